Source: an optimization exercise on an open RTL-to-GDS flow (aim: a short achievable clock period and few clock cycles per item). Production flows keep margins and buffers that such runs may drop. Function was checked by simulation only, so behaviour that the tests miss may differ from the original. The runs stand in the order in which they began. Some may have run side by side, so a run need not build on the results above it, and the first need not be the original design. Not every run is shown, and edits may drop behaviour that the tests do not exercise. No activity file was given, so power comes from the tool's default toggle rates.

### design/flow/constraint.sdc
create_clock -name core_clock -period 10.0 [get_ports {clk}]
set_input_delay 2.0000 -clock core_clock [delete_from_list [all_inputs] [get_ports {clk}]]
set_output_delay 2.0000 -clock core_clock [all_outputs]
set_load 0.01 [all_outputs]
### design/flow/run.sh
#!/bin/bash
# synth_recipe.tcl (not shown) runs the flow's synth.tcl, then flattens the netlist and writes it again
# the make line also repeats each setting of config.mk as NAME=value (left out here)
make -C /OpenROAD-flow-scripts/flow DESIGN_CONFIG=/design/flow/config.mk WORK_HOME=/design/flow/orfs CLKGATE_MAP_FILE= SYNTH_SCRIPT=/design/flow/synth_recipe.tcl finish
### design/flow/config.mk
export PLATFORM = sky130hd
export DESIGN_NAME = bf_top
export DESIGN_NICKNAME = bf_top
export VERILOG_FILES = /design/flow/design.v
export SDC_FILE = /design/flow/constraint.sdc
export NUM_CORES = 4
export LEC_CHECK = 0
export CAP_MARGIN = 20
export CORE_MARGIN = 2
export CORE_UTILIZATION = 40
export SLEW_MARGIN = 20
### design/flow/design.v
package bf_word_pkg;
   localparam int BUCKET_BITS = 4;
   localparam int NUM_BUCKETS = 12;
   localparam int EPOCH_BITS  = 8;
   localparam int TAG_BITS    = 16;
   localparam int ADDR_BITS   = 19;
   localparam int VEC_BITS   = NUM_BUCKETS * BUCKET_BITS;
   localparam int WORD_BITS  = VEC_BITS + EPOCH_BITS + TAG_BITS;   
   localparam int EPOCH_LSB  = TAG_BITS;
   localparam int BUCKET_LSB = TAG_BITS + EPOCH_BITS;
   typedef logic [BUCKET_BITS-1:0] bucket_t;
   typedef logic [VEC_BITS-1:0]    bucket_vec_t;    
   typedef logic [EPOCH_BITS-1:0]  epoch_t;
   typedef logic [TAG_BITS-1:0]    tag_t;
   typedef logic [ADDR_BITS-1:0]   sram_addr_t;
   typedef logic [WORD_BITS-1:0]   sram_word_t;
endpackage
package bf_ctrl_pkg;
   typedef logic req_kind_t;
   localparam logic KIND_INSERT = 1'b1;
endpackage
`timescale 1ns/100ps
module epoch_timer #(
   parameter int EPOCH_CYCLES = 2032
) (
   input  logic               clk,
   input  logic               rst,
   output bf_word_pkg::epoch_t epoch
);
   localparam int CNT_BITS = $clog2(EPOCH_CYCLES + 1);
   logic [CNT_BITS-1:0] cnt;
   logic                wrap;
   always_ff @(posedge clk) begin
      if (rst) begin
         cnt   <= '0;
         epoch <= '0;
         wrap  <= 1'b0;
      end else begin
         wrap <= (cnt == CNT_BITS'(EPOCH_CYCLES - 2));
         if (wrap) begin
            cnt   <= '0;
            epoch <= epoch + 1'b1;     
         end else begin
            cnt <= cnt + 1'b1;
         end
      end
   end
endmodule
`timescale 1ns/100ps
module small_fifo #(
   parameter int WIDTH      = 8,
   parameter int DEPTH_BITS = 2
) (
   input  logic             clk,
   input  logic             rst,
   input  logic [WIDTH-1:0] din,
   input  logic             wr_en,
   input  logic             rd_en,
   output logic [WIDTH-1:0] dout,
   output logic             empty,
   output logic [DEPTH_BITS:0] count
);
   localparam int DEPTH = 1 << DEPTH_BITS;
   logic [WIDTH-1:0]      mem [DEPTH];
   logic [DEPTH_BITS-1:0] wr_ptr;
   logic [DEPTH_BITS-1:0] rd_ptr;
   assign dout  = mem[rd_ptr];
   assign empty = (count == '0);
   always_ff @(posedge clk) begin
      if (wr_en)
         mem[wr_ptr] <= din;
   end
   always_ff @(posedge clk) begin
      if (rst) begin
         wr_ptr <= '0;
         rd_ptr <= '0;
         count  <= '0;
      end else begin
         if (wr_en)
            wr_ptr <= wr_ptr + 1'b1;
         if (rd_en)
            rd_ptr <= rd_ptr + 1'b1;
         case ({wr_en, rd_en})
            2'b10:   count <= count + 1'b1;
            2'b01:   count <= count - 1'b1;
            default: count <= count;
         endcase
      end
   end
endmodule
`timescale 1ns/100ps
module bucket_age (
   input  bf_word_pkg::bucket_vec_t vec_in,
   input  logic                     clr,       
   input  logic [3:0]               sh,        
   output bf_word_pkg::bucket_vec_t aged,
   output logic [11:0]              nz
);
   bf_word_pkg::bucket_vec_t shifted;
   assign shifted = vec_in >> ({sh, 2'b00});
   assign aged    = clr ? '0 : shifted;
   always_comb begin
      for (int i = 0; i < 12; i++)
         nz[i] = |aged[i*4 +: 4];
   end
endmodule
module bucket_update (
   input  bf_word_pkg::bucket_vec_t aged,
   input  logic [11:0]              nz,
   input  logic                     do_op,
   input  bf_ctrl_pkg::req_kind_t   kind,
   output bf_word_pkg::bucket_vec_t result
);
   logic [11:0] higher;    
   logic [11:0] sel;
   always_comb begin
      higher[11] = 1'b0;
      for (int i = 10; i >= 0; i--)
         higher[i] = higher[i+1] | nz[i+1];
      for (int i = 0; i < 12; i++)
         sel[i] = nz[i] & !higher[i];
   end
   always_comb begin
      result = aged;
      if (do_op) begin
         if (kind == bf_ctrl_pkg::KIND_INSERT) begin
            if (aged[47:44] != 4'hf)
               result[47:44] = aged[47:44] + 4'd1;    
         end else begin
            for (int i = 0; i < 12; i++)
               if (sel[i])
                  result[i*4 +: 4] = aged[i*4 +: 4] - 4'd1;
         end
      end
   end
endmodule
`timescale 1ns/100ps
module bf_engine #(
   parameter int TABLE_DEPTH = 1024,
   parameter int VISIT_GAP   = 12
) (
   input  logic                    clk,
   input  logic                    rst,         
   input  logic                    rst_now,     
   input  bf_word_pkg::epoch_t     epoch,
   output logic                    sram_rd_req,
   output bf_word_pkg::sram_addr_t sram_rd_addr,
   output logic                    sram_wr_req,
   output bf_word_pkg::sram_addr_t sram_wr_addr,
   output bf_word_pkg::sram_word_t sram_wr_data,
   input  bf_word_pkg::sram_word_t rd_data,
   input  logic                    rd_vld,
   input  logic                    req_empty,
   output logic                    req_pop,
   input  bf_ctrl_pkg::req_kind_t  req_kind,
   input  bf_word_pkg::sram_addr_t req_hash0,
   input  bf_word_pkg::sram_addr_t req_hash1
);
   localparam int NE = 8;
   logic [NE-1:0]           ent_v;
   bf_word_pkg::sram_addr_t ent_a [NE];
   logic                    ent_op [NE];    
   logic                    ent_k [NE];
   logic [2:0]              tail, retp, head;
   logic                    cand_v;
   bf_word_pkg::sram_addr_t cand_a;
   logic                    cand_op;
   logic                    cand_k;
   logic                    sel;        
   logic [9:0]              sp;
   logic [9:0]              sc_addr;
   logic                    sc_pend;
   logic [3:0]              vcnt;
   logic [TABLE_DEPTH-1:0]  done;       
   logic                    done_q;
   logic                    visit;
   logic                     r0_v;
   bf_word_pkg::sram_word_t  r0_d;
   logic                     a1_v, a1_op, a1_k, a1_clr;
   logic [3:0]               a1_sh;
   bf_word_pkg::bucket_vec_t a1_vec;
   bf_word_pkg::sram_addr_t  a1_a;
   bf_word_pkg::epoch_t      a1_ep;
   logic                     a2_v, a2_op, a2_k;
   logic [11:0]              a2_nz;
   bf_word_pkg::bucket_vec_t a2_vec;
   bf_word_pkg::sram_addr_t  a2_a;
   bf_word_pkg::epoch_t      a2_ep;
   bf_word_pkg::bucket_vec_t aged, result;
   logic [11:0]              nz;
   bf_word_pkg::epoch_t      age;
   logic hz, issue, cand_free;
   always_comb begin
      hz = 1'b0;
      for (int i = 0; i < NE; i++)
         if (ent_v[i] && ent_a[i] == cand_a)
            hz = 1'b1;
   end
   assign issue     = cand_v && !hz && !ent_v[tail] && !a2_v && !rst;
   assign cand_free = !cand_v || issue;
   assign req_pop   = cand_free && !sc_pend && !req_empty && sel && !rst;
   assign visit     = (vcnt == '0) && !sc_pend;
   always_ff @(posedge clk) begin
      if (rst) begin
         ent_v <= '0;
         tail  <= '0;
         head  <= '0;
      end else begin
         if (issue) begin
            ent_v[tail] <= 1'b1;
            tail        <= tail + 1'b1;
         end
         if (a2_v) begin
            ent_v[head] <= 1'b0;
            head        <= head + 1'b1;
         end
      end
   end
   always_ff @(posedge clk) begin
      if (!ent_v[tail]) begin
         ent_a[tail]  <= cand_a;
         ent_op[tail] <= cand_op;
         ent_k[tail]  <= cand_k;
      end
   end
   always_ff @(posedge clk) begin
      if (rst) begin
         cand_v  <= 1'b0;
         sel     <= 1'b0;
         sc_pend <= 1'b0;
         sp      <= '0;
         vcnt    <= 4'(VISIT_GAP - 1);
      end else begin
         if (cand_free) begin
            if (sc_pend) begin
               cand_v  <= 1'b1;
               cand_a  <= {9'd0, sc_addr};
               cand_op <= 1'b0;
               sc_pend <= 1'b0;
            end else if (!req_empty) begin
               cand_v  <= 1'b1;
               cand_a  <= sel ? req_hash1 : req_hash0;
               cand_op <= 1'b1;
               cand_k  <= req_kind;
               sel     <= !sel;
            end else begin
               cand_v  <= 1'b0;
            end
         end
         if (visit) begin
            vcnt <= 4'(VISIT_GAP - 1);
            sp   <= sp + 1'b1;
            if (!done_q) begin
               sc_pend <= 1'b1;
               sc_addr <= sp;
            end
         end else if (vcnt != '0) begin
            vcnt <= vcnt - 1'b1;
         end
      end
   end
   always_ff @(posedge clk) begin
      done_q <= done[sp];
      for (int i = 0; i < TABLE_DEPTH; i++) begin
         if (rst)
            done[i] <= 1'b0;
         else if (a2_v && a2_a[18:10] == '0 && a2_a[9:0] == 10'(i))
            done[i] <= 1'b1;
         else if (visit && sp == 10'(i))
            done[i] <= 1'b0;
      end
   end
   assign age = epoch - r0_d[bf_word_pkg::EPOCH_LSB +: bf_word_pkg::EPOCH_BITS];
   always_ff @(posedge clk) begin
      r0_v <= rd_vld;
      r0_d <= rd_data;
      if (rst) begin
         a1_v <= 1'b0;
         a2_v <= 1'b0;
         retp <= '0;
      end else begin
         a1_v <= r0_v;
         a2_v <= a1_v;
         if (r0_v)
            retp <= retp + 1'b1;
      end
      a1_vec <= r0_d[bf_word_pkg::BUCKET_LSB +: bf_word_pkg::VEC_BITS];
      a1_clr <= (age >= 8'd12);
      a1_sh  <= age[3:0];
      a1_a   <= ent_a[retp];
      a1_op  <= ent_op[retp];
      a1_k   <= ent_k[retp];
      a1_ep  <= epoch;
      a2_vec <= aged;
      a2_nz  <= nz;
      a2_a   <= a1_a;
      a2_op  <= a1_op;
      a2_k   <= a1_k;
      a2_ep  <= a1_ep;
   end
   bucket_age u_age (
      .vec_in (a1_vec),
      .clr    (a1_clr),
      .sh     (a1_sh),
      .aged   (aged),
      .nz     (nz)
   );
   bucket_update u_update (
      .aged   (a2_vec),
      .nz     (a2_nz),
      .do_op  (a2_op),
      .kind   (a2_k),
      .result (result)
   );
   always_ff @(posedge clk) begin
      sram_rd_req  <= issue && !rst_now;
      sram_wr_req  <= a2_v && !rst && !rst_now;
      sram_rd_addr <= cand_a;
      sram_wr_addr <= a2_a;
      sram_wr_data <= {result, a2_ep, a2_a[bf_word_pkg::TAG_BITS-1:0]};
   end
endmodule
`timescale 1ns/100ps
module bf_top (
   input  logic                    clk,
   input  logic                    rst,
   input  logic                    req_valid,
   input  bf_ctrl_pkg::req_kind_t  req_kind,
   input  bf_word_pkg::sram_addr_t req_hash0,
   input  bf_word_pkg::sram_addr_t req_hash1,
   output logic                    req_ready,
   output logic                    sram_rd_req,
   output bf_word_pkg::sram_addr_t sram_rd_addr,
   input  bf_word_pkg::sram_word_t sram_rd_data,
   input  logic                    sram_rd_vld,
   output logic                    sram_wr_req,
   output bf_word_pkg::sram_addr_t sram_wr_addr,
   output bf_word_pkg::sram_word_t sram_wr_data
);
   localparam int REQ_BITS   = 1 + 2 * bf_word_pkg::ADDR_BITS;
   localparam int DEPTH_BITS = 3;
   bf_word_pkg::epoch_t     epoch;
   logic                    rst_q;
   logic                    cap_v, rdy_d, taken;
   bf_ctrl_pkg::req_kind_t  cap_k;
   bf_word_pkg::sram_addr_t cap_h0, cap_h1;
   logic                    req_empty, req_pop;
   logic [DEPTH_BITS:0]     req_cnt;
   logic [REQ_BITS-1:0]     req_dout;
   bf_ctrl_pkg::req_kind_t  q_kind;
   bf_word_pkg::sram_addr_t q_hash0, q_hash1;
   always_ff @(posedge clk) begin
      rst_q  <= rst;
      cap_v  <= req_valid;
      cap_k  <= req_kind;
      cap_h0 <= req_hash0;
      cap_h1 <= req_hash1;
      rdy_d  <= req_ready;
   end
   assign taken = cap_v && rdy_d && !rst_q;
   assign {q_kind, q_hash1, q_hash0} = req_dout;
   always_ff @(posedge clk) begin
      if (rst_q)
         req_ready <= 1'b0;
      else
         req_ready <= ({1'b0, req_cnt} + taken + req_ready) <= (DEPTH_BITS+2)'((1 << DEPTH_BITS) - 1);
   end
   epoch_timer #(.EPOCH_CYCLES(2032)) u_timer (
      .clk   (clk),
      .rst   (rst_q),
      .epoch (epoch)
   );
   small_fifo #(.WIDTH(REQ_BITS), .DEPTH_BITS(DEPTH_BITS)) req_queue (
      .clk   (clk),
      .rst   (rst_q),
      .din   ({cap_k, cap_h1, cap_h0}),
      .wr_en (taken),
      .rd_en (req_pop),
      .dout  (req_dout),
      .empty (req_empty),
      .count (req_cnt)
   );
   bf_engine #(.TABLE_DEPTH(1024)) u_engine (
      .clk          (clk),
      .rst          (rst_q),
      .rst_now      (rst),
      .epoch        (epoch),
      .sram_rd_req  (sram_rd_req),
      .sram_rd_addr (sram_rd_addr),
      .sram_wr_req  (sram_wr_req),
      .sram_wr_addr (sram_wr_addr),
      .sram_wr_data (sram_wr_data),
      .rd_data      (sram_rd_data),
      .rd_vld       (sram_rd_vld),
      .req_empty    (req_empty),
      .req_pop      (req_pop),
      .req_kind     (q_kind),
      .req_hash0    (q_hash0),
      .req_hash1    (q_hash1)
   );
endmodule
==> results of run 1 <==
## stage by stage
stage / hold WS [ps] / cell area (sq um)
floorplan: 310 / 82000
global placement: 310 / 86200
detailed placement: 312 / 86300
CTS: 317 / 93100
global route: 322 / 93100
finish: 319 / 93100
## placed cells by master, fill, tap and decap left out, types with 9 or more instances in the layout
master,count
nand2b_1,16
clkbuf_16,203
nand2_1,1461
a211oi_1,24
inv_1,53
xnor2_1,138
clkdlybuf4s50_1,211
clkinv_1,12
mux4_2,372
a221oi_1,9
dfxtp_1,1447
clkinv_2,25
nand3_1,69
a21oi_1,1104
mux2i_1,128
nand4_1,49
o21ai_0,1078
nor2b_1,38
clkbuf_8,47
xor2_1,87
a31oi_1,22
nor3_1,29
bufinv_16,12
nor4_1,26
and3_1,21
nand3_2,9
and2_1,30
nor2_1,403
or4_1,13
a22oi_1,70
buf_4,117
o211ai_1,12
edfxtp_1,511
buf_12,12
clkbuf_1,59
ha_1,44
mux2_2,39
## worst max-delay path, cell delays in order (launching register included)
cell,delay (ps)
dfxtp_4,680
buf_12,600
buf_4,790
mux2i_1,280
nand2_1,60
and3_1,270
a22oi_1,320
nand3_1,120
a2111oi_0,1080
and4_1,310
o32ai_1,80
## layout make-up
type / count / share of cell area (%)
repair buffers: 343 / 3.52
multi-input cells: 5438 / 37.4
inverters: 56 / 0.226
well taps: 2688 / 3.61
diodes: 7 / 0.0188
clock inverters: 66 / 0.928
clock buffers: 311 / 6.40
flip-flops and latches: 1972 / 47.9
## flip-flops by register name (all words and copies together) (netlist names), 10 cells and up, named ones only
signal                 cells
u_engine.sram_wr_data     56
u_engine.r0_d             56
u_engine.done           1024
u_engine.a1_a             19
cap_h1                    19
u_engine.a2_vec           48
u_engine.a2_a             19
u_engine.sc_addr          10
cap_h0                    19
u_engine.a1_vec           48
u_engine.a2_nz            12
u_engine.sram_wr_addr     19
u_engine.ent_a           152
u_engine.cand_a           19
u_engine.sp               10
u_timer.cnt               11
req_queue.mem            312
u_engine.sram_rd_addr     19
## power by group through the flow
stage               logic (mW)  clock network (mW)  registers (mW)
floorplan                0.427                   0            8.55
global placement         0.730                   0            8.59
detailed placement       0.734                   0            8.60
CTS                      0.737                7.79            8.42
global route             0.782                8.14            8.43
finish                   0.747                7.69            8.42
## logic make-up (layout without fill, tap and decap cells)
family | Yosys count | after routing
simple gates | 2244 | 2244
xor+xnor | 225 | 225
compound gates | 2380 | 2380
mux | 543 | 543
buf+inv | 707 | 776
flops | 1972 | 1972
fa+ha+maj | 46 | 46
other cells | 0 | 7
## final timing paths
kind	start	cells after the start	slack [ps]	to
max	u_engine.sp[1]	10	5230	u_engine.done_q
min	u_engine.a1_a[10]	0	320	u_engine.a2_a[10]
max reg2reg	u_engine.sp[1]	10	5230	u_engine.done_q
min reg2reg	u_engine.a1_a[10]	0	320	u_engine.a2_a[10]
## metal layers
layer | wire length [um] | GRT usage, %
met5 | 37 | 0
met4 | 12200 | 11.0
met3 | 26100 | 4.91
met2 | 117000 | 37.1
met1 | 107000 | 33.1
==> flow_summary.ini, run 1 <==
[logic_synthesis]
synthAdderAreaFrac_pct = 0.721
syn_area_sq_mm = 0.0820
synth.top_cell.area_share_pct = 35.7
synth-xor-area-share_pct = 2.40
syn_avg_cell_area_sq_um = 10.1
syn_inst = 8117
ys.flop_type = dfxtp_1
synth_mux_area_share_pct = 12.4
yosys.area_share.simple_pct = 11.4
synth_compound_area_share_pct = 15.2
yosysTopAreaCell = dfxtp_1
ys_seq_area_share_pct = 54.4
synth-async-reset-ratio_pct = 0
yosys_warnings = 6
synth_common_cells = 1462 x nand2_1, 1461 x dfxtp_1, 1104 x a21oi_1
netlist_top_cells_area = dfxtp_1 36%, edfxtp_1 19%, mux4_2 10%, a21oi_1 6.7%, nand2_1 6.7%
ys_ff_latch = 1972
synth_edf_count = 511
synthMostInstantiatedCell = nand2_1
synth_cell_types = 72
syn_nets = 8278
synth_comb_area_leader = compound AO/OA/AOI/OAI gates

[placement]
pre_cts_slack_ps = 5310
io_buffers = 211
place_hpwl_um = 156000
dp.cells = 10500
gp_congestion = 0.896

[setup_path]
required_ps = 10730
worst-path-max-fanout = 88
worstPathArrival_ps = 5500
start_kind = flop
criticalPathCategory = flop to flop
worstSetupEndpointType = flop

[route]
dr.pass1.iters = 9
routed_wl_um = 262000
vias_per_cell = 5.92
routedWlPerCell_um = 24.1
drtIter0Drc = 7898
num_vias = 64400
drc = 0
final_antenna_net_count = 0

[run]
drv_cap = 0

[power]
swShare_pct = 22.8
total_power_mw = 16.9
vdd_ir_drop_max_mv = 0.202
power.density_mw_per_mm2 = 181
p_leak_nw = 29.0
p_int_mw = 13.0
sequentialPowerShare_pct = 50.0
power_switching_mw = 3.85
p_clk_share_pct = 45.6
power_frac_comb_pct = 4.4

[clocking]
cts_made_buffers = 201
hold_buffers = 0
cts_tree = done
clk_pin_slew_worst_paths_ps = 60
clock-sinks = 1972
cts_resized = 0
clock_tree.htree_level_count = 4
post_cts_buffers = 0
clk_latency_ps = 870
root_buffer = clkbuf_16
cts.path.max_buffers = 3

[grt]
grt_pass1_wl_um = 389000
grt_pass1_vias = 61000
overflow = 0
track_usage_pct = 24.2
grt_max_degree = 236
antenna_found_initial = 10

[sta]
slew_violations = 0
maxSlewHeadroom_pct = 13.9
worst_pin_slew_ps = 1260
clock_skew_ps = 46.2
layout_min_cycle_time_ps = 4770
rsz0062_at_grt = false
fin_tns_setup_ps = 0
final_hold_viol_count = 0
setup_slack_ps = 5230
finalCritPeriodShare_pct = 47.7
finalSetupViolCount = 0
fmax_mhz = 210

[die]
ios = 228
die_area_sq_mm = 0.209
core.rowCount = 166
die_y_um = 457
dieWidth_um = 457
core_area_sq_mm = 0.204
initial_core_util_pct = 40.1

[final_layout]
regArea_sq_mm = 0.0446
postLayoutCoreUtil_pct = 45.6
multiInputGateArea_sq_mm = 0.0348
fin_nets = 8173
syn2layout_area_growth_pct = 13.6
drive_gt1_share_pct = 11.4
n_fill_cell = 18800
fin_cells = 10900

[hold_path]
min_path_type = flop to flop

[status]
status = no timing/DRC/antenna violations
Testbench counts, summed over its fixed seeds: cycles 386,599, items 96,000.
==> inputs of run 2 (changes only) <==
--- a/design/flow/design.v
+++ b/design/flow/design.v
@@ -51,11 +51,11 @@
    parameter int WIDTH      = 8,
-   parameter int DEPTH_BITS = 2
+   parameter int DEPTH_BITS = 3
 ) (
-   input  logic             clk,
-   input  logic             rst,
-   input  logic [WIDTH-1:0] din,
-   input  logic             wr_en,
-   input  logic             rd_en,
-   output logic [WIDTH-1:0] dout,
-   output logic             empty,
+   input  logic                clk,
+   input  logic                rst,
+   input  logic [WIDTH-1:0]    din,
+   input  logic                wr_en,
+   input  logic                rd_en,
+   output logic [WIDTH-1:0]    dout,
+   output logic                empty,
    output logic [DEPTH_BITS:0] count
@@ -63,10 +63,11 @@
    localparam int DEPTH = 1 << DEPTH_BITS;
-   logic [WIDTH-1:0]      mem [DEPTH];
-   logic [DEPTH_BITS-1:0] wr_ptr;
-   logic [DEPTH_BITS-1:0] rd_ptr;
-   assign dout  = mem[rd_ptr];
-   assign empty = (count == '0);
+   logic [WIDTH-1:0]    mem [DEPTH];
+   logic [DEPTH_BITS:0] wr_ptr;
+   logic [DEPTH_BITS:0] rd_ptr;
+   assign dout  = mem[rd_ptr[DEPTH_BITS-1:0]];
+   assign empty = (wr_ptr == rd_ptr);
+   assign count = wr_ptr - rd_ptr;
    always_ff @(posedge clk) begin
       if (wr_en)
-         mem[wr_ptr] <= din;
+         mem[wr_ptr[DEPTH_BITS-1:0]] <= din;
    end
@@ -76,3 +77,2 @@
          rd_ptr <= '0;
-         count  <= '0;
       end else begin
@@ -82,7 +82,2 @@
             rd_ptr <= rd_ptr + 1'b1;
-         case ({wr_en, rd_en})
-            2'b10:   count <= count + 1'b1;
-            2'b01:   count <= count - 1'b1;
-            default: count <= count;
-         endcase
       end
@@ -164,2 +159,4 @@
    logic [2:0]              tail, retp, head;
+   logic [3:0]              nv;             
+   logic                    full;
    logic                    cand_v;
@@ -168,3 +165,8 @@
    logic                    cand_k;
+   logic [NE-1:0]           cand_m;     
    logic                    sel;        
+   logic                    nx_v, nx_op, nx_k;    
+   bf_word_pkg::sram_addr_t nx_a;
+   logic                    nx_free;
+   logic [NE-1:0]           nx_m;
    logic [9:0]              sp;
@@ -174,4 +176,8 @@
    logic [TABLE_DEPTH-1:0]  done;       
+   logic [31:0]             sp_lo, sp_hi;    
+   logic [31:0]             done_g;
    logic                    done_q;
-   logic                    visit;
+   logic                    visit, visit_q;
+   logic                    st_v;
+   logic [31:0]             st_lo, st_hi;    
    logic                     r0_v;
@@ -191,13 +197,12 @@
    bf_word_pkg::epoch_t      age;
-   logic hz, issue, cand_free;
+   logic issue, cand_free;
+   assign issue     = cand_v && !(|(cand_m & ent_v)) && !full && !a2_v && !rst;
+   assign cand_free = !cand_v || issue;
+   assign nx_free   = !nx_v || cand_free;
+   assign req_pop   = nx_free && !sc_pend && !req_empty && sel && !rst;
+   assign visit     = (vcnt == '0) && !sc_pend;
    always_comb begin
-      hz = 1'b0;
       for (int i = 0; i < NE; i++)
-         if (ent_v[i] && ent_a[i] == cand_a)
-            hz = 1'b1;
+         nx_m[i] = (issue && tail == 3'(i)) ? (cand_a == nx_a) : (ent_a[i] == nx_a);
    end
-   assign issue     = cand_v && !hz && !ent_v[tail] && !a2_v && !rst;
-   assign cand_free = !cand_v || issue;
-   assign req_pop   = cand_free && !sc_pend && !req_empty && sel && !rst;
-   assign visit     = (vcnt == '0) && !sc_pend;
    always_ff @(posedge clk) begin
@@ -207,2 +212,4 @@
          head  <= '0;
+         nv    <= '0;
+         full  <= 1'b0;
       end else begin
@@ -211,2 +218,4 @@
             tail        <= tail + 1'b1;
+            nv          <= nv + 1'b1;
+            full        <= (nv == 4'(NE - 1));
          end
@@ -215,2 +224,4 @@
             head        <= head + 1'b1;
+            nv          <= nv - 1'b1;
+            full        <= 1'b0;
          end
@@ -228,2 +239,3 @@
          cand_v  <= 1'b0;
+         nx_v    <= 1'b0;
          sel     <= 1'b0;
@@ -232,19 +244,14 @@
          vcnt    <= 4'(VISIT_GAP - 1);
+         visit_q <= 1'b0;
       end else begin
-         if (cand_free) begin
-            if (sc_pend) begin
-               cand_v  <= 1'b1;
-               cand_a  <= {9'd0, sc_addr};
-               cand_op <= 1'b0;
+         if (cand_free)
+            cand_v <= nx_v;
+         if (nx_free) begin
+            nx_v <= sc_pend || !req_empty;
+            if (!sc_pend && !req_empty)
+               sel <= !sel;
+            if (sc_pend)
                sc_pend <= 1'b0;
-            end else if (!req_empty) begin
-               cand_v  <= 1'b1;
-               cand_a  <= sel ? req_hash1 : req_hash0;
-               cand_op <= 1'b1;
-               cand_k  <= req_kind;
-               sel     <= !sel;
-            end else begin
-               cand_v  <= 1'b0;
-            end
          end
+         visit_q <= visit;
          if (visit) begin
@@ -262,3 +269,26 @@
    always_ff @(posedge clk) begin
-      done_q <= done[sp];
+      if (cand_free) begin
+         cand_a  <= nx_a;
+         cand_op <= nx_op;
+         cand_k  <= nx_k;
+         cand_m  <= nx_m;
+      end
+      if (nx_free) begin
+         nx_a  <= sc_pend ? {9'd0, sc_addr} : (sel ? req_hash1 : req_hash0);
+         nx_op <= !sc_pend;
+         nx_k  <= req_kind;
+      end
+   end
+   always_ff @(posedge clk) begin
+      for (int j = 0; j < 32; j++) begin
+         sp_lo[j]  <= (sp[4:0] == 5'(j));
+         sp_hi[j]  <= (sp[9:5] == 5'(j));
+         done_g[j] <= |(done[j*32 +: 32] & sp_lo);
+      end
+      done_q <= |(done_g & sp_hi);
+      st_v   <= a1_v && a1_a[18:10] == '0;
+      for (int j = 0; j < 32; j++) begin
+         st_lo[j] <= (a1_a[4:0] == 5'(j));
+         st_hi[j] <= (a1_a[9:5] == 5'(j));
+      end
       for (int i = 0; i < TABLE_DEPTH; i++) begin
@@ -266,5 +296,5 @@
             done[i] <= 1'b0;
-         else if (a2_v && a2_a[18:10] == '0 && a2_a[9:0] == 10'(i))
+         else if (a2_v && st_v && st_hi[i/32] && st_lo[i%32])
             done[i] <= 1'b1;
-         else if (visit && sp == 10'(i))
+         else if (visit_q && sp_hi[i/32] && sp_lo[i%32])
             done[i] <= 1'b0;
@@ -365,3 +395,3 @@
       else
-         req_ready <= ({1'b0, req_cnt} + taken + req_ready) <= (DEPTH_BITS+2)'((1 << DEPTH_BITS) - 1);
+         req_ready <= ({1'b0, req_cnt} + (DEPTH_BITS+2)'(taken) + (DEPTH_BITS+2)'(req_ready)) <= (DEPTH_BITS+2)'((1 << DEPTH_BITS) - 1);
    end
==> design/flow/flow/run.sh (new file) <==
#!/bin/bash
set -uo pipefail
cd "$(dirname "$0")/.."
bash standard.sh synth > log_synth.txt 2>&1 || { tail -20 log_synth.txt; exit 1; }
bash standard.sh SETUP_SLACK_MARGIN=7 finish > log_layout.txt 2>&1 || { tail -20 log_layout.txt; exit 1; }
==> design/flow/standard.sh (new file) <==
#!/bin/bash
# synth_recipe.tcl (not shown) runs the flow's synth.tcl, then flattens the netlist and writes it again
# the make line also repeats each setting of config.mk as NAME=value (left out here)
make -C /OpenROAD-flow-scripts/flow DESIGN_CONFIG=/design/flow/config.mk WORK_HOME=/design/flow/orfs CLKGATE_MAP_FILE= SYNTH_SCRIPT=/design/flow/synth_recipe.tcl "${@:-finish}"
removed: design/flow/run.sh
==> flow_summary.ini, run 2 <==
[final_layout]
fin_nets = 8100
drive_gt1_share_pct = 12.4
layout_commonest_cell = dfxtp_1
postLayoutCoreUtil_pct = 45.6
syn2layout_area_growth_pct = 13.2
n_fill_cell = 19300
multiInputGateArea_sq_mm = 0.0324
largest_reg_flops = 1024
final_cell_mix = 1480 x dfxtp_1, 1425 x a22oi_1, 1247 x nor2_1, 1133 x nand2_1, 540 x edfxtp_1
regArea_sq_mm = 0.0491
fin_cells = 10900

[logic_synthesis]
ys.flop_type = dfxtp_1
syn_area_sq_mm = 0.0845
ys_ff_latch = 2167
synth_common_cells = 1627 x dfxtp_1, 1425 x a22oi_1, 1253 x nor2_1
synthAdderAreaFrac_pct = 0.880
synth-xor-area-share_pct = 2.49
yosys_warnings = 6
synth_cell_types = 69
synth_comb_area_leader = compound AO/OA/AOI/OAI gates
yosys.area_share.simple_pct = 14.2
synth_compound_area_share_pct = 15.3
synthMostInstantiatedCell = dfxtp_1
ys_seq_area_share_pct = 57.7
netlist_top_cells_area = dfxtp_1 39%, edfxtp_1 19%, a22oi_1 13%, nor2_1 5.6%, nand2_1 5.0%
synth_edf_count = 540
syn_avg_cell_area_sq_um = 10.3
synth_mux_area_share_pct = 5.27
yosysTopAreaCell = dfxtp_1
synth-async-reset-ratio_pct = 0
syn_inst = 8212
synth.top_cell.area_share_pct = 38.5
syn_nets = 8384

[setup_path]
r2r_start = u_engine.nx_a[14]
cpMaxStageDelayCell = dfxtp_4
worst-path-buf-inv = 1
worstSetupEndpointType = output port
worstPathArrival_ps = 1390
rr_worst_depth = 5
start_kind = flop
cpPeakStageDelay_ps = 360
r2r_slack_ps = 7130
criticalPathCategory = flop to output port
r2r-end = u_engine.cand_m[5]
worst-path-max-fanout = 2
crit_start = req_ready
path_cells = buf_8
cpLargestDelayFamily = flip-flops
required_ps = 8000

[die]
initial_core_util_pct = 40.3
die_y_um = 464
core_area_sq_mm = 0.210
core.rowCount = 168
die_area_sq_mm = 0.215
ios = 228
dieWidth_um = 464

[clocking]
cts_tree = done
clk_latency_ps = 900
cts.path.max_buffers = 3
clock-sinks = 2167
clock_tree.htree_level_count = 4
hold_buffers = 0
cts_made_buffers = 217
root_buffer = clkbuf_16
clk_pin_slew_worst_paths_ps = 70

[power]
p_leak_nw = 31.6
power.density_mw_per_mm2 = 205
vdd_ir_drop_max_mv = 0.161
power_switching_mw = 5.03
sequentialPowerShare_pct = 49.9
p_int_mw = 14.6
swShare_pct = 25.6
p_clk_share_pct = 41.8
power_frac_comb_pct = 8.3

[grt]
grt_pass1_wl_um = 415000
antenna_found_initial = 15
track_usage_pct = 25.5
overflow = 0
grt_max_degree = 199
grt_pass1_vias = 61700

[sta]
slew_violations = 0
rsz0062_at_grt = true
worst_pin_slew_ps = 1220
maxSlewHeadroom_pct = 18.4
layout_min_cycle_time_ps = 3390
final_hold_viol_count = 0
fin_tns_setup_ps = 0
clock_skew_ps = 77.3
finalSetupViolCount = 0
finalCritPeriodShare_pct = 33.9
fmax_mhz = 295

[route]
drc = 0
vias_per_cell = 6.05
routedWlPerCell_um = 26.2
dr.pass1.iters = 12
routed_wl_um = 286000
num_vias = 66100
final_antenna_net_count = 0
drtIter0Drc = 9812

[hold_path]
holdPathStages = 0
worstHoldEndpoint = u_engine.a1_vec[16]
min_path_type = flop to flop
min_from = u_engine.r0_d[40]

[placement]
gp_congestion = 0.891
io_buffers = 211
dp.cells = 10500
place_hpwl_um = 154000

[status]
status = no timing/DRC/antenna violations

[run]
drv_cap = 0
## run 2: cell count changes after synthesis, moves of 63 or more
cell / previous run / this run
o21ai_0: 1078 / 20
a21oi_1: 1104 / 50
clkbuf_1: 495 / 736
nor2_1: 418 / 1253
mux4_2: 372 / 143
nand2_1: 1462 / 1134
dfxtp_1: 1461 / 1627
xnor2_1: 138 / 212
a22o_1: 7 / 70
a22oi_1: 70 / 1425
buf_2: 87 / 19
nand4_1: 49 / 121
## run 2: area by class of cell
type | count | share of cell area (%)
multi-input cells | 5144 | 33.9
clock buffers | 316 | 6.58
well taps | 2805 | 3.67
inverters | 67 | 0.263
flip-flops and latches | 2167 | 51.3
clock inverters | 86 | 0.991
repair buffers | 331 | 3.30
diodes | 2 | 0.00523
## run 2: worst register-to-register path, stage by stage (launching register included)
cell and delay [ps]:
edfxtp_1 660, xnor2_1 510, nand4_1 160, nor4_1 560, nand4_1 510, mux2i_1 300
## run 2: metal layers
metal	part of all wire [%]	GRT usage (%)	vias up
met5	0.027	0	-
met4	5.1	11.6	12
met3	10	4.94	810
met2	44	38.8	3772
met1	41	35.2	32700
li1	-	-	28700
## run 2: how the worst max path moves through the flow
stage	end	slack, ps	cells after the start
3_5_place_dp	u_engine.done[470]	6030	5
3_3_place_gp	u_engine.done[471]	6120	5
5_1_grt	req_ready	6550	1
2_1_floorplan	u_engine.ent_a[1][0]	6610	3
6_report	req_ready	6610	1
4_1_cts	req_ready	6550	1
## run 2: power by group through the flow
| stage | registers (mW) | logic, mW | clock network [mW] |
|---|---|---|---|
| 2_1_floorplan | 9.72 | 0.920 | 0 |
| 3_3_place_gp | 9.94 | 1.57 | 0 |
| 3_5_place_dp | 9.96 | 1.57 | 0 |
| 4_1_cts | 9.78 | 1.58 | 8.32 |
| 5_1_grt | 9.82 | 1.67 | 8.68 |
| 6_report | 9.79 | 1.63 | 8.21 |
## run 2: what timing repair did
item,4_1_cts,5_1_grt
gates cloned,1,0
setup buffers,2,1
resized for setup,616,28
setup endpoints to repair,660,186
pin swaps,0,0
## run 2: logic make-up (layout without fill, tap and decap cells)
logic type                 count (synthesis)  in the layout
buffers and inverters                    901            800
DFF                                     2167           2167
AOI/OAI and AO/OA                       1711           1711
muxes                                    260            260
xor gates and xnor gates                 240            240
and+or+nand+nor                         2876           2876
adders and majority gates                 57             57
other                                      0              2
## run 2: per-stage QoR
step | area [sq um] | hold WS [ps] | setup WS, ps | power [mW]
floorplan | 84500 | 310 | 6610 | 10.6
global placement | 88100 | 310 | 6120 | 11.5
detailed placement | 88100 | 312 | 6030 | 11.5
CTS | 95400 | 296 | 6550 | 19.7
global route | 95700 | 305 | 6550 | 20.2
finish | 95700 | 297 | 6610 | 19.6
Testbench counts for the RTL of run 2, summed over its fixed seeds: cycles 386,622, items 96,000.
==> inputs of run 3 (changes only) <==
--- a/design/flow/design.v
+++ b/design/flow/design.v
@@ -134,3 +134,3 @@
    parameter int TABLE_DEPTH = 1024,
-   parameter int VISIT_GAP   = 12
+   parameter int VISIT_GAP   = 30
 ) (
@@ -174,10 +174,3 @@
    logic                    sc_pend;
-   logic [3:0]              vcnt;
-   logic [TABLE_DEPTH-1:0]  done;       
-   logic [31:0]             sp_lo, sp_hi;    
-   logic [31:0]             done_g;
-   logic                    done_q;
-   logic                    visit, visit_q;
-   logic                    st_v;
-   logic [31:0]             st_lo, st_hi;    
+   logic [4:0]              vcnt;
    logic                     r0_v;
@@ -243,4 +236,3 @@
          sp      <= '0;
-         vcnt    <= 4'(VISIT_GAP - 1);
-         visit_q <= 1'b0;
+         vcnt    <= 5'(VISIT_GAP - 1);
       end else begin
@@ -255,10 +247,7 @@
          end
-         visit_q <= visit;
          if (visit) begin
-            vcnt <= 4'(VISIT_GAP - 1);
+            vcnt <= 5'(VISIT_GAP - 1);
             sp   <= sp + 1'b1;
-            if (!done_q) begin
-               sc_pend <= 1'b1;
-               sc_addr <= sp;
-            end
+            sc_pend <= 1'b1;
+            sc_addr <= sp;
          end else if (vcnt != '0) begin
@@ -280,23 +269,2 @@
       end
-   end
-   always_ff @(posedge clk) begin
-      for (int j = 0; j < 32; j++) begin
-         sp_lo[j]  <= (sp[4:0] == 5'(j));
-         sp_hi[j]  <= (sp[9:5] == 5'(j));
-         done_g[j] <= |(done[j*32 +: 32] & sp_lo);
-      end
-      done_q <= |(done_g & sp_hi);
-      st_v   <= a1_v && a1_a[18:10] == '0;
-      for (int j = 0; j < 32; j++) begin
-         st_lo[j] <= (a1_a[4:0] == 5'(j));
-         st_hi[j] <= (a1_a[9:5] == 5'(j));
-      end
-      for (int i = 0; i < TABLE_DEPTH; i++) begin
-         if (rst)
-            done[i] <= 1'b0;
-         else if (a2_v && st_v && st_hi[i/32] && st_lo[i%32])
-            done[i] <= 1'b1;
-         else if (visit_q && sp_hi[i/32] && sp_lo[i%32])
-            done[i] <= 1'b0;
-      end
    end
==> flow_summary.ini, run 3 <==
[status]
status = no timing/DRC/antenna violations

[logic_synthesis]
ys_ff_latch = 981
yosys_warnings = 7
yosysTopAreaCell = edfxtp_1
syn_area_sq_mm = 0.0363
synth_edf_count = 540
synth_common_cells = 540 x edfxtp_1, 441 x dfxtp_1, 212 x xnor2_1
synthMostInstantiatedCell = edfxtp_1
netlist_top_cells_area = edfxtp_1 45%, dfxtp_1 24%, mux4_2 9.6%, xnor2_1 5.1%, ha_1 1.7%
ys.flop_type = edfxtp_1
syn_avg_cell_area_sq_um = 15.9
synth-async-reset-ratio_pct = 0
ys_seq_area_share_pct = 69.0
synth.top_cell.area_share_pct = 44.7
synth_cell_types = 64
syn_inst = 2283
syn_nets = 2450

[clocking]
root_buffer = clkbuf_16
cts_tree = done
clk_pin_slew_worst_paths_ps = 60
cts_made_buffers = 102
clock-sinks = 981
clk_latency_ps = 680
cts.path.max_buffers = 3
clock_tree.htree_level_count = 3

[route]
top_layer = met4
wl_met3_um = 3720
routed-wl-met2_um = 40400
routed_wl_um = 79400
routedWlPerCell_um = 21.0
drc = 0
vias_per_cell = 5.16
num_vias = 19500
dr.pass1.iters = 6
drtIter0Drc = 1367
met1_length_um = 33900
final_antenna_net_count = 0

[final_layout]
diodes = 0
syn2layout_area_growth_pct = 19.1
largest_reg_flops = 312
final_cell_mix = 540 x edfxtp_1, 371 x dfxtp_1, 212 x xnor2_1, 155 x mux4_2, 107 x clkbuf_16
layout_commonest_cell = edfxtp_1
drive_gt1_share_pct = 23.7
fin_nets = 2678

[placement]
gp_congestion = 0.867
io_buffers = 211
place_hpwl_um = 51300

[setup_path]
r2r_slack_ps = 7140
r2r-end = u_engine.a2_nz[0]
path_cells = buf_6
worstPathArrival_ps = 1150
worst-path-buf-inv = 1
rr_worst_depth = 5
cpLargestDelayFamily = flip-flops
worst-path-max-fanout = 1
cpPeakStageDelay_ps = 360
cpMaxStageDelayCell = dfxtp_4
start_kind = flop
worstSetupEndpointType = output port
crit_start = u_engine.sram_wr_data[65]
criticalPathCategory = flop to output port
required_ps = 8000
r2r_start = u_engine.a1_sh[0]

[hold_path]
min_from = u_engine.r0_d[46]
worstHoldEndpoint = u_engine.a1_vec[22]
min_path_type = flop to flop
holdPathStages = 0

[grt]
antenna_found_initial = 1
grt_pass1_wl_um = 122000
grt_max_degree = 69
grt_pass1_vias = 20200
overflow = 0
track_usage_pct = 17.1

[power]
power.density_mw_per_mm2 = 223
vdd_ir_drop_max_mv = 0.161
p_leak_nw = 14.9

[sta]
slew_violations = 0
rsz0062_at_grt = true
final.hold.worst_slack_ps = 320
layout_min_cycle_time_ps = 3150
fin_tns_setup_ps = 0
maxSlewHeadroom_pct = 34.7
clock_skew_ps = 43.2
finalCritPeriodShare_pct = 31.5
worst_pin_slew_ps = 976
fmax_mhz = 317
finalSetupViolCount = 0
final_hold_viol_count = 0

[die]
ios = 228
initial_core_util_pct = 40.3
dieWidth_um = 305
die_y_um = 305
core.rowCount = 110
die_area_sq_mm = 0.0931
core_area_sq_mm = 0.0900

[run]
drv_cap = 0
==> run 3: cell types whose count changed in the layout (fill, tap and decap cells not counted), sizes merged, moves of 41 or more <==
cell	change
buf	-88
a221oi	-67
nor2	-1141
clkbuf	-168
nand4	-66
nand2	-1047
a22o	-70
and2	-41
a22oi	-1414
dfxtp	-1186
nand3	-68
==> run 3: worst max-delay path by stage <==
| stage | end | slack (ps) | cells past startpoint |
|---|---|---|---|
| 2_1_floorplan | u_engine.ent_a[1][0] | 6610 | 3 |
| 5_1_grt | sram_wr_data[65] | 6800 | 1 |
| 3_5_place_dp | u_engine.nx_a[15] | 6590 | 4 |
| 3_3_place_gp | u_engine.nx_a[16] | 6620 | 4 |
| 4_1_cts | sram_wr_data[65] | 6790 | 1 |
| 6_report | sram_wr_data[65] | 6850 | 1 |
==> run 3: metrics by stage <==
step / instance area, sq um / power (mW) / util (%) / cells / worst slack (ps)
6_report: 43200 / 9.62 / 48.0 / 3775 / 6850
5_1_grt: 43200 / 10.0 / 48.0 / 3775 / 6800
4_1_cts: 43000 / 9.73 / 47.8 / 3775 / 6790
3_5_place_dp: 39700 / 5.86 / 44.1 / 3581 / 6590
3_3_place_gp: 39700 / 5.85 / 44.1 / 3581 / 6620
2_1_floorplan: 36300 / 5.41 / - / 2283 / 6610
==> run 3: metal layers <==
metal | vias to the layer above | track usage (%)
met5 | - | 0
met4 | 0 | 4.65
met3 | 113 | 2.92
met2 | 473 | 29.4
met1 | 9907 | 22.3
li1 | 8984 | -
==> run 3: cells by family after synthesis <==
kind of cell    synth area share (%)
compound gates                  2.99
xor+xnor                        5.87
fa+ha+maj                       1.88
buf+inv                         2.15
flops                           69.0
mux                             12.2
simple gates                    5.89
==> run 3: what timing repair did <==
item / CTS / global route
pin swaps: 0 / 0
gates cloned: 0 / 0
setup buffers: 2 / 0
hold buffers: 0 / 0
setup endpoints to repair: 126 / 116
resized for setup: 543 / 54
==> run 3: power by group <==
part           internal (mW)  leakage [nW]  switching [mW]  total (mW)
sequential              4.58          8.62           0.290        4.87
combinational          0.499          4.54           0.418       0.918
clock                   2.30          1.71            1.53        3.84
total                   7.38          14.9            2.24        9.62
==> run 3: cell type report <==
cell class,instances,area (sq um)
fill,7691,46800
clock buffer,148,3010
timing repair buffer,242,2280
inverter,67,251
multi-input combinational,1117,10600
clock inverter,44,493
sequential,981,25100
tap,1176,1470
Testbench counts for the RTL of run 3, summed over its fixed seeds: cycles 413,158, items 96,000.
==> inputs of run 4 (changes only) <==
--- a/design/flow/design.v
+++ b/design/flow/design.v
@@ -134,3 +134,3 @@
    parameter int TABLE_DEPTH = 1024,
-   parameter int VISIT_GAP   = 30
+   parameter int VISIT_GAP   = 24
 ) (
@@ -175,2 +175,10 @@
    logic [4:0]              vcnt;
+   logic                    visit, visit_q;
+   logic [255:0]            done;
+   logic [15:0]             sp_lo, sp_hi;    
+   logic [15:0]             done_g;
+   logic                    done_q;
+   logic                    st_v;            
+   logic [15:0]             st_lo, st_hi;
+   logic [9:0]              ahead;
    logic                     r0_v;
@@ -237,2 +245,3 @@
          vcnt    <= 5'(VISIT_GAP - 1);
+         visit_q <= 1'b0;
       end else begin
@@ -247,2 +256,3 @@
          end
+         visit_q <= visit;
          if (visit) begin
@@ -250,4 +260,6 @@
             sp   <= sp + 1'b1;
-            sc_pend <= 1'b1;
-            sc_addr <= sp;
+            if (!done_q) begin
+               sc_pend <= 1'b1;
+               sc_addr <= sp;
+            end
          end else if (vcnt != '0) begin
@@ -269,2 +281,22 @@
       end
+   end
+   assign ahead = a1_a[9:0] - sp;
+   always_ff @(posedge clk) begin
+      for (int j = 0; j < 16; j++) begin
+         sp_lo[j]  <= (sp[3:0] == 4'(j));
+         sp_hi[j]  <= (sp[7:4] == 4'(j));
+         done_g[j] <= |(done[j*16 +: 16] & sp_lo);
+         st_lo[j]  <= (a1_a[3:0] == 4'(j));
+         st_hi[j]  <= (a1_a[7:4] == 4'(j));
+      end
+      done_q <= |(done_g & sp_hi);
+      st_v   <= a1_v && a1_a[18:10] == '0 && ahead[9:8] == 2'b00 && ahead[7:1] != '0;
+      for (int i = 0; i < 256; i++) begin
+         if (rst)
+            done[i] <= 1'b0;
+         else if (a2_v && st_v && st_hi[i/16] && st_lo[i%16])
+            done[i] <= 1'b1;
+         else if (visit_q && sp_hi[i/16] && sp_lo[i%16])
+            done[i] <= 1'b0;
+      end
    end
==> flow_summary.ini, run 4 <==
[sta]
rsz0062_at_grt = true
clock_skew_ps = 38.3
final_hold_viol_count = 0
worst_pin_slew_ps = 1190
final.hold.worst_slack_ps = 318
slew_violations = 0
fin_tns_setup_ps = 0
fmax_mhz = 310
finalSetupViolCount = 0
finalCritPeriodShare_pct = 32.2
maxSlewHeadroom_pct = 20.2
layout_min_cycle_time_ps = 3220

[power]
power.density_mw_per_mm2 = 220
vdd_ir_drop_max_mv = 0.218
total_power_mw = 12.8
p_leak_nw = 19.9

[final_layout]
layout_commonest_cell = dfxtp_1
regArea_sq_mm = 0.0319
syn2layout_area_growth_pct = 16.2
n_fill_cell = 10900
fin_nets = 4189
fin_area_sq_mm = 0.0581
final_cell_mix = 701 x dfxtp_1, 540 x edfxtp_1, 402 x nor2_1, 376 x nand2_1, 260 x a22oi_1
multiInputGateArea_sq_mm = 0.0168
diodes = 0
drive_gt1_share_pct = 17.0
largest_reg_flops = 312

[setup_path]
cpLargestDelayFamily = flip-flops
cpPeakStageDelay_ps = 350
r2r_slack_ps = 7120
rr_worst_depth = 6
worst-path-max-fanout = 2
r2r_start = u_engine.nx_a[11]
worstPathArrival_ps = 1220
criticalPathCategory = flop to output port
path_cells = buf_6
r2r-end = u_engine.cand_m[1]
cpMaxStageDelayCell = dfxtp_4
worst-path-buf-inv = 1
required_ps = 8000
worstSetupEndpointType = output port
start_kind = flop

[grt]
overflow = 0
grt_pass1_vias = 30100
grt_pass1_wl_um = 189000
grt_max_degree = 202
track_usage_pct = 19.6
antenna_found_initial = 2

[die]
dieWidth_um = 357
die_area_sq_mm = 0.128
die_y_um = 357
core_area_sq_mm = 0.124
initial_core_util_pct = 40.4
core.rowCount = 129
ios = 228

[route]
routedWlPerCell_um = 22.0
drc = 0
dr.pass1.iters = 6
routed_wl_um = 127000
drtIter0Drc = 3058
num_vias = 31400
final_antenna_net_count = 0
vias_per_cell = 5.45

[placement]
gp_congestion = 0.856
place_hpwl_um = 76500
postPlaceCellArea_sq_mm = 0.0534
io_buffers = 211

[logic_synthesis]
ys.flop_type = dfxtp_1
synthMostInstantiatedCell = dfxtp_1
yosys_warnings = 6
syn_area_sq_mm = 0.0500
synth.top_cell.area_share_pct = 32.5
synth_edf_count = 540
synth_cell_types = 72
syn_inst = 3909
syn_avg_cell_area_sq_um = 12.8
ys_ff_latch = 1320
synth-async-reset-ratio_pct = 0
ys_seq_area_share_pct = 63.7
netlist_top_cells_area = edfxtp_1 32%, dfxtp_1 31%, mux4_2 7.3%, a22oi_1 3.9%, xnor2_1 3.2%
yosysTopAreaCell = edfxtp_1
syn_nets = 4088
synth_common_cells = 780 x dfxtp_1, 540 x edfxtp_1, 408 x nor2_1

[hold_path]
min_path_type = flop to flop
worstHoldEndpoint = u_engine.a1_vec[10]
min_from = u_engine.r0_d[34]
holdPathStages = 0

[clocking]
clock-sinks = 1320
clock_tree.htree_level_count = 4
cts_tree = done
cts_made_buffers = 139
root_buffer = clkbuf_16
clk_pin_slew_worst_paths_ps = 60
cts.path.max_buffers = 3
clk_latency_ps = 750
hold_buffers = 0

[run]
drv_cap = 0

[status]
status = no timing/DRC/antenna violations
[run 4: cell count changes in the layout (fill, tap and decap cells not counted), sizes merged, moves of 68 or more]
cell / previous run / this run
dfxtp: 441 / 780
nor2: 112 / 408
nand2: 87 / 379
a22oi: 11 / 260
a221oi: 1 / 70
a22o: 0 / 68
[run 4: power by group]
group / internal, mW / switching [mW]
Clock: 3.04 / 2.16
Combinational: 0.584 / 0.629
Sequential: 5.96 / 0.409
[run 4: area by class of cell]
| type | count | area share, % |
|---|---|---|
| Sequential cell | 1320 | 55.0 |
| Multi-Input combinational cell | 2217 | 28.9 |
| Clock buffer | 194 | 6.87 |
| Timing Repair Buffer | 258 | 4.08 |
| Tap cell | 1637 | 3.53 |
| Clock inverter | 60 | 1.16 |
| Inverter | 74 | 0.485 |
[run 4: metrics by stage]
step / setup slack (ps) / cells / utilization [%]
finish: 6780 / 5760 / 46.9
global route: 6730 / 5760 / 46.9
CTS: 6720 / 5758 / 46.7
detailed placement: 6560 / 5502 / 43.1
global placement: 6580 / 5502 / 43.1
floorplan: 6640 / 3909 / -
[run 4: layer usage]
metal | vias to the layer above | track usage (%) | share of wire (%)
met2 | 1145 | 31.1 | 47
met3 | 215 | 3.32 | 7.0
li1 | 14400 | - | -
met4 | 0 | 6.04 | 2.4
met1 | 15600 | 27.5 | 44
met5 | - | 0 | 0
[run 4: cell families after synthesis]
logic type               after synthesis  synth area share, %
buffers and inverters                372                 3.02
AND/OR/NAND/NOR                     1119                 10.2
XOR/XNOR                             256                 4.52
multiplexers                         222                 8.60
adder cells (fa/ha/maj)               64                 1.68
flip-flops                          1320                 63.7
AO/OA/AOI/OAI                        556                 8.30
[run 4: repair_timing]
item                       CTS  global route
hold endpoints to repair     0             0
setup buffers                2             0
setup endpoints to repair  124           115
gates resized for setup    531            44
[run 4: how the worst max path moves through the flow]
stage,startpoint,endpoint,slack (ps),cells past startpoint
global route,u_engine.sram_wr_addr[10],sram_wr_addr[10],6730,1
detailed placement,flop,u_engine.nx_a[1],6560,5
finish,req_ready,req_ready,6780,1
global placement,flop,u_engine.nx_a[1],6580,5
floorplan,u_engine.tail[0],u_engine.ent_a[5][0],6640,3
CTS,req_ready,req_ready,6720,1
Testbench counts for the RTL of run 4, summed over its fixed seeds: cycles 387,757, items 96,000.
==> inputs of run 5 (changes only) <==
--- a/design/flow/design.v
+++ b/design/flow/design.v
@@ -171,2 +171,3 @@
    logic [NE-1:0]           nx_m;
+   logic [NE-1:0]           sc_m;       
    logic [9:0]              sp;
@@ -201,4 +202,4 @@
    assign cand_free = !cand_v || issue;
-   assign nx_free   = !nx_v || cand_free;
-   assign req_pop   = nx_free && !sc_pend && !req_empty && sel && !rst;
+   assign nx_free   = !nx_v || (cand_free && !sc_pend);
+   assign req_pop   = nx_free && !req_empty && sel && !rst;
    assign visit     = (vcnt == '0) && !sc_pend;
@@ -207,2 +208,4 @@
          nx_m[i] = (issue && tail == 3'(i)) ? (cand_a == nx_a) : (ent_a[i] == nx_a);
+      for (int i = 0; i < NE; i++)
+         sc_m[i] = (issue && tail == 3'(i)) ? (cand_a == {9'd0, sc_addr}) : (ent_a[i] == {9'd0, sc_addr});
    end
@@ -247,10 +250,10 @@
       end else begin
-         if (cand_free)
-            cand_v <= nx_v;
+         if (cand_free) begin
+            cand_v <= sc_pend || nx_v;
+            sc_pend <= 1'b0;
+         end
          if (nx_free) begin
-            nx_v <= sc_pend || !req_empty;
-            if (!sc_pend && !req_empty)
+            nx_v <= !req_empty;
+            if (!req_empty)
                sel <= !sel;
-            if (sc_pend)
-               sc_pend <= 1'b0;
          end
@@ -271,10 +274,10 @@
       if (cand_free) begin
-         cand_a  <= nx_a;
-         cand_op <= nx_op;
+         cand_a  <= sc_pend ? {9'd0, sc_addr} : nx_a;
+         cand_op <= !sc_pend && nx_op;
          cand_k  <= nx_k;
-         cand_m  <= nx_m;
+         cand_m  <= sc_pend ? sc_m : nx_m;
       end
       if (nx_free) begin
-         nx_a  <= sc_pend ? {9'd0, sc_addr} : (sel ? req_hash1 : req_hash0);
-         nx_op <= !sc_pend;
+         nx_a  <= sel ? req_hash1 : req_hash0;
+         nx_op <= 1'b1;
          nx_k  <= req_kind;
==> flow_summary.ini, run 5 <==
[status]
status = no timing/DRC/antenna violations

[placement]
pre_cts_slack_ps = 6230
gp_congestion = 0.931
io_buffers = 211
place_hpwl_um = 83400
postPlaceCellArea_sq_mm = 0.0548

[logic_synthesis]
synth_edf_count = 539
syn_area_sq_mm = 0.0514
yosys_warnings = 6
synth.top_cell.area_share_pct = 31.5
synth_cell_types = 75
syn_inst = 4086
ys_ff_latch = 1319
ys.flop_type = dfxtp_1
synth_common_cells = 780 x dfxtp_1, 539 x edfxtp_1, 410 x nor2_1
netlist_top_cells_area = edfxtp_1 31%, dfxtp_1 30%, mux4_2 7.3%, a22oi_1 3.8%, nor2_1 3.0%
synthMostInstantiatedCell = dfxtp_1
syn_avg_cell_area_sq_um = 12.6
syn_nets = 4264
ys_seq_area_share_pct = 61.9
synth-async-reset-ratio_pct = 0
yosysTopAreaCell = edfxtp_1

[clocking]
hold_buffers = 0
clk_latency_ps = 770
root_buffer = clkbuf_16
clock_tree.htree_level_count = 4
clk_pin_slew_worst_paths_ps = 60
cts.path.max_buffers = 3
clock-sinks = 1319
cts_made_buffers = 139
cts_tree = done

[setup_path]
path_cells = buf_6
worstPathArrival_ps = 1250
worst-path-max-fanout = 2
worstSetupEndpointType = output port
cpLargestDelayFamily = flip-flops
worst-path-buf-inv = 1
cpPeakStageDelay_ps = 380
cpMaxStageDelayCell = dfxtp_4
start_kind = flop
crit_start = u_engine.sram_wr_addr[9]
required_ps = 8000
criticalPathCategory = flop to output port
r2r_start = u_engine.nx_a[7]

[sta]
final_hold_viol_count = 0
clock_skew_ps = 22.2
setup_slack_ps = 6750
worst_pin_slew_ps = 1180
slew_violations = 0
fin_tns_setup_ps = 0
layout_min_cycle_time_ps = 3250
final.hold.worst_slack_ps = 319
finalSetupViolCount = 0
maxSlewHeadroom_pct = 21.2
rsz0062_at_grt = true
fmax_mhz = 308
finalCritPeriodShare_pct = 32.5

[route]
routed_wl_um = 135000
final_antenna_net_count = 0
vias_per_cell = 5.55
drtIter0Drc = 3052
num_vias = 33000
drc = 0
routedWlPerCell_um = 22.7
dr.pass1.iters = 8

[die]
die_area_sq_mm = 0.131
ios = 228
core_area_sq_mm = 0.128
initial_core_util_pct = 40.3
die_y_um = 362
core.rowCount = 131
dieWidth_um = 362

[run]
drv_cap = 0

[grt]
grt_pass1_vias = 32200
antenna_found_initial = 4
track_usage_pct = 20.2
grt_pass1_wl_um = 202000
overflow = 0
grt_max_degree = 89

[final_layout]
diodes = 0
fin_nets = 4358
final_cell_mix = 688 x dfxtp_1, 539 x edfxtp_1, 404 x nor2_1, 363 x nand2_1, 260 x a22oi_1
layout_commonest_cell = dfxtp_1
syn2layout_area_growth_pct = 15.4
n_fill_cell = 11400
largest_reg_flops = 312
drive_gt1_share_pct = 16.8
fin_area_sq_mm = 0.0593

[power]
power.density_mw_per_mm2 = 208
vdd_ir_drop_max_mv = 0.194
p_leak_nw = 20.3

[hold_path]
min_from = u_engine.a1_ep[6]
min_path_type = flop to flop
## run 5: cell count changes in the layout (fill, tap and decap cells not counted), moves of 14 or more
cell     change
buf_2       -14
buf_6       +17
mux2_2      +14
nor4_1      +34
xnor2_1     -22
xor2_1     +104
## run 5: layer usage
layer  GRT usage (%)  share of wire (%)  vias up
met5               0              0.020        -
met4            8.19                3.6        4
met2            32.7                 47     1248
met3            3.60                6.5      291
met1            26.8                 43    16400
li1                -                  -    15100
## run 5: path summary, 6_finish.rpt
path / to / depth (start not counted) / slack [ps]
max: sram_wr_addr[9] / 1 / 6750
min: u_engine.a2_ep[6] / 0 / 320
max reg2reg: u_engine.cand_m[4] / 7 / 6990
min reg2reg: u_engine.a2_ep[6] / 0 / 320
## run 5: per-stage QoR
| stage | std cells | power (mW) | utilization [%] |
|---|---|---|---|
| 6_report | 5951 | 12.3 | 46.5 |
| 5_1_grt | 5951 | 12.7 | 46.5 |
| 4_1_cts | 5947 | 12.4 | 46.3 |
| 3_5_place_dp | 5694 | 7.41 | 43.0 |
| 3_3_place_gp | 5694 | 7.40 | 42.9 |
| 2_1_floorplan | 4086 | 6.87 | - |
## run 5: logic make-up (layout without fill, tap and decap cells)
group,Yosys count,in the layout,synth area share [%]
flops,1319,1319,61.9
compound gates,574,574,8.30
fa+ha+maj,63,63,1.61
simple gates,1161,1162,10.5
mux,241,241,8.84
xor+xnor,336,336,5.73
buf+inv,392,594,3.16
## run 5: cell type report
cell class                 instances  area (sq um)  area share (%)
timing repair inverter             1          7.51          0.0127
clock inverter                    50           419           0.707
sequential                      1319         32000            53.9
timing repair buffer             261          2450            4.13
tap                             1662          2080            3.51
clock buffer                     200          3990            6.73
inverter                          82           320           0.540
multi-input combinational       2376         18100            30.5
## run 5: where the power goes
group | leakage (nW) | switching, mW | internal, mW
combinational | 6.72 | 0.515 | 0.504
sequential | 11.4 | 0.410 | 5.90
clock | 2.17 | 2.15 | 2.85
## run 5: worst reg2reg max path: stages (launching register included)
cell,delay (ps)
edfxtp_1,890
xor2_1,160
nor4_1,580
nand4_1,180
nor4_1,230
buf_4,200
nand2_1,160
o221ai_1,380
## run 5: repair_timing
| action | in CTS | in global routing |
|---|---|---|
| setup endpoints to repair | 332 | 236 |
| setup buffers | 1 | 3 |
| gates resized for setup | 569 | 56 |
| cloned | 2 | 0 |
| pin swaps | 1 | 1 |
Testbench counts for the RTL of run 5, summed over its fixed seeds: cycles 387,646, items 96,000.
==> inputs of run 6 (changes only) <==
--- a/design/flow/design.v
+++ b/design/flow/design.v
@@ -373,3 +373,3 @@
    localparam int REQ_BITS   = 1 + 2 * bf_word_pkg::ADDR_BITS;
-   localparam int DEPTH_BITS = 3;
+   localparam int DEPTH_BITS = 2;
    bf_word_pkg::epoch_t     epoch;
==> flow_summary.ini, run 6 <==
[sta]
fmax_mhz = 311
worst_pin_slew_ps = 1270
layout_min_cycle_time_ps = 3210
finalSetupViolCount = 0
slew_violations = 0
fin_tns_setup_ps = 0
maxSlewHeadroom_pct = 15.5
rsz0062_at_grt = true
setup_slack_ps = 6790
final_hold_viol_count = 0
finalCritPeriodShare_pct = 32.1
clock_skew_ps = 84.2

[die]
dieWidth_um = 340
die_area_sq_mm = 0.116
die_y_um = 340
ios = 228
core_area_sq_mm = 0.112
initial_core_util_pct = 40.2
core.rowCount = 123

[route]
routed_wl_um = 122000
routedWlPerCell_um = 21.8
vias_per_cell = 5.49
final_antenna_net_count = 0
dr.pass1.iters = 5
num_vias = 30700
drtIter0Drc = 2865
drc = 0

[logic_synthesis]
synth_common_cells = 777 x dfxtp_1, 417 x nand2_1, 407 x nor2_1
yosys_warnings = 6
synth-async-reset-ratio_pct = 0
synth_edf_count = 383
syn_area_sq_mm = 0.0452
synthMostInstantiatedCell = dfxtp_1
synth_cell_types = 58
ys.flop_type = dfxtp_1
ys_ff_latch = 1160
syn_inst = 3911
synth.top_cell.area_share_pct = 34.4
syn_nets = 4090
netlist_top_cells_area = dfxtp_1 34%, edfxtp_1 25%, mux4_2 4.7%, a22oi_1 4.3%, xor2_1 3.6%
syn_avg_cell_area_sq_um = 11.6
yosysTopAreaCell = dfxtp_1
ys_seq_area_share_pct = 59.9

[setup_path]
r2r-end = u_engine.st_v
rr_worst_depth = 8
start_kind = flop
worstPathArrival_ps = 1210
worstSetupEndpointType = output port
crit_end = sram_wr_data[8]
cpPeakStageDelay_ps = 380
worst-path-buf-inv = 1
worst-path-max-fanout = 2
r2r_start = u_engine.sp[0]
cpMaxStageDelayCell = dfxtp_4
r2r_slack_ps = 7180
required_ps = 8000
cpLargestDelayFamily = flip-flops
crit_start = u_engine.sram_wr_addr[8]
path_cells = buf_6
path_depth = 1
criticalPathCategory = flop to output port

[grt]
grt_max_degree = 75
track_usage_pct = 20.5
grt_pass1_vias = 29700
antenna_found_initial = 2
overflow = 0
grt_pass1_wl_um = 184000

[final_layout]
diodes = 0
postLayoutCoreUtil_pct = 46.7
syn2layout_area_growth_pct = 16.2
n_fill_cell = 10200
largest_reg_flops = 256
fin_nets = 4171
fin_area_sq_mm = 0.0525
final_cell_mix = 697 x dfxtp_1, 417 x nand2_1, 406 x nor2_1, 383 x edfxtp_1, 260 x a22oi_1
layout_commonest_cell = dfxtp_1
fin_cells = 5597
drive_gt1_share_pct = 14.7

[placement]
pre_cts_slack_ps = 6870
place_hpwl_um = 77300
io_buffers = 211
gp_congestion = 0.907
postPlaceCellArea_sq_mm = 0.0484
dp.cells = 5370

[power]
power.density_mw_per_mm2 = 223
p_leak_nw = 18.5
vdd_ir_drop_max_mv = 0.165

[run]
drv_cap = 0

[clocking]
cts_tree = done
cts_made_buffers = 119
cts.path.max_buffers = 3
root_buffer = clkbuf_16
hold_buffers = 0
clk_pin_slew_worst_paths_ps = 70
clk_latency_ps = 740
clock-sinks = 1160
clock_tree.htree_level_count = 3

[hold_path]
min_path_type = flop to flop
holdPathStages = 0
min_from = u_engine.r0_d[56]

[status]
status = no timing/DRC/antenna violations
-- run 6: worst register-to-register path, delay by kind of cell (launching register included) --
family	cells	cell delay (ps)
AND/OR/NAND/NOR	2	440
adder cells (fa/ha/maj)	1	470
flip-flops	1	520
AO/OA/AOI/OAI	4	980
XOR/XNOR	1	310
-- run 6: repair_timing --
item | CTS | global route
setup endpoints to repair | 114 | 126
pin swaps | 2 | 1
setup buffers | 1 | 0
gates resized for setup | 551 | 46
-- run 6: stage by stage --
| step | hold slack, ps | total power [mW] |
|---|---|---|
| finish | 319 | 11.7 |
| global route | 323 | 12.1 |
| CTS | 315 | 11.8 |
| detailed placement | 312 | 7.23 |
| global placement | 310 | 7.22 |
| floorplan | 310 | 6.49 |
-- run 6: how the worst min path moves through the flow --
stage	end	slack, ps
after floorplan	u_engine.a1_vec[0]	310
final	u_engine.a1_vec[32]	320
after CTS	u_engine.a1_vec[32]	310
after global routing	u_engine.a1_vec[32]	320
after global placement	u_engine.a2_ep[7]	310
after detailed placement	u_engine.a1_vec[31]	310
-- run 6: final cells by class --
cell class,instances,area [sq um],share of cell area (%)
clock buffer,165,3330,6.35
clock inverter,61,759,1.45
timing repair buffer,259,2350,4.47
sequential,1160,27200,51.8
inverter,82,309,0.589
multi-input combinational,2370,16700,31.8
tap,1500,1880,3.58
-- run 6: report_power, final --
group	total, mW	switching (mW)	internal, mW
Clock	4.57	1.91	2.66
Sequential	5.87	0.575	5.29
Combinational	1.30	0.667	0.629
Total	11.7	3.15	8.58
-- run 6: kinds of logic (layout without fill, tap and decap cells) --
family | count (synthesis) | after routing | share of synthesized area (%)
XOR/XNOR | 337 | 337 | 6.53
buffers and inverters | 381 | 567 | 3.38
multiplexers | 182 | 182 | 6.79
adder cells (fa/ha/maj) | 64 | 64 | 1.84
AO/OA/AOI/OAI | 570 | 570 | 9.36
AND/OR/NAND/NOR | 1217 | 1217 | 12.2
flip-flops | 1160 | 1160 | 59.9
-- run 6: metal layers --
metal | GRT usage (%) | vias to the layer above | routed length (um)
li1 | - | 14100 | -
met1 | 28.2 | 15200 | 53400
met2 | 32.7 | 1197 | 56000
met3 | 3.46 | 238 | 8330
met4 | 7.10 | 0 | 4070
met5 | 0 | - | 0
Testbench counts for the RTL of run 6, summed over its fixed seeds: cycles 387,701, items 96,000.
==> inputs of run 7 (changes only) <==
--- a/design/flow/design.v
+++ b/design/flow/design.v
@@ -184,4 +184,2 @@
    logic [9:0]              ahead;
-   logic                     r0_v;
-   bf_word_pkg::sram_word_t  r0_d;
    logic                     a1_v, a1_op, a1_k, a1_clr;
@@ -305,6 +303,4 @@
    end
-   assign age = epoch - r0_d[bf_word_pkg::EPOCH_LSB +: bf_word_pkg::EPOCH_BITS];
+   assign age = epoch - rd_data[bf_word_pkg::EPOCH_LSB +: bf_word_pkg::EPOCH_BITS];
    always_ff @(posedge clk) begin
-      r0_v <= rd_vld;
-      r0_d <= rd_data;
       if (rst) begin
@@ -314,8 +310,8 @@
       end else begin
-         a1_v <= r0_v;
+         a1_v <= rd_vld;
          a2_v <= a1_v;
-         if (r0_v)
+         if (rd_vld)
             retp <= retp + 1'b1;
       end
-      a1_vec <= r0_d[bf_word_pkg::BUCKET_LSB +: bf_word_pkg::VEC_BITS];
+      a1_vec <= rd_data[bf_word_pkg::BUCKET_LSB +: bf_word_pkg::VEC_BITS];
       a1_clr <= (age >= 8'd12);
==> flow_summary.ini, run 7 <==
[status]
status = no timing/DRC/antenna violations

[run]
drv_cap = 0

[route]
final_antenna_net_count = 0
vias_per_cell = 5.52
routedWlPerCell_um = 22.0
num_vias = 30500
dr.pass1.iters = 6
routed_wl_um = 121000
drtIter0Drc = 3140
drc = 0

[clocking]
cts_tree = done
cts.path.max_buffers = 3
clock_tree.htree_level_count = 3
root_buffer = clkbuf_16
clock-sinks = 1103
clk_pin_slew_worst_paths_ps = 60
clk_latency_ps = 710
cts_made_buffers = 110

[setup_path]
cpMaxStageDelayCell = dfxtp_4
cpPeakStageDelay_ps = 360
start_kind = flop
rr_worst_depth = 6
criticalPathCategory = flop to output port
path_depth = 1
worstPathArrival_ps = 1200
required_ps = 8000
worst-path-max-fanout = 2
cpLargestDelayFamily = flip-flops
worst-path-buf-inv = 1
path_cells = buf_6
worstSetupEndpointType = output port

[die]
core_area_sq_mm = 0.109
core.rowCount = 121
die_area_sq_mm = 0.113
die_y_um = 336
dieWidth_um = 336
initial_core_util_pct = 40.4
ios = 228

[final_layout]
fin_cells = 5519
n_fill_cell = 9874
syn2layout_area_growth_pct = 16.2
final_cell_mix = 637 x dfxtp_1, 422 x nor2_1, 409 x nand2_1, 383 x edfxtp_1, 261 x a22oi_1
fin_nets = 4123
layout_commonest_cell = dfxtp_1
largest_reg_flops = 256
fin_area_sq_mm = 0.0512
drive_gt1_share_pct = 15.4

[logic_synthesis]
ys.flop_type = dfxtp_1
synth-async-reset-ratio_pct = 0
synth_cell_types = 61
synthMostInstantiatedCell = dfxtp_1
synth.top_cell.area_share_pct = 32.7
syn_avg_cell_area_sq_um = 11.4
netlist_top_cells_area = dfxtp_1 33%, edfxtp_1 26%, mux4_2 5.1%, a22oi_1 4.4%, xor2_1 4.0%
ys_ff_latch = 1103
synth_edf_count = 383
synth_common_cells = 720 x dfxtp_1, 430 x nor2_1, 409 x nand2_1
syn_inst = 3869
yosys_warnings = 6
yosysTopAreaCell = dfxtp_1
syn_nets = 4048
ys_seq_area_share_pct = 58.8
syn_area_sq_mm = 0.0441

[sta]
worst_pin_slew_ps = 1180
layout_min_cycle_time_ps = 3200
rsz0062_at_grt = true
maxSlewHeadroom_pct = 21.2
slew_violations = 0
finalCritPeriodShare_pct = 32.0
fin_tns_setup_ps = 0
finalSetupViolCount = 0
setup_slack_ps = 6800
final_hold_viol_count = 0
clock_skew_ps = 28.3
fmax_mhz = 313

[grt]
grt_max_degree = 202
grt_pass1_vias = 29100
track_usage_pct = 21.1
overflow = 0
antenna_found_initial = 0
grt_pass1_wl_um = 181000

[placement]
postPlaceCellArea_sq_mm = 0.0473
pre_cts_slack_ps = 5920
place_hpwl_um = 76500
io_buffers = 211
dp.cells = 5298
gp_congestion = 0.916

[power]
p_leak_nw = 18.0
vdd_ir_drop_max_mv = 0.159
power.density_mw_per_mm2 = 218

[hold_path]
holdPathStages = 0
min_path_type = flop to flop
==> run 7: cell count changes in the layout (fill, tap and decap cells not counted), moves of 7 or more <==
| cell | before | now |
|---|---|---|
| a211oi_1 | 28 | 21 |
| clkbuf_1 | 31 | 19 |
| clkbuf_16 | 122 | 113 |
| clkbuf_8 | 12 | 19 |
| dfxtp_1 | 697 | 637 |
| mux2i_1 | 40 | 27 |
| nand2_1 | 417 | 409 |
| nand3_1 | 26 | 37 |
| nand4_1 | 73 | 58 |
| nor2_1 | 406 | 422 |
| xnor2_1 | 153 | 137 |
| xor2_1 | 184 | 199 |
==> run 7: final timing paths <==
kind	start	endpoint	slack, ps
worst max-delay path	u_engine.sram_wr_addr[6]	sram_wr_data[6]	6800
worst min-delay path	u_engine.a2_a[13]	u_engine.sram_wr_addr[13]	320
worst max register to register	u_engine.sc_addr[6]	u_engine.cand_m[4]	7140
worst min register to register	u_engine.a2_a[13]	u_engine.sram_wr_addr[13]	320
==> run 7: area by class of cell <==
type                            count  area (sq um)  share of cell area, %
Antenna cell                        1          2.50                0.00488
Clock buffer                      153          3170                   6.19
Clock inverter                     57           567                   1.11
Inverter                           81           312                  0.608
Multi-Input combinational cell   2385         16900                   32.9
Sequential cell                  1103         26000                   50.8
Tap cell                         1476          1850                   3.60
Timing Repair Buffer              262          2430                   4.74
Timing Repair inverter              1          5.00                0.00977
==> run 7: report_power, final <==
group | internal [mW] | switching [mW] | total [mW]
registers | 5.05 | 0.511 | 5.57
logic | 0.647 | 0.753 | 1.40
clock network | 2.43 | 1.78 | 4.21
total | 8.13 | 3.04 | 11.2
==> run 7: cells by family (layout without fill, tap and decap cells) <==
| logic type | count (synthesis) | in the layout | share of synthesized area [%] |
|---|---|---|---|
| and+or+nand+nor | 1229 | 1230 | 12.6 |
| DFF | 1103 | 1103 | 58.8 |
| AOI/OAI and AO/OA | 580 | 580 | 9.78 |
| buffers and inverters | 382 | 554 | 3.43 |
| xor gates and xnor gates | 336 | 336 | 6.67 |
| muxes | 175 | 175 | 6.92 |
| adders and majority gates | 64 | 64 | 1.88 |
| other | 0 | 1 | 0 |
==> run 7: per-layer routing <==
layer,GRT usage [%],vias to the layer above,share of wire (%)
met5,0,-,0
met4,6.40,0,3.0
met3,3.24,232,6.9
met2,34.6,1182,47
met1,28.7,15000,43
li1,-,14000,-
==> run 7: what timing repair did <==
| item | in CTS | in global routing |
|---|---|---|
| endpoints found under the setup margin | 197 | 117 |
| pin swaps | 9 | 10 |
| setup buffers | 3 | 4 |
| gates cloned | 1 | 1 |
| resized for setup | 574 | 55 |
| hold buffers | 0 | 0 |
==> run 7: through the flow <==
step           hold slack (ps)  power [mW]  utilization (%)
2_1_floorplan              310        6.24                -
3_3_place_gp               310        6.99             43.3
3_5_place_dp               312        7.00             43.3
4_1_cts                    314        11.2             46.7
5_1_grt                    327        11.6             46.9
6_report                   317        11.2             46.9
Testbench counts for the RTL of run 7, summed over its fixed seeds: cycles 387,221, items 96,000.
==> inputs of run 8 (changes only) <==
--- a/design/flow/config.mk
+++ b/design/flow/config.mk
@@ -10,2 +10,3 @@
 export CORE_UTILIZATION = 40
+export PLACE_DENSITY = 0.85
 export SLEW_MARGIN = 20
==> flow_summary.ini, run 8 <==
[final_layout]
final_cell_mix = 633 x dfxtp_1, 423 x nor2_1, 409 x nand2_1, 383 x edfxtp_1, 261 x a22oi_1
drive_gt1_share_pct = 15.0
fin_area_sq_mm = 0.0512
n_fill_cell = 9393
postLayoutCoreUtil_pct = 46.9
syn2layout_area_growth_pct = 16.1
largest_reg_flops = 256
fin_cells = 5500
layout_commonest_cell = dfxtp_1
fin_nets = 4110

[logic_synthesis]
ys_ff_latch = 1103
synthMostInstantiatedCell = dfxtp_1
ys.flop_type = dfxtp_1
synth_compound_area_share_pct = 9.78
synthAdderAreaFrac_pct = 1.88
ys_seq_area_share_pct = 58.8
yosysTopAreaCell = dfxtp_1
syn_nets = 4048
synth_edf_count = 383
synth_cell_types = 61
syn_avg_cell_area_sq_um = 11.4
syn_inst = 3869
yosys.area_share.simple_pct = 12.6
synth_common_cells = 720 x dfxtp_1, 430 x nor2_1, 409 x nand2_1
synth-async-reset-ratio_pct = 0
syn_area_sq_mm = 0.0441
synth.top_cell.area_share_pct = 32.7
synth_mux_area_share_pct = 6.92
netlist_top_cells_area = dfxtp_1 33%, edfxtp_1 26%, mux4_2 5.1%, a22oi_1 4.4%, xor2_1 4.0%
yosys_warnings = 6
synth-xor-area-share_pct = 6.67
synth_comb_area_leader = simple AND/OR/NAND/NOR gates

[setup_path]
cpLargestDelayFamily = flip-flops
criticalPathCategory = flop to output port
path_cells = buf_4
cpPeakStageDelay_ps = 360
cpMaxStageDelayCell = dfxtp_2
worst-path-max-fanout = 3
required_ps = 8000
worstSetupEndpointType = output port
worstPathArrival_ps = 1190
worst-path-buf-inv = 1
start_kind = flop

[grt]
overflow = 0
grt_pass1_wl_um = 184000
grt_pass1_vias = 30900
track_usage_pct = 21.0
grt_max_degree = 107
antenna_found_initial = 4

[clocking]
cts_made_buffers = 108
cts.path.max_buffers = 3
clock-sinks = 1103
clk_pin_slew_worst_paths_ps = 60
clock_tree.htree_level_count = 3
cts_tree = done
hold_buffers = 0
clk_latency_ps = 710
root_buffer = clkbuf_16

[die]
initial_core_util_pct = 40.4
core.rowCount = 121
ios = 228
die_area_sq_mm = 0.113
core_area_sq_mm = 0.109
dieWidth_um = 336
die_y_um = 336

[placement]
dp.cells = 5292
pre_cts_slack_ps = 5980
postPlaceCellArea_sq_mm = 0.0472
place_hpwl_um = 76800
gp_congestion = 0.966
io_buffers = 211

[sta]
slew_violations = 0
clock_skew_ps = 32.5
worst_pin_slew_ps = 1290
layout_min_cycle_time_ps = 3190
fmax_mhz = 314
finalCritPeriodShare_pct = 31.9
maxSlewHeadroom_pct = 13.7
rsz0062_at_grt = true
final_hold_viol_count = 0
finalSetupViolCount = 0
setup_slack_ps = 6810
fin_tns_setup_ps = 0

[power]
power_frac_comb_pct = 11.1
sequentialPowerShare_pct = 50.7
swShare_pct = 27.2
vdd_ir_drop_max_mv = 0.207
power.density_mw_per_mm2 = 219
p_clk_share_pct = 38.1
p_int_mw = 8.16
power_switching_mw = 3.05
p_leak_nw = 17.9

[route]
num_vias = 31600
dr.pass1.iters = 7
vias_per_cell = 5.74
drc = 0
final_antenna_net_count = 0
routed_wl_um = 122000
drtIter0Drc = 3935
routedWlPerCell_um = 22.1

[hold_path]
min_path_type = flop to flop

[run]
drv_cap = 0

[status]
status = no timing/DRC/antenna violations
run 8: cell counts after synthesis:
Identical to the previous run, type by type.
run 8: final timing paths:
| path | from | cells after the start | endpoint | slack [ps] |
|---|---|---|---|---|
| setup / recovery | req_ready | 1 | req_ready | 6810 |
| hold / removal | u_engine.a1_ep[6] | 0 | u_engine.a2_ep[6] | 310 |
| setup reg to reg | u_engine.sc_addr[6] | 5 | u_engine.cand_m[2] | 7100 |
| hold reg to reg | u_engine.a1_ep[6] | 0 | u_engine.a2_ep[6] | 310 |
run 8: power groups by stage:
stage / clock network, mW / logic (mW) / registers (mW)
detailed placement: 0 / 1.22 / 5.72
global placement: 0 / 1.19 / 5.70
finish: 4.27 / 1.25 / 5.68
global route: 4.50 / 1.34 / 5.70
floorplan: 0 / 0.904 / 5.34
CTS: 4.32 / 1.21 / 5.65
run 8: timing repair:
item,CTS,global route
pin swaps,7,9
gates resized for setup,582,59
setup buffers,0,4
setup endpoints to repair,170,221
gates cloned,0,1
run 8: area by class of cell:
cell class / count / area (sq um) / share of cell area, %
flip-flops and latches: 1103 / 26000 / 50.8
multi-input cells: 2384 / 16800 / 32.9
clock buffers: 148 / 3080 / 6.01
repair buffers: 252 / 2390 / 4.67
well taps: 1476 / 1850 / 3.61
clock inverters: 54 / 701 / 1.37
inverters: 81 / 312 / 0.608
repair inverters: 1 / 5.00 / 0.00977
diodes: 1 / 2.50 / 0.00489
run 8: per-layer routing:
| layer | vias to the layer above | wire length, um | track usage [%] |
|---|---|---|---|
| met5 | - | 34 | 0 |
| met4 | 4 | 6060 | 9.67 |
| met3 | 385 | 11900 | 3.74 |
| met2 | 1806 | 57800 | 35.1 |
| met1 | 15400 | 45900 | 26.4 |
| li1 | 14000 | - | - |
run 8: worst register-to-register path: cells and delay by family (launching register included):
| kind | cells | cell delay, ps |
|---|---|---|
| XOR/XNOR | 1 | 210 |
| flip-flops | 1 | 860 |
| multiplexers | 1 | 380 |
| AND/OR/NAND/NOR | 3 | 1330 |
run 8: metrics by stage:
step | power [mW] | hold slack, ps
4_1_cts | 11.2 | 317
3_3_place_gp | 6.89 | 310
6_report | 11.2 | 315
2_1_floorplan | 6.24 | 310
3_5_place_dp | 6.94 | 312
5_1_grt | 11.5 | 323
run 8: cell families after synthesis:
kind of cell    Yosys count
compound gates          580
xor+xnor                336
fa+ha+maj                64
buf+inv                 382
flops                  1103
mux                     175
simple gates           1229
==> inputs of run 9 (changes only) <==
--- a/design/flow/config.mk
+++ b/design/flow/config.mk
@@ -9,4 +9,4 @@
 export CORE_MARGIN = 2
-export CORE_UTILIZATION = 40
-export PLACE_DENSITY = 0.85
+export CORE_UTILIZATION = 60
+export PLACE_DENSITY = 0.8
 export SLEW_MARGIN = 20
==> flow_summary.ini, run 9 <==
[status]
status = no timing/DRC/antenna violations

[logic_synthesis]
netlist_top_cells_area = dfxtp_1 33%, edfxtp_1 26%, mux4_2 5.1%, a22oi_1 4.4%, xor2_1 4.0%
synth_edf_count = 383
synthMostInstantiatedCell = dfxtp_1
ys_ff_latch = 1103
ys.flop_type = dfxtp_1
ys_seq_area_share_pct = 58.8
synth_common_cells = 720 x dfxtp_1, 430 x nor2_1, 409 x nand2_1
syn_nets = 4048
synth.top_cell.area_share_pct = 32.7
synth_cell_types = 61
syn_area_sq_mm = 0.0441
syn_avg_cell_area_sq_um = 11.4
yosysTopAreaCell = dfxtp_1
yosys_warnings = 6
synth-async-reset-ratio_pct = 0
syn_inst = 3869

[hold_path]
min_from = u_engine.a2_a[10]
min_path_type = flop to flop

[setup_path]
r2r_start = u_engine.tail[2]
cpLargestDelayFamily = flip-flops
worstPathArrival_ps = 1150
required_ps = 8000
worst-path-buf-inv = 1
start_kind = flop
worst-path-max-fanout = 2
path_cells = buf_6
worstSetupEndpointType = output port
crit_start = u_engine.sram_wr_addr[6]
cpPeakStageDelay_ps = 360
cpMaxStageDelayCell = dfxtp_4
criticalPathCategory = flop to output port

[grt]
overflow = 0
antenna_found_initial = 1
grt_pass1_wl_um = 178000
grt_max_degree = 185
track_usage_pct = 30.6
grt_pass1_vias = 30400

[die]
die_area_sq_mm = 0.0757
core_area_sq_mm = 0.0728
dieWidth_um = 275
die_y_um = 275
initial_core_util_pct = 60.5
core.rowCount = 99
ios = 228

[placement]
gp_congestion = 0.922
place_hpwl_um = 72600
dp.cells = 4765
postPlaceCellArea_sq_mm = 0.0465
io_buffers = 211

[sta]
finalSetupViolCount = 0
layout_min_cycle_time_ps = 3150
maxSlewHeadroom_pct = 13.3
final_hold_viol_count = 0
fin_tns_setup_ps = 0
finalCritPeriodShare_pct = 31.5
clock_skew_ps = 25.6
rsz0062_at_grt = true
fmax_mhz = 318
worst_pin_slew_ps = 1300
slew_violations = 0

[route]
final_antenna_net_count = 0
routedWlPerCell_um = 23.7
drc = 0
top_layer = met4
routed-wl-met2_um = 55700
wl_met3_um = 11500
num_vias = 31400
routed_wl_um = 118000
drtIter0Drc = 3711
vias_per_cell = 6.32
met1_length_um = 45400
dr.pass1.iters = 5

[power]
total_power_mw = 11.1
vdd_ir_drop_max_mv = 0.186
p_leak_nw = 17.9
power.density_mw_per_mm2 = 219

[clocking]
cts_tree = done
clock_tree.htree_level_count = 3
hold_buffers = 0
cts_made_buffers = 106
clock-sinks = 1103
clk_pin_slew_worst_paths_ps = 70
clk_latency_ps = 680
cts.path.max_buffers = 3
root_buffer = clkbuf_16

[final_layout]
syn2layout_area_growth_pct = 14.4
fin_nets = 4110
fin_cells = 4979
final_cell_mix = 635 x dfxtp_1, 422 x nor2_1, 409 x nand2_1, 383 x edfxtp_1, 261 x a22oi_1
layout_commonest_cell = dfxtp_1
largest_reg_flops = 256
drive_gt1_share_pct = 15.3
fin_area_sq_mm = 0.0505

[run]
drv_cap = 0
[run 9: cell counts after synthesis]
No cell type changed its count.
[run 9: logic make-up after synthesis]
group / after synthesis / share of synthesized area [%]
muxes: 175 / 6.92
and+or+nand+nor: 1229 / 12.6
buffers and inverters: 382 / 3.43
xor gates and xnor gates: 336 / 6.67
AOI/OAI and AO/OA: 580 / 9.78
adders and majority gates: 64 / 1.88
DFF: 1103 / 58.8
[run 9: worst paths after layout]
path / slack [ps] / cells past startpoint / endpoint
worst max register to register: 7080 / 6 / u_engine.ent_a[6][14]
worst min register to register: 320 / 0 / u_engine.sram_wr_addr[10]
worst max-delay path: 6850 / 1 / sram_wr_data[6]
worst min-delay path: 320 / 0 / u_engine.sram_wr_addr[10]
[run 9: final cells by class]
| cell class | count | area [sq um] |
|---|---|---|
| inverter | 81 | 314 |
| fill | 5080 | 22400 |
| timing repair inverter | 1 | 5.00 |
| antenna | 1 | 2.50 |
| multi-input combinational | 2388 | 16900 |
| clock inverter | 62 | 663 |
| sequential | 1103 | 26000 |
| timing repair buffer | 250 | 2360 |
| clock buffer | 134 | 2930 |
| tap | 959 | 1200 |
[run 9: timing repair]
item,CTS,global route
setup buffers,4,7
pin swaps,12,13
gates cloned,2,3
endpoints found under the setup margin,198,203
resized for setup,588,63
[run 9: power by group]
part / internal, mW / total, mW / switching [mW]
clock: 2.37 / 4.10 / 1.74
sequential: 5.06 / 5.66 / 0.602
combinational: 0.636 / 1.30 / 0.664
total: 8.06 / 11.1 / 3.00
[run 9: per-stage QoR]
stage	hold WS (ps)	util [%]	setup slack [ps]
global route	328	69.3	6810
floorplan	310	-	6630
detailed placement	312	63.9	5910
global placement	310	63.9	6010
finish	321	69.3	6850
CTS	323	68.8	6680
[run 9: metal layers]
layer | vias up | global-route usage [%]
li1 | 14000 | -
met1 | 15400 | 41.0
met2 | 1697 | 49.7
met3 | 375 | 5.18
met4 | 0 | 12.9
met5 | - | 0
==> inputs of run 10 (changes only) <==
--- a/design/flow/config.mk
+++ b/design/flow/config.mk
@@ -9,4 +9,4 @@
 export CORE_MARGIN = 2
-export CORE_UTILIZATION = 60
-export PLACE_DENSITY = 0.8
+export CORE_UTILIZATION = 75
+export PLACE_DENSITY = 0.9
 export SLEW_MARGIN = 20
==> flow_summary.ini, run 10 <==
[status]
status = no timing/DRC/antenna violations

[route]
routedWlPerCell_um = 27.9
drc = 0
routed_wl_um = 133000
dr.pass1.iters = 8
num_vias = 33500
final_antenna_net_count = 0
drtIter0Drc = 5084
vias_per_cell = 7.02

[sta]
clock_skew_ps = 55.6
slew_violations = 0
setup_slack_ps = 6800
maxSlewHeadroom_pct = 10.3
worst_pin_slew_ps = 1340
final_hold_viol_count = 0
layout_min_cycle_time_ps = 3200
finalSetupViolCount = 0
finalCritPeriodShare_pct = 32.0
fmax_mhz = 312
fin_tns_setup_ps = 0
rsz0062_at_grt = true

[die]
core_area_sq_mm = 0.0579
core.rowCount = 88
dieWidth_um = 246
ios = 228
die_y_um = 246
die_area_sq_mm = 0.0608
initial_core_util_pct = 76.1

[final_layout]
largest_reg_flops = 256
layout_commonest_cell = dfxtp_1
fin_nets = 4106
multiInputGateArea_sq_mm = 0.0168
regArea_sq_mm = 0.0261
n_fill_cell = 2615
final_cell_mix = 626 x dfxtp_1, 423 x nor2_1, 409 x nand2_1, 383 x edfxtp_1, 261 x a22oi_1
syn2layout_area_growth_pct = 14.2
drive_gt1_share_pct = 15.3
fin_cells = 4780
fin_area_sq_mm = 0.0504

[logic_synthesis]
syn_nets = 4048
synth_common_cells = 720 x dfxtp_1, 430 x nor2_1, 409 x nand2_1
netlist_top_cells_area = dfxtp_1 33%, edfxtp_1 26%, mux4_2 5.1%, a22oi_1 4.4%, xor2_1 4.0%
ys_seq_area_share_pct = 58.8
synth_cell_types = 61
ys.flop_type = dfxtp_1
synth.top_cell.area_share_pct = 32.7
synthMostInstantiatedCell = dfxtp_1
syn_inst = 3869
synth_edf_count = 383
syn_avg_cell_area_sq_um = 11.4
ys_ff_latch = 1103
syn_area_sq_mm = 0.0441
yosys_warnings = 6
yosysTopAreaCell = dfxtp_1
synth-async-reset-ratio_pct = 0

[clocking]
clock-sinks = 1103
clk_latency_ps = 730
cts_tree = done
cts_made_buffers = 103
root_buffer = clkbuf_16
clock_tree.htree_level_count = 3
clk_pin_slew_worst_paths_ps = 70
hold_buffers = 0
cts.path.max_buffers = 3

[setup_path]
required_ps = 8000
cpLargestDelayFamily = flip-flops
cpMaxStageDelayCell = dfxtp_4
worst-path-max-fanout = 2
worstPathArrival_ps = 1200
crit_start = req_ready
worst-path-buf-inv = 1
worstSetupEndpointType = output port
criticalPathCategory = flop to output port
r2r_start = u_engine.sc_addr[3]
cpPeakStageDelay_ps = 360
start_kind = flop
path_cells = buf_6

[hold_path]
min_from = u_engine.a2_a[16]
min_path_type = flop to flop

[placement]
pre_cts_slack_ps = 5970
dp.cells = 4576
io_buffers = 211
place_hpwl_um = 76800
gp_congestion = 0.980
postPlaceCellArea_sq_mm = 0.0463

[power]
power.density_mw_per_mm2 = 224
p_leak_nw = 17.9
total_power_mw = 11.3
vdd_ir_drop_max_mv = 0.226

[run]
drv_cap = 0

[grt]
grt_pass1_vias = 32600
track_usage_pct = 42.5
grt_pass1_wl_um = 194000
grt_max_degree = 162
antenna_found_initial = 3
overflow = 0
run 10: cell counts after synthesis:
No cell type changed its count.
run 10: layout make-up:
| class | instances | share of cell area, % |
|---|---|---|
| timing repair inverter | 1 | 0.00994 |
| sequential | 1103 | 51.7 |
| timing repair buffer | 253 | 4.87 |
| inverter | 81 | 0.619 |
| tap | 765 | 1.90 |
| clock inverter | 43 | 1.26 |
| multi-input combinational | 2384 | 33.5 |
| clock buffer | 148 | 6.12 |
| antenna | 2 | 0.00994 |
run 10: kinds of logic after synthesis:
kind of cell	synth area share [%]
buffers and inverters	3.43
flip-flops	58.8
adder cells (fa/ha/maj)	1.88
multiplexers	6.92
XOR/XNOR	6.67
AO/OA/AOI/OAI	9.78
AND/OR/NAND/NOR	12.6
run 10: per-stage QoR:
step / hold slack (ps) / util (%)
floorplan: 310 / -
global placement: 310 / 79.9
detailed placement: 312 / 80.0
CTS: 321 / 86.6
global route: 328 / 86.9
finish: 322 / 86.9
run 10: per-layer routing:
| metal | global-route usage (%) | vias up | routed length, um |
|---|---|---|---|
| li1 | - | 14000 | - |
| met1 | 53.3 | 16000 | 44900 |
| met2 | 67.6 | 2811 | 61900 |
| met3 | 9.96 | 773 | 16900 |
| met4 | 25.3 | 6 | 9570 |
| met5 | 0 | - | 36 |
run 10: what timing repair did:
action / CTS / global route
endpoints found under the setup margin: 126 / 123
pin swaps: 13 / 3
gates cloned: 0 / 1
setup buffers: 7 / 2
gates resized for setup: 623 / 40
run 10: worst paths after layout:
check	end	slack, ps	cells after the start
max	req_ready	6800	1
min reg2reg	u_engine.sram_wr_addr[16]	320	0
min	u_engine.sram_wr_addr[16]	320	0
max reg2reg	u_engine.cand_m[2]	6960	5
run 10: where the power goes:
group / switching, mW / internal [mW] / total (mW)
logic: 0.671 / 0.624 / 1.29
clock network: 1.79 / 2.47 / 4.27
registers: 0.674 / 5.05 / 5.73
total: 3.14 / 8.15 / 11.3

[afterwards: timing with drivers on the ports]
The flow's constraints put no driver on any port. The routed layouts listed below were extracted and timed again, unchanged, in two steps.
Step 1 assumes that a clkbuf_16 drives the clock port and a buf_2 every other input.
Step 2 adds t to the input delays and takes it off the output delays; t is the mean of the earliest and latest rising clock arrival at the registers after step 1. Input paths then give back, and output paths get back, about the clock's delay inside the block.
a / b / c = ideal / step 1 / step 2; a / b = the first two.
run | shift t [ns] | setup WS [ns] | hold slack, ns | worst setup path after step 2 | worst data-port slew with drivers (ns)
run 1 | 0.945 | 5.235 / 5.235 / 5.235 | 0.319 / 0.319 / 0.319 | register to register | 0.10
run 2 | 0.939 | 6.609 / 6.528 / 7.126 | 0.297 / 0.297 / 0.297 | register to register | 0.11
run 3 | 0.714 | 6.849 / 6.791 / 7.145 | 0.320 / 0.320 / 0.320 | register to register | 0.08
run 4 | 0.809 | 6.777 / 6.706 / 7.118 | 0.318 / 0.318 / 0.318 | input to register | 0.13
run 5 | 0.829 | 6.751 / 6.678 / 6.992 | 0.319 / 0.319 / 0.319 | register to register | 0.10
run 6 | 0.764 | 6.785 / 6.716 / 6.983 | 0.319 / 0.319 / 0.319 | input to register | 0.11
run 7 | 0.766 | 6.804 / 6.737 / 6.260 | 0.317 / 0.317 / 0.317 | input to register | 0.10
run 8 | 0.762 | 6.811 / 6.741 / 6.297 | 0.315 / 0.315 / 0.315 | input to register | 0.16
run 9 | 0.732 | 6.852 / 6.786 / 6.321 | 0.321 / 0.321 / 0.321 | input to register | 0.10
run 10 | 0.768 | 6.795 / 6.727 / 6.138 | 0.322 / 0.322 / 0.322 | input to register | 0.08
After both steps every run listed still meets setup and hold. The setup slack of run 10, which loses most, moves by -0.068 ns with the drivers and by -0.657 ns with both steps.
